Source: an optimization exercise on an open RTL-to-GDS flow (aim: small area, a short achievable clock period and few clock cycles). Production flows keep margins and buffers that such runs may drop.
The RTL was checked by simulation tests, not by an equivalence proof against the original design.
Runs are listed by start time; runs that overlapped did not see each other's results, and the first one shown may already differ from the original design.
The series may have gaps, and a smaller design here may also do less where the tests do not look.
Power figures rest on the tool's default switching activity, not on a simulated workload.

### config.mk
export PLATFORM = sky130hd
export DESIGN_NAME = fftTop
export DESIGN_NICKNAME = fftTop
export VERILOG_FILES = /design/flow/design.v
export SDC_FILE = /design/flow/constraint.sdc
export NUM_CORES = 4
export LEC_CHECK = 0
export CAP_MARGIN = 20
export CORE_MARGIN = 2
export CORE_UTILIZATION = 45
export PLACE_DENSITY = 0.6
export SLEW_MARGIN = 20
### constraint.sdc
create_clock -name core_clock -period 9.0 [get_ports {CLK}]
set_input_delay 1.8000 -clock core_clock [delete_from_list [all_inputs] [get_ports {CLK}]]
set_output_delay 1.8000 -clock core_clock [all_outputs]
set_load 0.01 [all_outputs]
### design.v
package fftPkg;
	localparam int ADDR_W = 24;
	localparam int PAR_W = 5;
	localparam int MAX_PAR = 16;
	localparam int IDX_W = 16;
	localparam int FIFO_DEPTH = 16;
	localparam int ADDR_FIFO_LIMIT = 14;
	localparam int TW_FRAC = 14;
	typedef struct packed {
		logic signed [15:0] re;
		logic signed [15:0] im;
	} cmplxT;
	typedef enum logic [1:0] {
		TAG_TW = 2'd0,
		TAG_X = 2'd1,
		TAG_Y = 2'd2
	} memTagT;
	typedef struct packed {
		logic write;
		logic [ADDR_W-1:0] addr;
		cmplxT data;
		memTagT tag;
	} memReqT;
	typedef struct packed {
		memTagT tag;
		cmplxT data;
	} memRspT;
	typedef struct packed {
		logic [ADDR_W-1:0] evenAddr;
		logic [ADDR_W-1:0] oddAddr;
		logic [ADDR_W-1:0] twidAddr;
		logic last;
	} bflyAddrT;
	typedef struct packed {
		cmplxT even;
		cmplxT odd;
	} resultT;
	typedef enum logic [2:0] {
		IDLE,
		ISSUE_TW,
		ISSUE_Y,
		ISSUE_X,
		ADVANCE
	} seqStateT;
	typedef enum logic [1:0] {
		WR_WAIT,
		WR_EVEN,
		WR_ODD
	} wrStateT;
endpackage
`timescale 1ns/1ns
module syncFifo #(
	parameter int WIDTH = 32,
	parameter int DEPTH = 16
) (
	input logic CLK,
	input logic RESET,
	input logic push,
	input logic pop,
	input logic [WIDTH-1:0] dataIn,
	output logic [WIDTH-1:0] dataOut,
	output logic empty,
	output logic [$clog2(DEPTH):0] count
);
	logic [WIDTH-1:0] mem [DEPTH];
	logic [$clog2(DEPTH)-1:0] wrPtr;
	logic [$clog2(DEPTH)-1:0] rdPtr;
	assign dataOut = mem[rdPtr];
	assign empty = (count == '0);
	always_ff @(posedge CLK or negedge RESET) begin
		if (!RESET) begin
			wrPtr <= '0;
			rdPtr <= '0;
			count <= '0;
		end else begin
			if (push)
				wrPtr <= wrPtr + 1'b1;
			if (pop)
				rdPtr <= rdPtr + 1'b1;
			case ({push, pop})
				2'b10: count <= count + 1'b1;
				2'b01: count <= count - 1'b1;
				default: count <= count;
			endcase
		end
	end
	always_ff @(posedge CLK) begin
		if (push)
			mem[wrPtr] <= dataIn;
	end
endmodule
`timescale 1ns/1ns
import fftPkg::*;
module fftAddrGen (
	input logic CLK,
	input logic RESET,
	input logic start,
	input logic [PAR_W-1:0] par,
	input logic [ADDR_W-1:0] dataBase,
	input logic [ADDR_W-1:0] twidBase,
	input logic addrTake,
	input logic stageDrained,
	output logic addrValid,
	output fftPkg::bflyAddrT bfly
);
	logic active;
	logic waitDrain;
	logic [PAR_W-1:0] stage;
	logic [PAR_W-1:0] twShift;
	logic [IDX_W-1:0] grp;
	logic [IDX_W-1:0] k;
	logic [IDX_W-1:0] kMax;
	logic [IDX_W-1:0] grpMax;
	logic [ADDR_W-1:0] evenAddr;
	logic lastK;
	logic lastGrp;
	logic lastStage;
	logic take;
	assign twShift = par - stage - 1'b1;
	assign kMax = (IDX_W'(1) << stage) - 1'b1;
	assign grpMax = (IDX_W'(1) << twShift) - 1'b1;
	assign lastK = (k == kMax);
	assign lastGrp = (grp == grpMax);
	assign lastStage = (stage == par - 1'b1);
	assign evenAddr = dataBase + (ADDR_W'(grp) << (stage + 1'b1)) + ADDR_W'(k);
	assign bfly.evenAddr = evenAddr;
	assign bfly.oddAddr = evenAddr + (ADDR_W'(1) << stage);
	assign bfly.twidAddr = twidBase + (ADDR_W'(k) << twShift);
	assign bfly.last = lastStage & lastGrp & lastK;
	assign addrValid = active & ~waitDrain;
	assign take = addrValid & addrTake;
	always_ff @(posedge CLK or negedge RESET) begin
		if (!RESET) begin
			active <= 1'b0;
			waitDrain <= 1'b0;
			stage <= '0;
			grp <= '0;
			k <= '0;
		end else if (start) begin
			active <= (par != '0);
			waitDrain <= 1'b0;
			stage <= '0;
			grp <= '0;
			k <= '0;
		end else begin
			if (waitDrain && stageDrained)
				waitDrain <= 1'b0;
			if (take) begin
				if (!lastK) begin
					k <= k + 1'b1;
				end else begin
					k <= '0;
					if (!lastGrp) begin
						grp <= grp + 1'b1;
					end else begin
						grp <= '0;
						if (lastStage) begin
							active <= 1'b0;
						end else begin
							stage <= stage + 1'b1;
							waitDrain <= 1'b1;
						end
					end
				end
			end
		end
	end
endmodule
`timescale 1ns/1ns
import fftPkg::*;
module fftSequencer (
	input logic CLK,
	input logic RESET,
	input logic start,
	input logic addrValid,
	input fftPkg::bflyAddrT bfly,
	input logic memNext,
	input fftPkg::resultT result,
	input logic resultEmpty,
	output logic addrTake,
	output logic resultPop,
	output logic memAct,
	output fftPkg::memReqT memReq,
	output logic stageDrained,
	output logic done
);
	fftPkg::seqStateT rdState;
	fftPkg::wrStateT wrState;
	logic reqFree;
	logic wrBusy;
	logic rdIssue;
	logic wrIssue;
	logic reqLast;
	logic armed;
	logic lastAccept;
	logic addrEmpty;
	logic addrPop;
	logic [$clog2(FIFO_DEPTH):0] addrCount;
	logic [2*ADDR_W:0] wrAddr;
	syncFifo #(
		.WIDTH(2 * ADDR_W + 1),
		.DEPTH(FIFO_DEPTH)
	) addrFifo (
		.CLK(CLK),
		.RESET(RESET),
		.push(addrTake),
		.pop(addrPop),
		.dataIn({bfly.last, bfly.oddAddr, bfly.evenAddr}),
		.dataOut(wrAddr),
		.empty(addrEmpty),
		.count(addrCount)
	);
	assign reqFree = ~memAct | memNext;
	assign wrBusy = (wrState != WR_WAIT);
	assign wrIssue = wrBusy & reqFree;
	assign rdIssue = (rdState == ISSUE_TW || rdState == ISSUE_Y || rdState == ISSUE_X) & reqFree & ~wrBusy;
	assign addrTake = (rdState == ADVANCE);
	assign addrPop = (wrState == WR_ODD) & reqFree;
	assign resultPop = addrPop;
	assign lastAccept = memAct & memNext & memReq.write & reqLast;
	assign stageDrained = addrEmpty & ~(memAct & memReq.write);
	always_ff @(posedge CLK or negedge RESET) begin
		if (!RESET) begin
			rdState <= IDLE;
			wrState <= WR_WAIT;
			memAct <= 1'b0;
			reqLast <= 1'b0;
			armed <= 1'b0;
			done <= 1'b0;
		end else begin
			case (rdState)
				IDLE: begin
					if (addrValid && addrCount < ADDR_FIFO_LIMIT)
						rdState <= ISSUE_TW;
				end
				ISSUE_TW: begin
					if (rdIssue)
						rdState <= ISSUE_Y;
				end
				ISSUE_Y: begin
					if (rdIssue)
						rdState <= ISSUE_X;
				end
				ISSUE_X: begin
					if (rdIssue)
						rdState <= ADVANCE;
				end
				default: rdState <= IDLE;
			endcase
			case (wrState)
				WR_WAIT: begin
					if (!resultEmpty && !addrEmpty)
						wrState <= WR_EVEN;
				end
				WR_EVEN: begin
					if (reqFree)
						wrState <= WR_ODD;
				end
				default: begin
					if (reqFree)
						wrState <= WR_WAIT;
				end
			endcase
			memAct <= wrIssue | rdIssue | (memAct & ~memNext);
			if (wrIssue)
				reqLast <= (wrState == WR_ODD) & wrAddr[2*ADDR_W];
			else if (rdIssue)
				reqLast <= 1'b0;
			if (start)
				armed <= 1'b1;
			else if (lastAccept)
				armed <= 1'b0;
			done <= lastAccept & armed;
		end
	end
	always_ff @(posedge CLK) begin
		if (wrIssue) begin
			memReq.write <= 1'b1;
			if (wrState == WR_EVEN) begin
				memReq.addr <= wrAddr[ADDR_W-1:0];
				memReq.data <= result.even;
				memReq.tag <= TAG_X;
			end else begin
				memReq.addr <= wrAddr[2*ADDR_W-1:ADDR_W];
				memReq.data <= result.odd;
				memReq.tag <= TAG_Y;
			end
		end else if (rdIssue) begin
			memReq.write <= 1'b0;
			memReq.data <= '0;
			case (rdState)
				ISSUE_TW: begin
					memReq.addr <= bfly.twidAddr;
					memReq.tag <= TAG_TW;
				end
				ISSUE_Y: begin
					memReq.addr <= bfly.oddAddr;
					memReq.tag <= TAG_Y;
				end
				default: begin
					memReq.addr <= bfly.evenAddr;
					memReq.tag <= TAG_X;
				end
			endcase
		end
	end
endmodule
`timescale 1ns/1ns
import fftPkg::*;
module fftButterfly (
	input logic CLK,
	input logic RESET,
	input logic opValid,
	input fftPkg::cmplxT twid,
	input fftPkg::cmplxT x,
	input fftPkg::cmplxT y,
	output logic resValid,
	output fftPkg::resultT result
);
	logic v1;
	logic v2;
	logic signed [31:0] yrWr;
	logic signed [31:0] yiWi;
	logic signed [31:0] yrWi;
	logic signed [31:0] yiWr;
	logic signed [32:0] nRe;
	logic signed [32:0] nIm;
	logic signed [33:0] sumRe;
	logic signed [33:0] sumIm;
	logic signed [33:0] difRe;
	logic signed [33:0] difIm;
	fftPkg::cmplxT x1;
	fftPkg::cmplxT x2;
	assign sumRe = (x2.re + nRe) >>> 1;
	assign sumIm = (x2.im + nIm) >>> 1;
	assign difRe = (x2.re - nRe) >>> 1;
	assign difIm = (x2.im - nIm) >>> 1;
	always_ff @(posedge CLK or negedge RESET) begin
		if (!RESET) begin
			v1 <= 1'b0;
			v2 <= 1'b0;
			resValid <= 1'b0;
		end else begin
			v1 <= opValid;
			v2 <= v1;
			resValid <= v2;
		end
	end
	always_ff @(posedge CLK) begin
		yrWr <= y.re * twid.re;
		yiWi <= y.im * twid.im;
		yrWi <= y.re * twid.im;
		yiWr <= y.im * twid.re;
		x1 <= x;
		nRe <= (33'(yrWr) - 33'(yiWi)) >>> TW_FRAC;
		nIm <= (33'(yrWi) + 33'(yiWr)) >>> TW_FRAC;
		x2 <= x1;
		result.even.re <= sumRe[15:0];
		result.even.im <= sumIm[15:0];
		result.odd.re <= difRe[15:0];
		result.odd.im <= difIm[15:0];
	end
endmodule
`timescale 1ns/1ns
import fftPkg::*;
module fftTop (
	input logic CLK,
	input logic RESET,
	input logic act,
	input logic [PAR_W-1:0] par,
	input logic [ADDR_W-1:0] dataBase,
	input logic [ADDR_W-1:0] twidBase,
	input logic memNext,
	input logic memRdy,
	input logic [1:0] memRspTag,
	input logic [31:0] memRspData,
	output logic next,
	output logic done,
	output logic memAct,
	output logic memReqWrite,
	output logic [ADDR_W-1:0] memReqAddr,
	output logic [31:0] memReqData,
	output logic [1:0] memReqTag
);
	fftPkg::memRspT memRsp;
	fftPkg::memReqT memReq;
	assign memRsp = {memRspTag, memRspData};
	assign {memReqWrite, memReqAddr, memReqData, memReqTag} = memReq;
	logic busy;
	logic accept;
	logic startPulse;
	logic zeroDone;
	logic seqDone;
	logic [PAR_W-1:0] parReg;
	logic [ADDR_W-1:0] dataBaseReg;
	logic [ADDR_W-1:0] twidBaseReg;
	logic addrValid;
	logic addrTake;
	logic stageDrained;
	fftPkg::bflyAddrT bfly;
	logic twEmpty;
	logic yEmpty;
	logic xEmpty;
	logic opValid;
	fftPkg::cmplxT twOp;
	fftPkg::cmplxT yOp;
	fftPkg::cmplxT xOp;
	logic resValid;
	fftPkg::resultT bflyRes;
	fftPkg::resultT resHead;
	logic resEmpty;
	logic resPop;
	assign next = ~busy;
	assign accept = act & next;
	assign done = seqDone | zeroDone;
	always_ff @(posedge CLK or negedge RESET) begin
		if (!RESET) begin
			busy <= 1'b0;
			startPulse <= 1'b0;
			zeroDone <= 1'b0;
		end else begin
			if (accept)
				busy <= 1'b1;
			else if (done)
				busy <= 1'b0;
			startPulse <= accept;
			zeroDone <= startPulse & (parReg == '0);
		end
	end
	always_ff @(posedge CLK) begin
		if (accept) begin
			parReg <= par;
			dataBaseReg <= dataBase;
			twidBaseReg <= twidBase;
		end
	end
	fftAddrGen addrGen (
		.CLK(CLK),
		.RESET(RESET),
		.start(startPulse),
		.par(parReg),
		.dataBase(dataBaseReg),
		.twidBase(twidBaseReg),
		.addrTake(addrTake),
		.stageDrained(stageDrained),
		.addrValid(addrValid),
		.bfly(bfly)
	);
	fftSequencer seq (
		.CLK(CLK),
		.RESET(RESET),
		.start(startPulse),
		.addrValid(addrValid),
		.bfly(bfly),
		.memNext(memNext),
		.result(resHead),
		.resultEmpty(resEmpty),
		.addrTake(addrTake),
		.resultPop(resPop),
		.memAct(memAct),
		.memReq(memReq),
		.stageDrained(stageDrained),
		.done(seqDone)
	);
	assign opValid = ~twEmpty & ~yEmpty & ~xEmpty;
	syncFifo #(.WIDTH(32), .DEPTH(FIFO_DEPTH)) twFifo (
		.CLK(CLK),
		.RESET(RESET),
		.push(memRdy && memRsp.tag == TAG_TW),
		.pop(opValid),
		.dataIn(memRsp.data),
		.dataOut(twOp),
		.empty(twEmpty),
		.count()
	);
	syncFifo #(.WIDTH(32), .DEPTH(FIFO_DEPTH)) yFifo (
		.CLK(CLK),
		.RESET(RESET),
		.push(memRdy && memRsp.tag == TAG_Y),
		.pop(opValid),
		.dataIn(memRsp.data),
		.dataOut(yOp),
		.empty(yEmpty),
		.count()
	);
	syncFifo #(.WIDTH(32), .DEPTH(FIFO_DEPTH)) xFifo (
		.CLK(CLK),
		.RESET(RESET),
		.push(memRdy && memRsp.tag == TAG_X),
		.pop(opValid),
		.dataIn(memRsp.data),
		.dataOut(xOp),
		.empty(xEmpty),
		.count()
	);
	fftButterfly bflyPipe (
		.CLK(CLK),
		.RESET(RESET),
		.opValid(opValid),
		.twid(twOp),
		.x(xOp),
		.y(yOp),
		.resValid(resValid),
		.result(bflyRes)
	);
	syncFifo #(.WIDTH(64), .DEPTH(FIFO_DEPTH)) resFifo (
		.CLK(CLK),
		.RESET(RESET),
		.push(resValid),
		.pop(resPop),
		.dataIn(bflyRes),
		.dataOut(resHead),
		.empty(resEmpty),
		.count()
	);
endmodule
### run.sh
#!/bin/bash
# synth_recipe.tcl (not shown) runs the flow's synth.tcl, then flattens the netlist and writes it again
# the make line also repeats each setting of config.mk as NAME=value (left out here)
make -C /OpenROAD-flow-scripts/flow DESIGN_CONFIG=/design/flow/config.mk WORK_HOME=/design/flow/orfs CLKGATE_MAP_FILE= SYNTH_SCRIPT=/design/flow/synth_recipe.tcl finish
==> results.yml, run 1 <==
synthesis:
  synth-simple-area-share: 0.0501
  synthXorXnorAreaFrac: 0.0187
  syn_nets: 14300
  synth-seq-cells: 3861
  yosysWarningCount: 7
  synth_area_leader_cell: "edfxtp_1"
  synth_area_per_cell_um2: 15.3
  synth.distinct_cells: 112
  netlist_area_mm2: 0.192
  synth_edf_count: 3455
  yosys-top-cells-count: "edfxtp_1 (3455), inv_1 (1373), fa_1 (1053)"
  muxShareOfSynthArea: 0.118
  netlist_top_cells_area: "edfxtp_1 (54%), fa_1 (11%), mux4_2 (9.5%), ha_1 (3.7%), dfxtp_1 (3.0%)"
  synth_compound_area_frac: 0.0433
  synth_most_common_cell: "edfxtp_1"
  synth_flop_cell: "edfxtp_1"
  synth_top_cell_area_share: 0.539
  synth_fa_ha_area_frac: 0.147
  seq_area_frac_synth: 0.584
  synth_comb_area_leader: "adder cells"
  synth_cells: 12600
  async_reset_ff_frac: 0.0308
layout:
  fin_cells: 19100
  drive_above_1_share: 0.167
  syn_to_final_growth_pct: 12.3
  fillers: 35200
  nets: 14700
run:
  drv_cap: 0
global_route:
  grt_pass1_vias: 114000
  grt_max_degree: 170
  grt_pass1_wl_um: 769000
  antenna_found_initial: 42
  grt_overflow_total: 0
  grt_util_all_layers: 0.242
cts:
  cts_buffer_depth: 4
  cts-root-buf: "clkbuf_16"
  h-tree-depth: 5
  clkLatencyLatePin_ns: 0.99
  cts_made_buffers: 394
  cts_tree: "built"
  path_clk_slew_ns: 0.06
  cts_num_sinks: 3861
timing:
  tightest_slew_ns: 1.16
  fin_crit_ns: 8.66
  fin_skew_ns: 0.0871
  period_share: 0.962
  hold_violations: 0
  timing.fmax_ghz: 0.116
  setup_viol: 0
  slew_headroom: 0.229
  drv_slew: 0
worst_setup_path:
  critPathKind: "register to register"
  critical-path-slowest-cell: "fa_1"
  crit_arrival_ns: 9.47
  cp_slowest_stage_delay_ns: 0.55
  required_ns: 9.82
  critPathMostFrequentCell: "fa_1"
  crit_path_max_fanout: 13
  crit_path_start_kind: "register"
  critPathCaptureType: "register"
placement:
  routabilityCongestion: 0.931
  placed_cells: 18300
  io_buffer_count: 153
  dp_hpwl_um: 338000
detailed_routing:
  vias_per_cell: 5.68
  routed_wl_um: 523000
  vias: 108000
  drt_iter0_drc: 10700
  drcViolationCount: 0
  wl_per_cell_um: 27.5
  dr.pass1.iters: 8
  drtAntennaViolNets: 0
floorplan:
  num_rows: 240
  dieWidth_um: 658
  core_mm2: 0.427
  dieArea_mm2: 0.433
  die_h_um: 658
  start_util: 0.451
  ioPinCount: 154
status:
  status: "no timing/DRC/antenna violations"
min_path:
  holdCritPathClass: "register to register"
## sequential cells by signal (all words and copies together) (netlist names), 32 cells and up
name              count
bflyPipe.result      64
bflyPipe.x1          32
bflyPipe.x2          32
resFifo.mem        1024
seq.addrFifo.mem    784
seq.memReq           59
twFifo.mem          512
xFifo.mem           512
yFifo.mem           512
## timing repair
action	in CTS	in global routing
pin swaps	0	0
endpoints found under the setup margin	1	18
gates resized for setup	1	11
setup buffers	0	16
cloned	0	1
hold buffers	0	0
## worst paths after layout
check	from	end	slack [ns]	cells past startpoint
worst max-delay path	twFifo.rdPtr[0]$_DFFE_PN0P_	bflyPipe.yiWi[30]$_DFF_P_	0.34	33
worst min register to register	bflyPipe.x1[3]$_DFF_P_	bflyPipe.x2[3]$_DFF_P_	0.30	0
worst min-delay path	bflyPipe.x1[3]$_DFF_P_	bflyPipe.x2[3]$_DFF_P_	0.30	0
min in group asynchronous	RESET	twFifo.count[0]$_DFFE_PN0P_	0.95	1
max in group asynchronous	RESET	xFifo.rdPtr[0]$_DFFE_PN0P_	6.71	2
worst max register to register	twFifo.rdPtr[0]$_DFFE_PN0P_	bflyPipe.yiWi[30]$_DFF_P_	0.34	33
## worst max-delay path: cells and delay by family (launching register included)
kind	cells	cell delay, ns
adder cells (fa/ha/maj)	7	3.29
buffers and inverters	10	1.86
AO/OA/AOI/OAI	10	1.86
multiplexers	2	0.67
flip-flops	1	0.45
AND/OR/NAND/NOR	3	0.28
XOR/XNOR	1	0.07
## cell families after synthesis
logic type               after synthesis
AND/OR/NAND/NOR                     2219
AO/OA/AOI/OAI                       1275
adder cells (fa/ha/maj)             1625
buffers and inverters               1939
XOR/XNOR                             407
multiplexers                        1242
flip-flops                          3861
## placed cells by master, fill, tap and decap left out, types with 111 or more instances in the layout
cell,Yosys,final
mux2_2,133,133
edfxtp_1,3455,3455
buf_4,5,415
nand2_1,759,757
ha_1,570,570
fa_1,1053,1053
mux2i_1,297,297
o21ai_0,210,196
xor2_1,112,111
mux4_2,812,812
dfxtp_1,287,287
xnor2_1,291,289
clkdlybuf4s50_1,0,125
nor2_1,892,876
a21oi_1,362,360
inv_1,1373,1373
clkbuf_16,0,398
## stage by stage
| stage | worst slack [ns] | hold WS (ns) | utilization | cell area (µm²) | setup TNS (ns) |
|---|---|---|---|---|---|
| final | 0.342 | 0.303 | 0.506 | 216000 | 0 |
| after global routing | -0.0160 | 0.314 | 0.506 | 216000 | -0.0247 |
| after CTS | 0.0301 | 0.306 | 0.506 | 216000 | 0 |
| after detailed placement | 0.0800 | 0.316 | 0.476 | 203000 | 0 |
| after global placement | 0.155 | 0.318 | 0.476 | 203000 | 0 |
| after floorplan | 0.214 | 0.310 | - | 192000 | 0 |
## layer usage
layer / wire [µm] / track usage / vias to the layer above / share of wire
met5: 104 / 0 / - / 0.00020
met4: 19000 / 0.0798 / 16 / 0.036
met3: 35300 / 0.0380 / 834 / 0.067
met2: 254000 / 0.402 / 3945 / 0.49
met1: 215000 / 0.326 / 56800 / 0.41
li1: - / - / 46500 / -
## cell type report
| class | count | area [µm²] | share of cell area |
|---|---|---|---|
| diodes | 17 | 42.5 | 0.000197 |
| repair buffers | 606 | 5320 | 0.0246 |
| clock inverters | 223 | 2150 | 0.00994 |
| well taps | 5687 | 7120 | 0.0329 |
| multi-input cells | 6768 | 73100 | 0.338 |
| flip-flops and latches | 3861 | 113000 | 0.521 |
| inverters | 1379 | 5180 | 0.0240 |
| clock buffers | 514 | 10600 | 0.0490 |
Testbench counts, summed over its fixed seeds: cycles 170,868.
Power of run 1 is not shown: default switching activity piles up to over one toggle a cycle in this logic, so the estimate is an artifact.
==> run 2: changes to the inputs <==
==> design.v (replaced) <==
package fftPkg;
	localparam int ADDR_W = 24;
	localparam int PAR_W = 5;
	localparam int IDX_W = 16;
	localparam int TW_FRAC = 14;
endpackage
`timescale 1ns/1ns
module fftButterfly (
	input logic CLK,
	input logic issue,
	input logic [31:0] y,
	input logic [31:0] w,
	input logic v1,
	input logic [15:0] xHalf,
	output logic [15:0] eHalf,
	output logic [15:0] oHalf
);
	logic [31:0] opY;
	logic [47:0] opE;
	logic [30:0] rowA;
	logic [30:0] rowB;
	logic [30:0] rowC;
	logic [30:0] rowD;
	logic [30:0] m2s [3];
	logic [30:0] prodSum;
	logic [16:0] nReg;
	logic [16:0] sum;
	logic [16:0] dif;
	logic [30:0] pp [17];
	logic [30:0] l1 [12];
	logic [30:0] l2 [8];
	logic [30:0] l3 [6];
	logic [30:0] l4 [4];
	logic [30:0] l5 [3];
	function automatic logic [61:0] csa(input logic [30:0] a, input logic [30:0] b, input logic [30:0] c);
		logic [30:0] s;
		logic [30:0] m;
		s = a ^ b ^ c;
		m = (a & b) | (a & c) | (b & c);
		csa = {m[29:0], 1'b0, s};
	endfunction
	function automatic logic [23:0] boothEnc(input logic [15:0] wv);
		logic b2;
		logic b1;
		logic b0;
		for (int j = 0; j < 8; j++) begin
			b2 = wv[2*j+1];
			b1 = wv[2*j];
			b0 = (j == 0) ? 1'b0 : wv[2*j-1];
			boothEnc[3*j] = b1 ^ b0;
			boothEnc[3*j+1] = (b2 & ~b1 & ~b0) | (~b2 & b1 & b0);
			boothEnc[3*j+2] = b2;
		end
	endfunction
	function automatic logic [30:0] boothRow(input logic [15:0] yv, input logic [23:0] ev, input logic negAll, input int j);
		logic one;
		logic two;
		logic neg;
		logic [16:0] y17;
		logic [16:0] sel;
		logic [16:0] p;
		logic [31:0] r;
		one = ev[3*j];
		two = ev[3*j+1];
		neg = ev[3*j+2] ^ negAll;
		y17 = {yv[15], yv};
		sel = one ? y17 : (two ? {y17[15:0], 1'b0} : 17'd0);
		p = sel ^ {17{neg}};
		r = 32'({~p[16], p}) << (2 * j);
		boothRow = r[30:0];
	endfunction
	function automatic logic boothNeg(input logic [23:0] ev, input logic negAll, input int j);
		boothNeg = ev[3*j+2] ^ negAll;
	endfunction
	always_ff @(posedge CLK) begin
		if (issue) begin
			opY <= y;
			opE <= {boothEnc(w[31:16]), boothEnc(w[15:0])};
		end else if (v1) begin
			opE <= {opE[23:0], opE[47:24]};
		end
		rowA <= l4[0];
		rowB <= l4[1];
		rowC <= l4[2];
		rowD <= l4[3];
		nReg <= prodSum[30:14];
	end
	always_comb begin
		logic [30:0] cst;
		logic [30:0] nb;
		logic n1;
		logic n2;
		for (int j = 0; j < 8; j++) begin
			pp[j] = boothRow(opY[31:16], opE[47:24], 1'b0, j);
			pp[8 + j] = boothRow(opY[15:0], opE[23:0], v1, j);
			if (j > 0) begin
				pp[j][2*j-2] = boothNeg(opE[47:24], 1'b0, j - 1);
				pp[8 + j][2*j-2] = boothNeg(opE[23:0], v1, j - 1);
			end
		end
		cst = '0;
		for (int j = 0; j < 7; j++)
			cst = cst - (31'd2 << (17 + 2 * j));
		n1 = boothNeg(opE[47:24], 1'b0, 7);
		n2 = boothNeg(opE[23:0], v1, 7);
		nb = '0;
		nb[14] = n1 ^ n2;
		nb[15] = n1 & n2;
		pp[16] = cst | nb;
		for (int g = 0; g < 5; g++)
			{l1[2*g+1], l1[2*g]} = csa(pp[3*g], pp[3*g+1], pp[3*g+2]);
		l1[10] = pp[15];
		l1[11] = pp[16];
		for (int g = 0; g < 4; g++)
			{l2[2*g+1], l2[2*g]} = csa(l1[3*g], l1[3*g+1], l1[3*g+2]);
		for (int g = 0; g < 2; g++)
			{l3[2*g+1], l3[2*g]} = csa(l2[3*g], l2[3*g+1], l2[3*g+2]);
		l3[4] = l2[6];
		l3[5] = l2[7];
		for (int g = 0; g < 2; g++)
			{l4[2*g+1], l4[2*g]} = csa(l3[3*g], l3[3*g+1], l3[3*g+2]);
	end
	always_comb begin
		{l5[1], l5[0]} = csa(rowA, rowB, rowC);
		l5[2] = rowD;
		{m2s[1], m2s[0]} = csa(l5[0], l5[1], l5[2]);
		prodSum = m2s[0] + m2s[1];
	end
	assign sum = {xHalf[15], xHalf} + nReg;
	assign dif = {xHalf[15], xHalf} - nReg;
	assign eHalf = sum[16:1];
	assign oHalf = dif[16:1];
endmodule
`timescale 1ns/1ns
import fftPkg::*;
module fftTop (
	input logic CLK,
	input logic RESET,
	input logic act,
	input logic [PAR_W-1:0] par,
	input logic [ADDR_W-1:0] dataBase,
	input logic [ADDR_W-1:0] twidBase,
	input logic memNext,
	input logic memRdy,
	input logic [1:0] memRspTag,
	input logic [31:0] memRspData,
	output logic next,
	output logic done,
	output logic memAct,
	output logic memReqWrite,
	output logic [ADDR_W-1:0] memReqAddr,
	output logic [31:0] memReqData,
	output logic [1:0] memReqTag
);
	localparam int NB = 3;
	function automatic logic pSlot(input logic [1:0] op, input logic [1:0] k);
		case (k)
			2'd0: pSlot = ~op[0];
			2'd3: pSlot = op[0];
			default: pSlot = 1'b0;
		endcase
	endfunction
	function automatic logic qSlot(input logic [1:0] op, input logic [1:0] k);
		case (k)
			2'd1: qSlot = (op == 2'd0) | (op == 2'd3);
			2'd2: qSlot = (op == 2'd1) | (op == 2'd2);
			default: qSlot = 1'b0;
		endcase
	endfunction
	function automatic logic [1:0] inc3(input logic [1:0] v);
		inc3 = (v == 2'd2) ? 2'd0 : v + 1'b1;
	endfunction
	logic busy;
	logic startP;
	logic doneR;
	logic reqLast;
	logic lastAccept;
	logic [PAR_W-1:0] parR;
	logic [ADDR_W-1:0] dBase;
	logic [ADDR_W-1:0] tBase;
	assign next = ~busy;
	assign done = doneR;
	assign lastAccept = memAct & memNext & reqLast;
	always_ff @(posedge CLK or negedge RESET) begin
		if (!RESET) begin
			busy <= 1'b0;
			startP <= 1'b0;
			doneR <= 1'b0;
		end else begin
			if (act & ~busy)
				busy <= 1'b1;
			else if (doneR)
				busy <= 1'b0;
			startP <= act & ~busy;
			doneR <= lastAccept | (startP & (parR == '0));
		end
	end
	always_ff @(posedge CLK) begin
		if (act & ~busy) begin
			parR <= par;
			dBase <= dataBase;
			tBase <= twidBase;
		end
	end
	logic iAct;
	logic iIss;
	logic iC2;
	logic iNewGrp;
	logic iGrp;
	logic twBusy;
	logic iDrain;
	logic [3:0] iS;
	logic [15:0] iH;
	logic [15:0] iLo;
	logic [15:0] iHi;
	logic [13:0] iU;
	logic [14:0] iStride;
	logic [15:0] iLoMask;
	logic [15:0] iBlkMask;
	logic [15:0] nMask;
	logic [15:0] nQuarter;
	logic smallN2;
	logic smallN1;
	logic hiEnd;
	logic loEnd;
	logic lastPass;
	logic [1:0] aPtr;
	logic allocOk;
	logic [16:0] nFull;
	logic [NB-1:0] dAlloc;
	logic [NB-1:0] dC2;
	logic [NB-1:0] dTw;
	logic [NB-1:0] dGrp;
	logic [NB-1:0] dLast;
	logic [NB-1:0] rDone;
	logic [NB-1:0] cDone;
	logic [NB-1:0] aDone;
	logic [NB-1:0][15:0] dIdx;
	logic [NB-1:0][3:0] dS;
	logic [NB-1:0][3:0] fin;
	logic rTw;
	logic [1:0] rTi;
	logic [1:0] rK;
	logic sTw;
	logic [1:0] sTi;
	logic [1:0] sK;
	logic rdLoad;
	logic rdLastTw;
	logic rdLastD;
	logic [15:0] rdOff;
	logic [15:0] twOff;
	assign nFull = 17'(1) << parR;
	always_comb begin
		for (int i = 0; i < 16; i++) begin
			nMask[i] = (5'(i) < parR);
			iLoMask[i] = (4'(i) < iS);
		end
		for (int i = 0; i < 16; i++)
			nQuarter[i] = (5'(i) + 5'd2 == parR);
	end
	assign hiEnd = ((iHi | iBlkMask) == nMask);
	assign loEnd = (iLo == iLoMask);
	assign lastPass = (iBlkMask == nMask);
	always_comb begin
		twBusy = 1'b0;
		for (int b = 0; b < NB; b++)
			if (dAlloc[b] && !cDone[b] && dGrp[b] == iGrp)
				twBusy = 1'b1;
	end
	assign allocOk = iAct & ~iIss & ~dAlloc[aPtr] & ~(iDrain & (|dAlloc)) & ~(iNewGrp & twBusy);
	assign sTw = iIss ? rTw : iNewGrp;
	assign sTi = iIss ? rTi : 2'd0;
	assign sK = iIss ? rK : 2'd0;
	assign rdLastTw = sTw & (sTi == (iC2 ? 2'd2 : 2'd0));
	assign rdLastD = ~sTw & (sK == (iC2 ? 2'd3 : 2'd1));
	always_ff @(posedge CLK or negedge RESET) begin
		if (!RESET) begin
			iAct <= 1'b0;
			iIss <= 1'b0;
			iC2 <= 1'b0;
			iNewGrp <= 1'b0;
			iGrp <= 1'b0;
			iDrain <= 1'b0;
			iS <= '0;
			iH <= '0;
			iLo <= '0;
			iHi <= '0;
			iU <= '0;
			iStride <= '0;
			iBlkMask <= '0;
			smallN2 <= 1'b0;
			smallN1 <= 1'b0;
			aPtr <= '0;
			rTw <= 1'b0;
			rTi <= '0;
			rK <= '0;
		end else if (startP) begin
			iAct <= (parR != '0);
			iIss <= 1'b0;
			iC2 <= ~parR[0];
			iNewGrp <= 1'b1;
			iGrp <= 1'b0;
			iDrain <= 1'b0;
			iS <= '0;
			iH <= 16'd1;
			iLo <= '0;
			iHi <= '0;
			iU <= '0;
			iStride <= parR[0] ? 15'(nFull >> 3) : 15'(nFull >> 2);
			iBlkMask <= parR[0] ? 16'd1 : 16'd3;
			smallN2 <= (parR <= 5'd5);
			smallN1 <= (parR <= 5'd4);
		end else begin
			if (allocOk) begin
				aPtr <= inc3(aPtr);
				iIss <= 1'b1;
				iDrain <= 1'b0;
				rTw <= iNewGrp;
				rTi <= '0;
				rK <= '0;
			end
			if (rdLoad && sTw) begin
				if (rdLastTw)
					rTw <= 1'b0;
				else
					rTi <= sTi + 1'b1;
			end else if (rdLoad && !rdLastD) begin
				rK <= sK + 1'b1;
			end else if (rdLoad) begin
				iIss <= 1'b0;
				if (!hiEnd) begin
					iHi <= iHi + iBlkMask + 1'b1;
					iNewGrp <= 1'b0;
				end else begin
					iHi <= '0;
					iNewGrp <= 1'b1;
					iGrp <= ~iGrp;
					if (!loEnd) begin
						iLo <= iLo + 1'b1;
						iU <= iU + 14'(iStride);
					end else if (lastPass) begin
						iAct <= 1'b0;
					end else begin
						iS <= iS + (iC2 ? 4'd2 : 4'd1);
						iH <= iC2 ? {iH[13:0], 2'b00} : {iH[14:0], 1'b0};
						iC2 <= 1'b1;
						iBlkMask <= {iBlkMask[13:0], 2'b11};
						iLo <= '0;
						iU <= '0;
						if (iC2)
							iStride <= iStride >> 2;
						iDrain <= iC2 ? smallN2 : smallN1;
					end
				end
			end
		end
	end
	always_ff @(posedge CLK) begin
		if (allocOk) begin
			dIdx[aPtr] <= iHi | iLo;
			dS[aPtr] <= iS;
			dC2[aPtr] <= iC2;
			dTw[aPtr] <= iNewGrp;
			dGrp[aPtr] <= iGrp;
			dLast[aPtr] <= lastPass & loEnd & hiEnd;
		end
	end
	logic rcV;
	logic rcTw;
	logic [ADDR_W-1:0] rcAddr;
	logic [1:0] wPtr;
	logic [1:0] wk;
	logic [1:0] wSlot;
	logic wrWant;
	logic wkLast;
	logic [15:0] wH;
	logic [15:0] wrOff;
	logic wrLoad;
	logic wcV;
	logic wcLast;
	logic [ADDR_W-1:0] wcAddr;
	logic [1:0] wcB;
	logic [1:0] wcK;
	logic reqFree;
	logic rdIssue;
	logic wrIssue;
	logic [NB-1:0][3:0][31:0] bufD;
	logic [1:0][2:0][31:0] twD;
	assign twOff = (sTi == 2'd0) ? {1'b0, iU, 1'b0} :
		(sTi == 2'd1) ? {2'b0, iU} : ({2'b0, iU} | nQuarter);
	assign rdOff = (iHi | iLo) | (sK[0] ? iH : 16'd0) | (sK[1] ? {iH[14:0], 1'b0} : 16'd0);
	assign wSlot = dC2[wPtr] ? {wk[0], wk[1]} : wk;
	assign wrWant = dAlloc[wPtr] & (fin[wPtr][wSlot] |
		(t4v & t4[0] & (t4[4:3] == wPtr) & (pSlot(t4[2:1], wSlot) | qSlot(t4[2:1], wSlot))));
	assign wkLast = dC2[wPtr] ? (wk == 2'd3) : (wk == 2'd1);
	assign wH = 16'd1 << dS[wPtr];
	assign wrOff = dIdx[wPtr] | (wSlot[0] ? wH : 16'd0) | (wSlot[1] ? {wH[14:0], 1'b0} : 16'd0);
	assign reqFree = ~memAct | memNext;
	assign wrIssue = reqFree & wcV;
	assign rdIssue = reqFree & rcV & ~wcV;
	assign wrLoad = wrWant & (~wcV | wrIssue);
	assign rdLoad = (iIss | allocOk) & (~rcV | rdIssue);
	always_ff @(posedge CLK or negedge RESET) begin
		if (!RESET) begin
			memAct <= 1'b0;
			reqLast <= 1'b0;
			rcV <= 1'b0;
			wcV <= 1'b0;
			wPtr <= '0;
			wk <= '0;
		end else begin
			if (reqFree) begin
				memAct <= wcV | rcV;
				reqLast <= wcV & wcLast;
			end
			rcV <= rdLoad | (rcV & ~rdIssue);
			wcV <= wrLoad | (wcV & ~wrIssue);
			if (wrLoad) begin
				if (wkLast) begin
					wk <= '0;
					wPtr <= inc3(wPtr);
				end else begin
					wk <= wk + 1'b1;
				end
			end
		end
	end
	always_ff @(posedge CLK) begin
		if (rdLoad)
			rcAddr <= sTw ? tBase + ADDR_W'(twOff) : dBase + ADDR_W'(rdOff);
		if (rdLoad)
			rcTw <= sTw;
		if (wrLoad) begin
			wcAddr <= dBase + ADDR_W'(wrOff);
			wcB <= wPtr;
			wcK <= wSlot;
			wcLast <= wkLast & dLast[wPtr];
		end
		if (reqFree) begin
			memReqWrite <= wcV;
			memReqTag <= {~wcV & rcTw, 1'b0};
			memReqAddr <= wcV ? wcAddr : rcAddr;
			memReqData <= bufD[wcB][wcK];
		end
	end
	logic rspV;
	logic [31:0] rspD;
	logic rspTw;
	logic [1:0] rb;
	logic [1:0] rS;
	logic [1:0] rT;
	logic rLast;
	assign rspV = memRdy;
	assign rspD = memRspData;
	assign rspTw = memRspTag[1];
	assign rLast = (rS == (dC2[rb] ? 2'd3 : 2'd1));
	always_ff @(posedge CLK or negedge RESET) begin
		if (!RESET) begin
			rb <= '0;
			rS <= '0;
			rT <= '0;
		end else if (rspV) begin
			if (rspTw) begin
				rT <= rT + 1'b1;
			end else begin
				rT <= '0;
				if (rLast) begin
					rS <= '0;
					rb <= inc3(rb);
				end else begin
					rS <= rS + 1'b1;
				end
			end
		end
	end
	always_ff @(posedge CLK) begin
		if (rspV & rspTw)
			twD[dGrp[rb]][rT] <= rspD;
	end
	logic [1:0] cb;
	logic [1:0] cop;
	logic cGap;
	logic got2;
	logic opReady;
	logic a1Wb;
	logic [31:0] yOp;
	logic opLast;
	logic cIssue;
	logic [1:0] xSel;
	logic [1:0] ySel;
	logic [1:0] wSel;
	logic t1v;
	logic t2v;
	logic t3v;
	logic t4v;
	logic [4:0] t1;
	logic [4:0] t2;
	logic [4:0] t3;
	logic [4:0] t4;
	logic [4:0] sT;
	logic [1:0] sX;
	logic [15:0] xHalf;
	logic [15:0] eHalf;
	logic [15:0] oHalf;
	logic [15:0] pHalf;
	logic [15:0] qHalf;
	logic sSwap;
	assign got2 = rDone[cb] | ((rb == cb) & rS[1]);
	always_comb begin
		case (cop)
			2'd0: opReady = got2;
			2'd1: opReady = rDone[cb];
			2'd2: opReady = aDone[cb] | a1Wb;
			default: opReady = 1'b1;
		endcase
		case (cop)
			2'd0: begin xSel = 2'd0; ySel = 2'd1; wSel = 2'd0; end
			2'd1: begin xSel = 2'd2; ySel = 2'd3; wSel = 2'd0; end
			2'd2: begin xSel = 2'd0; ySel = 2'd2; wSel = 2'd1; end
			default: begin xSel = 2'd1; ySel = 2'd3; wSel = 2'd2; end
		endcase
	end
	assign opLast = ~dC2[cb] | (cop == 2'd3);
	assign cIssue = dAlloc[cb] & ~cDone[cb] & ~cGap & opReady;
	assign a1Wb = t4v & (t4[4:3] == cb) & (t4[2:1] == 2'd1);
	assign yOp = (cop == 2'd2 && !aDone[cb]) ? {bufD[cb][2][31:16], qHalf} : bufD[cb][ySel];
	always_ff @(posedge CLK or negedge RESET) begin
		if (!RESET) begin
			cb <= '0;
			cop <= '0;
			cGap <= 1'b0;
			t1v <= 1'b0;
			t2v <= 1'b0;
			t3v <= 1'b0;
			t4v <= 1'b0;
		end else begin
			cGap <= cIssue;
			if (cIssue) begin
				if (opLast) begin
					cop <= '0;
					cb <= inc3(cb);
				end else begin
					cop <= cop + 1'b1;
				end
			end
			t1v <= cIssue;
			t2v <= t1v;
			t3v <= t2v;
			t4v <= t3v;
		end
	end
	always_ff @(posedge CLK) begin
		t1 <= {cb, cop, (cop[1] | ~dC2[cb])};
		t2 <= t1;
		t3 <= t2;
		t4 <= t3;
	end
	assign sT = t2v ? t2 : t3;
	assign sX = (sT[2:1] == 2'd1) ? 2'd2 : (sT[2:1] == 2'd3) ? 2'd1 : 2'd0;
	always_ff @(posedge CLK)
		xHalf <= t2v ? bufD[sT[4:3]][sX][31:16] : bufD[sT[4:3]][sX][15:0];
	fftButterfly bfly (
		.CLK(CLK),
		.issue(cIssue),
		.y(yOp),
		.w(twD[dGrp[cb]][wSel]),
		.v1(t1v),
		.xHalf(xHalf),
		.eHalf(eHalf),
		.oHalf(oHalf)
	);
	assign sSwap = t3v ? t3[1] : t4[1];
	assign pHalf = sSwap ? oHalf : eHalf;
	assign qHalf = sSwap ? eHalf : oHalf;
	always_ff @(posedge CLK) begin
		for (int b = 0; b < NB; b++) begin
			for (int k = 0; k < 4; k++) begin
				if (rspV && !rspTw && rb == b[1:0] && rS == k[1:0])
					bufD[b][k] <= rspD;
				if (t3v && t3[4:3] == b[1:0] && pSlot(t3[2:1], k[1:0]))
					bufD[b][k][31:16] <= pHalf;
				if (t3v && t3[4:3] == b[1:0] && qSlot(t3[2:1], k[1:0]))
					bufD[b][k][31:16] <= qHalf;
				if (t4v && t4[4:3] == b[1:0] && pSlot(t4[2:1], k[1:0]))
					bufD[b][k][15:0] <= pHalf;
				if (t4v && t4[4:3] == b[1:0] && qSlot(t4[2:1], k[1:0]))
					bufD[b][k][15:0] <= qHalf;
			end
		end
	end
	always_ff @(posedge CLK or negedge RESET) begin
		if (!RESET) begin
			dAlloc <= '0;
			rDone <= '0;
			cDone <= '0;
			aDone <= '0;
			fin <= '0;
		end else begin
			for (int b = 0; b < NB; b++) begin
				if (allocOk && aPtr == b[1:0]) begin
					dAlloc[b] <= 1'b1;
					rDone[b] <= 1'b0;
					cDone[b] <= 1'b0;
					aDone[b] <= 1'b0;
					fin[b] <= '0;
				end else begin
					if (wrLoad && wkLast && wPtr == b[1:0])
						dAlloc[b] <= 1'b0;
					if (rspV && !rspTw && rLast && rb == b[1:0])
						rDone[b] <= 1'b1;
					if (cIssue && opLast && cb == b[1:0])
						cDone[b] <= 1'b1;
					if (t4v && t4[2:1] == 2'd1 && t4[4:3] == b[1:0])
						aDone[b] <= 1'b1;
					for (int k = 0; k < 4; k++)
						if (t4v && t4[0] && t4[4:3] == b[1:0] && (pSlot(t4[2:1], k[1:0]) || qSlot(t4[2:1], k[1:0])))
							fin[b][k] <= 1'b1;
				end
			end
		end
	end
endmodule
--- a/config.mk
+++ b/config.mk
@@ -10,3 +10,7 @@
 export CORE_UTILIZATION = 45
+export CTS_BUF_LIST = sky130_fd_sc_hd__clkbuf_8
+export CTS_CLUSTER_DIAMETER = 55
+export CTS_CLUSTER_SIZE = 12
 export PLACE_DENSITY = 0.6
+export SETUP_SLACK_MARGIN = 5
 export SLEW_MARGIN = 20
==> run 2 against run 1 <==
  * Maximum frequency grew 93%
  * Hold slack gained 0.028 ns
  * Critical path depth decreased by 12
  * Non-clock buffer count decreased by 211
==> results.yml, run 2 <==
status:
  status: "no timing/DRC/antenna violations"
cts:
  cts_made_buffers: 145
  cts_num_sinks: 1208
  h-tree-depth: 4
  cts-root-buf: "clkbuf_8"
  path_clk_slew_ns: 0.08
  cts_buffer_depth: 3
  holdBufCountCts: 0
  clkLatencyLatePin_ns: 0.97
  cts_tree: "built"
detailed_routing:
  vias: 57300
  wl_per_cell_um: 26.2
  routed_wl_um: 248000
  drcViolationCount: 0
  drt_iter0_drc: 6229
  vias_per_cell: 6.06
  drtAntennaViolNets: 0
  dr.pass1.iters: 8
synthesis:
  synth_edf_count: 890
  synth_compound_area_frac: 0.132
  synth_comb_area_leader: "multiplexers"
  yosysWarningCount: 9
  synth_area_per_cell_um2: 10.8
  syn_nets: 7758
  synth.distinct_cells: 98
  synth_cells: 7155
  yosys-top-cells-count: "edfxtp_1 (890), nand2_1 (812), o21ai_0 (680)"
  synth_most_common_cell: "edfxtp_1"
  synth_top_cell_area_share: 0.345
  async_reset_ff_frac: 0.132
  synth-seq-cells: 1208
  netlist_area_mm2: 0.0774
  muxShareOfSynthArea: 0.133
  netlist_top_cells_area: "edfxtp_1 (35%), mux4_2 (6.8%), fa_1 (6.2%), dfrtp_1 (5.2%), o21ai_0 (4.4%)"
  synth-simple-area-share: 0.0868
  seq_area_frac_synth: 0.438
  synth_flop_cell: "edfxtp_1"
  synthXorXnorAreaFrac: 0.0531
  synth_fa_ha_area_frac: 0.106
  synth_area_leader_cell: "edfxtp_1"
layout:
  largest-register: "bufD"
  syn_to_final_growth_pct: 10.7
  largest_reg_flops: 384
  layout_common_cells: "edfxtp_1 (890), nand2_1 (804), o21ai_0 (645)"
  nets: 7711
  fillers: 15200
  final_common_cell: "edfxtp_1"
  drive_above_1_share: 0.159
placement:
  io_buffer_count: 151
  dp_hpwl_um: 169000
  routabilityCongestion: 0.932
global_route:
  grt_max_degree: 98
  grt_pass1_vias: 56300
  grt_util_all_layers: 0.279
  antenna_found_initial: 9
  grt_pass1_wl_um: 364000
  grt_overflow_total: 0
timing:
  drv_slew: 0
  timing.fmax_ghz: 0.223
  slew_headroom: 0.200
  fin_skew_ns: 0.0763
  rsz0062_at_grt: "true"
  period_share: 0.499
  hold_violations: 0
  tightest_slew_ns: 1.20
  setup_viol: 0
  fin_crit_ns: 4.49
  fin_setup_tns_ns: 0
min_path:
  hp-start: "t1[4]$_DFF_P_"
  holdCritPathClass: "register to register"
floorplan:
  die_h_um: 419
  start_util: 0.452
  core_mm2: 0.171
  num_rows: 152
  dieArea_mm2: 0.175
  dieWidth_um: 419
  ioPinCount: 154
worst_setup_path:
  critPathCaptureType: "register"
  crit_arrival_ns: 5.19
  crit_path_start_kind: "register"
  required_ns: 9.70
  crit_path_max_fanout: 4
  r2r_start: "wPtr[1]$_DFFE_PN0P_"
  worstSetupStartpoint: "wPtr[1]$_DFFE_PN0P_"
  critPathKind: "register to register"
run:
  drv_cap: 0
## run 2: per-layer routing
| layer | up-vias | part of all wire | wire [µm] | global-route usage |
|---|---|---|---|---|
| met5 | - | 0.00027 | 68 | 0 |
| met1 | 28400 | 0.39 | 96900 | 0.364 |
| met3 | 567 | 0.093 | 23100 | 0.0564 |
| met4 | 10 | 0.057 | 14200 | 0.146 |
| li1 | 25600 | - | - | - |
| met2 | 2780 | 0.46 | 113000 | 0.439 |
## run 2: through the flow
| step | cells | utilization | hold WS [ns] | setup slack, ns | area [µm²] |
|---|---|---|---|---|---|
| after global routing | 9456 | 0.501 | 0.335 | 4.35 | 85700 |
| after global placement | 9107 | 0.473 | 0.311 | 3.50 | 81000 |
| after floorplan | 7155 | - | 0.310 | 4.76 | 77500 |
| after detailed placement | 9108 | 0.473 | 0.312 | 3.44 | 81000 |
| after CTS | 9412 | 0.496 | 0.330 | 4.39 | 84900 |
| final | 9458 | 0.501 | 0.331 | 4.51 | 85700 |
## run 2: cell type report
class / count / area [µm²] / area share
clock buffers: 154 / 2120 / 0.0247
repair buffers: 395 / 3610 / 0.0422
diodes: 3 / 7.51 / 0.0000876
inverters: 427 / 1610 / 0.0187
well taps: 2233 / 2790 / 0.0326
flip-flops and latches: 1208 / 33900 / 0.396
clock inverters: 107 / 938 / 0.0110
multi-input cells: 4931 / 40700 / 0.475
## run 2: what timing repair did
action	4_1_cts	5_1_grt
resized for setup	120	82
pin swaps	35	43
setup buffers	40	41
cloned	3	1
setup endpoints to repair	267	188
## run 2: worst paths after layout
path,end,slack [ns],cells past startpoint
max,wcAddr[18]$_DFFE_PP_,4.51,21
min,t2[4]$_DFF_P_,0.33,0
max reg2reg,wcAddr[18]$_DFFE_PP_,4.51,21
min reg2reg,t2[4]$_DFF_P_,0.33,0
max in group asynchronous,wPtr[1]$_DFFE_PN0P_,6.53,2
min in group asynchronous,iBlkMask[13]$_DFFE_PN0P_,0.93,1
## run 2: cells by family after synthesis
| family | Yosys count |
|---|---|
| adders and majority gates | 512 |
| other | 1 |
| and+or+nand+nor | 1560 |
| buffers and inverters | 1019 |
| AOI/OAI and AO/OA | 1673 |
| muxes | 713 |
| DFF | 1208 |
| xor gates and xnor gates | 469 |
## run 2: worst max-delay path: stages, from the launching register on
cell and delay [ns]:
dfrtp_4 0.51, buf_12 0.15, mux2i_2 0.14, o22ai_1 0.17
buf_4 0.17, mux2i_4 0.23, or2_4 0.17, nor2_2 0.05
a221o_1 0.32, ha_2 0.19, fa_2 0.36, a21oi_2 0.14
o21bai_2 0.08, a21oi_2 0.18, o21ai_2 0.08, and3_4 0.19
o21ai_4 0.14, a21oi_2 0.09, o41a_1 0.39, a31oi_4 0.26
nor2_1 0.09, xor2_1 0.15
Testbench counts for the RTL of run 2, summed over its fixed seeds: cycles 73,141.
Power of run 2 is left out for the same reason.
==> run 3: changes to the inputs <==
--- a/design.v
+++ b/design.v
@@ -483,2 +483,3 @@
 	logic got2;
+	logic yNow;
 	logic opReady;
@@ -508,6 +509,7 @@
 	assign got2 = rDone[cb] | ((rb == cb) & rS[1]);
+	assign yNow = rspV & ~rspTw & (rb == cb) & (rS == (cop[0] ? 2'd3 : 2'd1));
 	always_comb begin
 		case (cop)
-			2'd0: opReady = got2;
-			2'd1: opReady = rDone[cb];
+			2'd0: opReady = got2 | yNow;
+			2'd1: opReady = rDone[cb] | yNow;
 			2'd2: opReady = aDone[cb] | a1Wb;
@@ -525,3 +527,4 @@
 	assign a1Wb = t4v & (t4[4:3] == cb) & (t4[2:1] == 2'd1);
-	assign yOp = (cop == 2'd2 && !aDone[cb]) ? {bufD[cb][2][31:16], qHalf} : bufD[cb][ySel];
+	assign yOp = (!cop[1] && yNow) ? rspD :
+		(cop == 2'd2 && !aDone[cb]) ? {bufD[cb][2][31:16], qHalf} : bufD[cb][ySel];
 	always_ff @(posedge CLK or negedge RESET) begin
==> run 3 against run 2 <==
  * Cell count rose by 2.1%
  * Area after synthesis rose by 0.88%
  * Hold slack improved by 0.0013 ns
  * Largest cell class unchanged
  * Flip-flop and latch count did not move
  * Clock skew fell by 0.0066 ns
  * Global-route usage rose by 0.37 points
  * Sequential share of layout area fell by 0.50 points
  * Count of clock-buffer cells in the layout fell by 4
  * Maximum frequency rose by 6.9%
  * Critical path type unchanged
  * Still clean
  * Critical path depth fell by 2
  * Highest routed layer unchanged
==> results.yml, run 3 <==
min_path:
  holdPathStages: 0
  holdCritPathClass: "register to register"
  hold-path-endpoint: "t2[1]$_DFF_P_"
  hp-start: "t1[1]$_DFF_P_"
global_route:
  grt_util_all_layers: 0.282
  grt_pass1_wl_um: 370000
  grt_pass1_vias: 56700
  grt_overflow_total: 0
  grt_max_degree: 97
  antenna_found_initial: 19
synthesis:
  async_reset_ff_frac: 0.132
  netlist_top_cells_area: "edfxtp_1 (34%), mux4_2 (6.8%), fa_1 (6.2%), dfrtp_1 (5.1%), ha_1 (4.3%)"
  synth_cells: 7274
  netlist_area_mm2: 0.0781
  synth_edf_count: 890
  synth_area_leader_cell: "edfxtp_1"
  synth_flop_cell: "edfxtp_1"
  synth-seq-cells: 1208
  syn_nets: 7876
  synth_area_per_cell_um2: 10.7
  synth_top_cell_area_share: 0.342
  yosys-top-cells-count: "edfxtp_1 (890), nand2_1 (868), o21ai_0 (662)"
  synth.distinct_cells: 103
  synth_most_common_cell: "edfxtp_1"
  seq_area_frac_synth: 0.434
  yosysWarningCount: 9
timing:
  drv_slew: 0
  slew_headroom: 0.189
  hold_violations: 0
  rsz0062_at_grt: "true"
  tightest_slew_ns: 1.21
  worst_slack_ns: 4.80
  timing.fmax_ghz: 0.238
  fin_skew_ns: 0.0697
  fin_crit_ns: 4.20
  period_share: 0.467
  fin_setup_tns_ns: 0
  setup_viol: 0
cts:
  h-tree-depth: 4
  holdBufCountCts: 0
  cts_tree: "built"
  cts_num_sinks: 1208
  path_clk_slew_ns: 0.08
  clkLatencyLatePin_ns: 0.97
  cts_buffer_depth: 3
  cts-root-buf: "clkbuf_8"
  cts_made_buffers: 140
detailed_routing:
  dr.pass1.iters: 6
  vias: 58800
  wl_per_cell_um: 26.3
  vias_per_cell: 6.09
  routed_wl_um: 254000
  drtAntennaViolNets: 0
  drcViolationCount: 0
  drt_iter0_drc: 6280
worst_setup_path:
  crit_chain: "buf_12 > mux2i_4 > a2bb2oi_4 > nor2_4 > a21oi_4 > nor2b_4 > nand2_4 > buf_6 > buf_6 > o22ai_2 > a211o_1 > ha_4 > or3_4 > o311a_4 > o41ai_4 > o21ai_2 > o22ai_4 > nor2_2 > xor2_1"
  cp_slowest_stage_delay_ns: 0.50
  critPathCaptureType: "register"
  r2r_end: "wcAddr[22]$_DFFE_PP_"
  crit_path_max_fanout: 4
  reg2reg_depth: 19
  r2r_start: "wPtr[1]$_DFFE_PN0P_"
  r2r_slack_ns: 4.80
  critPathMostFrequentCell: "buf_6"
  crit_path_start_kind: "register"
  critPathKind: "register to register"
  required_ns: 9.68
  crit_arrival_ns: 4.88
  critical-path-slowest-cell: "dfrtp_4"
placement:
  dp_slack_ns: 3.64
  dp_hpwl_um: 172000
  io_buffer_count: 151
  routabilityCongestion: 0.955
floorplan:
  die_h_um: 421
  dieWidth_um: 421
  start_util: 0.454
  dieArea_mm2: 0.177
  core_mm2: 0.172
  ioPinCount: 154
  num_rows: 152
layout:
  largest-register: "bufD"
  syn_to_final_growth_pct: 11.1
  final_common_cell: "edfxtp_1"
  nets: 7835
  largest_reg_flops: 384
  fillers: 15400
  drive_above_1_share: 0.162
  layout_common_cells: "edfxtp_1 (890), nand2_1 (854), o21ai_0 (641)"
status:
  status: "no timing/DRC/antenna violations"
run:
  drv_cap: 0
run 3: cell types whose count changed after synthesis, sizes merged, moves of 19 or more:
| cell | before | now |
|---|---|---|
| clkbuf | 450 | 477 |
| nand2 | 813 | 871 |
| o211ai | 16 | 53 |
| o21ai | 688 | 668 |
| mux2i | 255 | 213 |
| o31ai | 37 | 18 |
| nor2 | 399 | 346 |
| a22o | 7 | 35 |
| a211oi | 58 | 32 |
| o22ai | 115 | 150 |
| a31oi | 21 | 44 |
run 3: repair_timing:
item,CTS,global route
pin swaps,29,38
gates cloned,1,3
resized for setup,114,99
setup buffers,44,59
endpoints found under the setup margin,258,291
run 3: final cells by class:
| cell class | instances | area (µm²) | area share |
|---|---|---|---|
| timing repair buffer | 420 | 3810 | 0.0440 |
| sequential | 1208 | 33900 | 0.391 |
| inverter | 426 | 1610 | 0.0186 |
| tap | 2310 | 2890 | 0.0333 |
| clock buffer | 150 | 2060 | 0.0238 |
| clock inverter | 102 | 831 | 0.00957 |
| multi-input combinational | 5037 | 41600 | 0.480 |
| antenna | 7 | 17.5 | 0.000202 |
run 3: worst max-delay path by stage:
stage / start / slack [ns] / endpoint / cells after the start
finish: wPtr[1]$_DFFE_PN0P_ / 4.80 / wcAddr[22]$_DFFE_PP_ / 19
global route: wPtr[1]$_DFFE_PN0P_ / 4.65 / wcAddr[20]$_DFFE_PP_ / 19
CTS: wPtr[1]$_DFFE_PN0P_ / 4.78 / wcAddr[20]$_DFFE_PP_ / 19
detailed placement: wPtr[1]$_DFFE_PN0P_ / 3.64 / wcAddr[20]$_DFFE_PP_ / 18
global placement: wPtr[1]$_DFFE_PN0P_ / 3.64 / wcAddr[22]$_DFFE_PP_ / 18
floorplan: t1v$_DFF_PN0_ / 4.99 / bfly.rowA[19]$_DFF_P_ / 11
run 3: per-layer routing:
metal | vias up | wire [µm] | global-route usage
li1 | 26200 | - | -
met1 | 29000 | 98000 | 0.360
met2 | 2923 | 116000 | 0.447
met3 | 625 | 25700 | 0.0694
met4 | 12 | 14700 | 0.144
met5 | - | 88 | 0
run 3: kinds of logic (layout without fill, tap and decap cells):
logic type / count (synthesis) / in the layout / share of synthesized area
and+or+nand+nor: 1614 / 1618 / 0.0900
buffers and inverters: 1033 / 1098 / 0.0505
adders and majority gates: 510 / 510 / 0.105
muxes: 683 / 683 / 0.129
DFF: 1208 / 1208 / 0.434
AOI/OAI and AO/OA: 1779 / 1779 / 0.141
other: 1 / 8 / 0.0000480
xor gates and xnor gates: 446 / 446 / 0.0500
run 3: worst max-delay path, delay by kind of cell, from the launching register on:
kind | cells | cell delay (ns)
mux | 1 | 0.19
flops | 1 | 0.50
fa+ha+maj | 1 | 0.20
compound gates | 8 | 1.89
simple gates | 5 | 0.67
buf+inv | 3 | 0.33
xor+xnor | 1 | 0.14
run 3: metrics by stage:
stage           util  instances  cell area (µm²)  hold WS (ns)
6_report       0.505       9660            86800         0.332
4_1_cts        0.498       9586            85600         0.332
5_1_grt        0.505       9655            86800         0.336
3_3_place_gp   0.476       9287            81800         0.311
3_5_place_dp   0.476       9289            81800         0.312
2_1_floorplan      -       7274            78300         0.310
Testbench counts for the RTL of run 3, summed over its fixed seeds: cycles 71,644.
Power of run 3 is left out for the same reason.
==> run 4: changes to the inputs <==
--- a/design.v
+++ b/design.v
@@ -391,3 +391,3 @@
 	assign rdOff = (iHi | iLo) | (sK[0] ? iH : 16'd0) | (sK[1] ? {iH[14:0], 1'b0} : 16'd0);
-	assign wSlot = dC2[wPtr] ? {wk[0], wk[1]} : wk;
+	assign wSlot = wk;
 	assign wrWant = dAlloc[wPtr] & (fin[wPtr][wSlot] |
==> run 4 against run 3 <==
  * Critical path depth shrank 14
  * Area after synthesis up 0.41%
  * Cell area decreased by 0.28%
  * Hold slack lost 0.0041 ns
  * Wire length is 0.34% lower
  * Register-to-register slack better by 0.23 ns
  * Still clean on timing, DRC and antenna
  * Flip-flop and latch count unchanged
  * Cell count increased by 0.64%
  * Synthesized cell count rose by 1.2%
  * Global-route usage shrank 0.43 points
==> results.yml, run 4 <==
layout:
  final_common_cell: "nand2_1"
  final_area_mm2: 0.0865
  multi_input_area_mm2: 0.0415
  layout_common_cells: "nand2_1 (972), edfxtp_1 (890), o21ai_0 (633)"
  largest-register: "bufD"
  seq_area_mm2: 0.0339
  nets: 7881
  drive_above_1_share: 0.154
  syn_to_final_growth_pct: 10.4
  postLayoutCoreUtil: 0.499
  fillers: 15700
  largest_reg_flops: 384
timing:
  setup_viol: 0
  fin_setup_tns_ns: 0
  fin_crit_ns: 3.98
  rsz0062_at_grt: "true"
  drv_slew: 0
  hold_violations: 0
  timing.fmax_ghz: 0.251
  tightest_slew_ns: 1.30
  slew_headroom: 0.121
  fin_skew_ns: 0.0596
  period_share: 0.442
detailed_routing:
  dr.pass1.iters: 9
  vias_per_cell: 6.12
  routed_wl_um: 253000
  drtAntennaViolNets: 0
  drcViolationCount: 0
  wl_per_cell_um: 26.1
  drt_iter0_drc: 7415
  vias: 59500
synthesis:
  synth_cells: 7361
  synth_most_common_cell: "nand2_1"
  synth-seq-cells: 1208
  netlist_top_cells_area: "edfxtp_1 (34%), mux4_2 (6.9%), fa_1 (6.1%), dfrtp_1 (5.1%), nand2_1 (4.7%)"
  synth_top_cell_area_share: 0.341
  synth_area_per_cell_um2: 10.7
  synth_flop_cell: "edfxtp_1"
  netlist_area_mm2: 0.0784
  synth_edf_count: 890
  synth_area_leader_cell: "edfxtp_1"
  async_reset_ff_frac: 0.132
  syn_nets: 7963
  yosys-top-cells-count: "nand2_1 (983), edfxtp_1 (890), o21ai_0 (657)"
  seq_area_frac_synth: 0.432
  synth.distinct_cells: 91
  yosysWarningCount: 9
floorplan:
  num_rows: 153
  dieArea_mm2: 0.178
  dieWidth_um: 421
  ioPinCount: 154
  start_util: 0.452
  die_h_um: 421
  core_mm2: 0.173
cts:
  path_clk_slew_ns: 0.09
  cts-root-buf: "clkbuf_8"
  cts_num_sinks: 1208
  cts_made_buffers: 140
  cts_tree: "built"
  h-tree-depth: 4
  clkLatencyLatePin_ns: 0.98
  cts_buffer_depth: 3
global_route:
  grt_pass1_vias: 57700
  antenna_found_initial: 18
  grt_max_degree: 141
  grt_overflow_total: 0
  grt_pass1_wl_um: 372000
  grt_util_all_layers: 0.278
worst_setup_path:
  crit_path_max_fanout: 16
  r2r_end: "xHalf[10]$_DFF_P_"
  crit_path_start_kind: "input port"
  r2r_start: "t2v$_DFF_PN0_"
  path_delay_family: "simple AND/OR/NAND/NOR gates"
  critPathMostFrequentCell: "nand2_1"
  worst-path-buf-inv: 1
  cp_slowest_stage_delay_ns: 0.92
  required_ns: 9.56
  reg2reg_depth: 7
  critPathCaptureType: "register"
  crit_arrival_ns: 4.54
  critPathKind: "input port to register"
  critical-path-slowest-cell: "nand2_1"
  crit_chain: "clkdlybuf4s50_1 > nand2b_1 > nor3b_1 > nand2_1 > nand2_1"
  r2r_slack_ns: 5.03
placement:
  dp_hpwl_um: 171000
  io_buffer_count: 151
  routabilityCongestion: 0.943
  place_area_mm2: 0.0820
min_path:
  holdPathStages: 0
  hold-path-endpoint: "t4[0]$_DFF_P_"
  hp-start: "t3[0]$_DFF_P_"
  holdCritPathClass: "register to register"
run:
  drv_cap: 0
status:
  status: "no timing/DRC/antenna violations"
[run 4: changes by cell type in the layout (fill, tap and decap cells not counted), sizes merged, moves of 11 or more]
cell / previous run / this run
inv: 481 / 501
a31oi: 44 / 19
buf: 271 / 247
nand3: 69 / 94
a21oi: 285 / 367
mux2i: 213 / 180
a211oi: 32 / 43
o22ai: 150 / 124
nor2: 348 / 253
nand2b: 55 / 25
nor3: 65 / 53
o211ai: 53 / 41
o31ai: 18 / 31
nand2: 871 / 983
[run 4: worst max path at each step]
stage,start,to,slack [ns],depth (start not counted)
3_3_place_gp,memNext,iLo[3]$_DFFE_PN0P_,3.49,10
2_1_floorplan,t1v$_DFF_PN0_,bfly.rowA[19]$_DFF_P_,4.99,11
3_5_place_dp,memNext,iLo[2]$_DFFE_PN0P_,3.49,10
5_1_grt,iIss$_DFF_PN0_,rcAddr[13]$_DFFE_PP_,4.87,13
6_report,memRdy,bufD[350]$_DFFE_PP_,5.02,5
4_1_cts,bfly.opE[27]$_DFFE_PP_,bfly.rowA[16]$_DFF_P_,5.00,9
[run 4: what timing repair did]
action	CTS	global route
hold buffers	0	0
endpoints found under the hold margin	0	0
pin swaps	8	29
setup buffers	20	58
setup endpoints to repair	360	226
gates cloned	3	1
gates resized for setup	103	94
[run 4: layout make-up]
cell class / count / share of cell area
Tap cell: 2325 / 0.0336
Multi-Input combinational cell: 5091 / 0.479
Antenna cell: 6 / 0.000174
Sequential cell: 1208 / 0.392
Inverter: 444 / 0.0193
Timing Repair Buffer: 394 / 0.0419
Clock buffer: 150 / 0.0239
Clock inverter: 104 / 0.0101
[run 4: cell families after synthesis]
logic type                 share of synthesized area
AOI/OAI and AO/OA                              0.143
xor gates and xnor gates                      0.0502
adders and majority gates                      0.104
buffers and inverters                         0.0519
DFF                                            0.432
muxes                                          0.126
other                                      0.0000478
and+or+nand+nor                               0.0916
[run 4: metrics by stage]
stage	instances	setup slack (ns)	hold slack, ns
after floorplan	7361	4.99	0.310
after global placement	9379	3.49	0.310
after detailed placement	9380	3.49	0.312
after CTS	9657	5.00	0.331
after global routing	9720	4.87	0.343
final	9722	5.02	0.328
[run 4: layer usage]
layer  vias to the layer above  wire (µm)  global-route usage
met4                        10      13700               0.135
met1                     29300      98500               0.363
met3                       613      26400              0.0642
li1                      26400          -                   -
met2                      3197     115000               0.437
met5                         -         61                   0
[run 4: worst register-to-register path, delay by kind of cell, from the launching register on]
| kind | cells | cell delay, ns |
|---|---|---|
| multiplexers | 1 | 0.50 |
| AND/OR/NAND/NOR | 1 | 0.20 |
| flip-flops | 1 | 0.56 |
| AO/OA/AOI/OAI | 3 | 1.55 |
| buffers and inverters | 2 | 0.99 |
Testbench counts for the RTL of run 4, summed over its fixed seeds: cycles 71,793.
Power of run 4 is left out for the same reason.
==> run 5: changes to the inputs <==
--- a/design.v
+++ b/design.v
@@ -452,2 +452,3 @@
 	logic rLast;
+	logic [NB-1:0][3:0] rTgt;
 	assign rspV = memRdy;
@@ -461,2 +462,3 @@
 			rT <= '0;
+			rTgt <= {{(4*NB-1){1'b0}}, 1'b1};
 		end else if (rspV) begin
@@ -466,2 +468,3 @@
 				rT <= '0;
+				rTgt <= '0;
 				if (rLast) begin
@@ -469,4 +472,6 @@
 					rb <= inc3(rb);
+					rTgt[inc3(rb)][0] <= 1'b1;
 				end else begin
 					rS <= rS + 1'b1;
+					rTgt[rb][rS + 1'b1] <= 1'b1;
 				end
@@ -580,3 +585,3 @@
 			for (int k = 0; k < 4; k++) begin
-				if (rspV && !rspTw && rb == b[1:0] && rS == k[1:0])
+				if (rspV && !rspTw && rTgt[b][k])
 					bufD[b][k] <= rspD;
==> run 5 against run 4 <==
  * Clock skew is 0.0031 ns lower
  * Maximum frequency is 2.6% lower
  * Sequential share of layout area is 0.32 points higher
  * Hold slack worse by 0.0048 ns
  * Count of clock-buffer cells in the layout is 4 higher
  * Non-clock buffer count is 58 higher
  * Global-route usage is 1.1 points higher
  * Critical path depth is 12 higher
  * Synthesized cell count is 0.96% lower
  * Register-to-register slack worse by 0.11 ns
  * Flip-flop and latch count is 12 higher
==> results.yml, run 5 <==
cts:
  cts_tree: "built"
  h-tree-depth: 4
  cts-root-buf: "clkbuf_8"
  path_clk_slew_ns: 0.09
  clkLatencyLatePin_ns: 0.97
  cts_num_sinks: 1220
  holdBufCountCts: 0
  cts_buffer_depth: 3
  cts_made_buffers: 141
detailed_routing:
  wl_per_cell_um: 26.8
  dr.pass1.iters: 8
  vias: 59100
  routed_wl_um: 260000
  drcViolationCount: 0
  drt_iter0_drc: 7130
  vias_per_cell: 6.09
  drtAntennaViolNets: 0
layout:
  largest-register: "bufD"
  seq_area_mm2: 0.0342
  syn_to_final_growth_pct: 10.7
  final_common_cell: "nand2_1"
  nets: 7878
  drive_above_1_share: 0.154
  layout_common_cells: "nand2_1 (928), edfxtp_1 (890), o21ai_0 (636)"
  largest_reg_flops: 384
  fillers: 15400
  final_area_mm2: 0.0866
  multi_input_area_mm2: 0.0408
floorplan:
  dieWidth_um: 421
  core_mm2: 0.172
  dieArea_mm2: 0.177
  die_h_um: 421
  ioPinCount: 154
  num_rows: 152
  start_util: 0.454
synthesis:
  yosys-top-cells-count: "nand2_1 (933), edfxtp_1 (890), o21ai_0 (656)"
  synth.distinct_cells: 97
  synth_edf_count: 890
  netlist_top_cells_area: "edfxtp_1 (34%), mux4_2 (6.7%), fa_1 (6.1%), dfrtp_1 (5.5%), nand2_1 (4.5%)"
  synth_cells: 7290
  synth_most_common_cell: "nand2_1"
  seq_area_frac_synth: 0.437
  synth_flop_cell: "edfxtp_1"
  synth_top_cell_area_share: 0.342
  synth_area_per_cell_um2: 10.7
  async_reset_ff_frac: 0.141
  yosysWarningCount: 9
  syn_nets: 7889
  synth-seq-cells: 1220
  netlist_area_mm2: 0.0782
  synth_area_leader_cell: "edfxtp_1"
timing:
  hold_violations: 0
  timing.fmax_ghz: 0.245
  fin_setup_tns_ns: 0
  period_share: 0.454
  holdWs_ns: 0.323
  slew_headroom: 0.183
  drv_slew: 0
  rsz0062_at_grt: "true"
  setup_viol: 0
  fin_skew_ns: 0.0566
  fin_crit_ns: 4.08
  tightest_slew_ns: 1.22
global_route:
  grt_overflow_total: 0
  grt_util_all_layers: 0.289
  grt_max_degree: 100
  antenna_found_initial: 22
  grt_pass1_vias: 57600
  grt_pass1_wl_um: 379000
pwr:
  peakVddDrop_uv: 192
  power.leakage_nw: 33.8
  finalPower_mw: 13.1
  power.density_mw_per_mm2: 151
worst_setup_path:
  required_ns: 9.72
  crit_chain: "buf_12 > buf_4 > mux2i_1 > o21ai_4 > nor2_2 > a221o_1 > ha_2 > fa_2 > a21o_1 > a21oi_2 > nor2b_1 > o21a_1 > o311ai_2 > nand4_1 > a41oi_4 > nor2_1 > xor2_1"
  crit_path_start_kind: "register"
  critPathCaptureType: "register"
  crit_arrival_ns: 4.80
  path_delay_family: "compound AO/OA/AOI/OAI gates"
  critical-path-slowest-cell: "dfrtp_1"
  critPathKind: "register to register"
  crit_path_max_fanout: 6
  cp_slowest_stage_delay_ns: 0.42
  worst-path-buf-inv: 2
status:
  status: "no timing/DRC/antenna violations"
run:
  drv_cap: 0
placement:
  dp_hpwl_um: 173000
  io_buffer_count: 151
  routabilityCongestion: 0.946
  place_area_mm2: 0.0819
min_path:
  holdCritPathClass: "register to register"
-- run 5: routing by layer --
metal / GRT usage / up-vias / part of all wire
li1: - / 26200 / -
met1: 0.378 / 29000 / 0.39
met2: 0.450 / 3195 / 0.45
met3: 0.0640 / 702 / 0.10
met4: 0.153 / 24 / 0.062
met5: 0 / - / 0.00061
-- run 5: cell type report --
type,instances,area share
repair buffers,452,0.0476
diodes,5,0.000144
flip-flops and latches,1220,0.395
clock buffers,154,0.0245
clock inverters,96,0.00912
multi-input cells,5040,0.472
inverters,424,0.0186
well taps,2310,0.0334
-- run 5: path summary, 6_finish.rpt --
path                                      from                       end  slack [ns]  depth (start not counted)
max                        wPtr[1]$_DFFE_PN0P_      wcAddr[20]$_DFFE_PP_        4.92                         17
min                              t1[3]$_DFF_P_             t2[3]$_DFF_P_        0.32                          0
max reg2reg                wPtr[1]$_DFFE_PN0P_      wcAddr[20]$_DFFE_PP_        4.92                         17
min reg2reg                      t1[3]$_DFF_P_             t2[3]$_DFF_P_        0.32                          0
max in group asynchronous                RESET            iIss$_DFF_PN0_        6.58                          2
min in group asynchronous                RESET  iBlkMask[10]$_DFFE_PN0P_        0.89                          1
-- run 5: power breakdown --
part	switching (mW)	internal, mW	total, mW
sequential	0.207	6.49	6.69
clock	2.25	1.91	4.15
combinational	1.26	1.01	2.27
total	3.71	9.40	13.1
-- run 5: metrics by stage --
stage,std cells,worst slack (ns),util
2_1_floorplan,7290,4.99,-
3_3_place_gp,9324,3.25,0.476
4_1_cts,9629,4.86,0.498
3_5_place_dp,9325,3.20,0.476
5_1_grt,9698,4.76,0.503
6_report,9701,4.92,0.503
-- run 5: logic make-up (layout without fill, tap and decap cells) --
kind of cell / after synthesis / in the layout / synth area share
DFF: 1220 / 1220 / 0.437
adders and majority gates: 508 / 508 / 0.104
other: 1 / 6 / 0.0000480
AOI/OAI and AO/OA: 1757 / 1757 / 0.138
buffers and inverters: 1032 / 1126 / 0.0507
and+or+nand+nor: 1634 / 1636 / 0.0904
xor gates and xnor gates: 466 / 466 / 0.0522
muxes: 672 / 672 / 0.127
-- run 5: timing repair --
action                     4_1_cts  5_1_grt
setup buffers                   50       64
pin swaps                       16       22
resized for setup              102       57
cloned                           4        1
setup endpoints to repair      331      215
Testbench counts for the RTL of run 5, summed over its fixed seeds: cycles 71,793.

==> re-timing with driven ports <==
The results above use ideal ports. As a check the final layouts listed here were re-extracted and re-timed, cells and wires unchanged.
Step 1 assumes that a clkbuf_16 drives the clock port and a buf_2 every other input.
Step 2 times the ports against the registers' clock, not the clock port: input delays grow and output delays shrink by t, the midpoint of the rising clock arrivals with the driver on.
Three values: ideal, step 1, step 2; two values: the first two.
run | t (ns) | setup slack, ns | worst slew at a driven data input, ns | pins driven straight from the clock port
run 1 | 1.058 | 0.342 / 0.342 / 0.342 | 0.10 | 1
run 2 | 1.001 | 4.508 / 4.508 / 4.137 | 0.12 | 1
run 3 | 1.014 | 4.798 / 4.798 / 4.036 | 0.14 | 1
run 4 | 1.026 | 5.021 / 4.953 / 3.927 | 0.16 | 1
run 5 | 1.011 | 4.917 / 4.917 / 4.123 | 0.18 | 1
After both steps every run listed still meets setup and hold. The setup slack of run 4, which loses most, moves by -0.068 ns with the drivers and by -1.094 ns with both steps.
